This design comes from an exercise in tuning for small area, a short achievable clock period and few clock cycles per item on the open sky130 flow, not from production work. Where RTL was checked, it was by simulation tests only, not by an equivalence proof against the original. Order is by start time. A run may have started before the one above it ended, and the first run may already hold edits. Some runs may be left out. An edit can pass the tests and still lose a function that they never use. Function not checked in runs 1 to 3: the RTL went through the layout flow alone. Power is estimated from default activity; no workload was simulated.

### flow/run.sh
#!/bin/bash
# synth_recipe.tcl (not shown) runs the flow's synth.tcl, then flattens the netlist and writes it again
# the make line also repeats each setting of config.mk as NAME=value (left out here)
make -C /OpenROAD-flow-scripts/flow DESIGN_CONFIG=/design/flow/config.mk WORK_HOME=/design/flow/orfs CLKGATE_MAP_FILE= SYNTH_SCRIPT=/design/flow/synth_recipe.tcl finish
### flow/config.mk
export PLATFORM = sky130hd
export DESIGN_NAME = rv_exec_core
export DESIGN_NICKNAME = rv_exec_core
export VERILOG_FILES = /design/flow/design.v
export SDC_FILE = /design/flow/constraint.sdc
export NUM_CORES = 4
export LEC_CHECK = 0
export CAP_MARGIN = 20
export CORE_MARGIN = 2
export CORE_UTILIZATION = 40
export SLEW_MARGIN = 20
### flow/constraint.sdc
create_clock -name core_clock -period 7.5 [get_ports {clk}]
set_input_delay 1.5000 -clock core_clock [delete_from_list [all_inputs] [get_ports {clk}]]
set_output_delay 1.5000 -clock core_clock [all_outputs]
set_load 0.01 [all_outputs]
### flow/design.v
`timescale 1ns/10ps
`default_nettype none
module rv_exec_core #(
    parameter int NUM_REGS = 32
) (
    input  logic        clk,
    input  logic        rst_n,
    input  logic [31:0] instr,
    input  logic        instr_req,
    input  logic        result_ack,
    output logic        instr_ack,
    output logic        result_req,
    output logic [4:0]  result_rd,
    output logic [31:0] result_data,
    output logic        result_illegal
);
    localparam logic [6:0] OPC_OP_IMM = 7'b0010011;
    localparam logic [6:0] OPC_OP     = 7'b0110011;
    localparam logic [6:0] OPC_LUI    = 7'b0110111;
    function automatic logic [31:0] rev32(input logic [31:0] x);
        for (int i = 0; i < 32; i++)
            rev32[i] = x[31 - i];
    endfunction
    logic [31:0] ir;
    logic        ir_valid;
    logic        ir_ph;         
    logic [4:0]  raddr;         
    logic [31:0] op1;
    logic [31:0] op2;
    logic        fwd1;          
    logic        ex_valid;
    logic [4:0]  ex_rd;
    logic        ex_we;
    logic        ex_ill;
    logic        ex_cin;
    logic        ex_sra;
    logic        s_add, s_slt, s_sltu, s_xor, s_or, s_and, s_srl, s_sll;
    logic        out_we;
    logic [31:0] regs [1:31];
    logic accept, p0, p1, ex_go;
    assign ex_go  = ex_valid && !result_req && !result_ack;
    assign p0     = ir_valid && !ir_ph && (!ex_valid || ex_go);
    assign p1     = ir_valid && ir_ph;
    assign accept = instr_req && !instr_ack && (!ir_valid || ir_ph);
    always_ff @(posedge clk) begin
        if (!rst_n) begin
            instr_ack <= 1'b0;
            ir_valid  <= 1'b0;
            ex_valid  <= 1'b0;
            result_req <= 1'b0;
            out_we    <= 1'b0;
        end else begin
            if (accept)
                instr_ack <= 1'b1;
            else if (!instr_req)
                instr_ack <= 1'b0;
            if (accept)
                ir_valid <= 1'b1;
            else if (p1)
                ir_valid <= 1'b0;
            if (p1)
                ex_valid <= 1'b1;
            else if (ex_go)
                ex_valid <= 1'b0;
            if (ex_go) begin
                result_req <= 1'b1;
                out_we     <= ex_we;
            end else if (result_ack) begin
                result_req <= 1'b0;
            end
        end
    end
    always_ff @(posedge clk) begin
        if (accept) begin
            ir    <= instr;
            raddr <= instr[19:15];
            ir_ph <= 1'b0;
        end else if (p0) begin
            raddr <= ir[24:20];
            ir_ph <= 1'b1;
        end
    end
    logic [31:0] rsel;
    logic [31:0] rf_q;
    logic [31:0] rdata;
    always_comb begin
        rsel = 32'd0;
        rsel[raddr] = 1'b1;
        rf_q = 32'd0;
        for (int i = 1; i < 32; i++)
            rf_q = rf_q | (regs[i] & {32{rsel[i]}});
    end
    assign rdata = (out_we && result_rd == raddr) ? result_data : rf_q;
    logic [31:0] wsel;
    logic [31:0] wdata;
    always_comb begin
        wsel = 32'd0;
        wsel[result_rd] = out_we;
    end
    assign wdata = result_data & {32{rst_n}};
    always_ff @(posedge clk) begin
        for (int i = 1; i < 32; i++)
            if (wsel[i] || !rst_n)
                regs[i] <= wdata;
    end
    logic [6:0]  opc;
    logic [2:0]  f3;
    logic [6:0]  f7;
    logic        is_op, is_opimm, is_lui;
    logic        f7_base, f7_alt;
    logic        legal;
    logic        alt;
    logic        inv;
    logic [31:0] imm;
    logic [31:0] src1;
    logic [31:0] src2;
    assign opc     = ir[6:0];
    assign f3      = ir[14:12];
    assign f7      = ir[31:25];
    assign is_op    = (opc == OPC_OP);
    assign is_opimm = (opc == OPC_OP_IMM);
    assign is_lui   = (opc == OPC_LUI);
    assign f7_base = (f7 == 7'b0000000);
    assign f7_alt  = (f7 == 7'b0100000);
    always_comb begin
        legal = 1'b0;
        if (is_lui)
            legal = 1'b1;
        else if (is_opimm)
            legal = (f3 == 3'b001) ? f7_base :
                    (f3 == 3'b101) ? (f7_base || f7_alt) : 1'b1;
        else if (is_op)
            legal = f7_base || (f7_alt && (f3 == 3'b000 || f3 == 3'b101));
    end
    assign alt  = f7_alt && (is_op || f3 == 3'b101);
    assign inv  = (f3 == 3'b010) || (f3 == 3'b011) || (f3 == 3'b000 && is_op && alt);
    assign imm  = is_lui ? {ir[31:12], 12'd0} : {{20{ir[31]}}, ir[31:20]};
    assign src1 = fwd1 ? result_data : op1;
    assign src2 = is_op ? rdata : imm;
    always_ff @(posedge clk) begin
        if (p0) begin
            op1  <= rdata;
            fwd1 <= ex_valid && ex_we && (ex_rd == ir[19:15]);
        end else if (p1) begin
            if (!legal || is_lui)
                op1 <= 32'd0;
            else if (f3 == 3'b001 && !is_lui)
                op1 <= rev32(src1);
            else
                op1 <= src1;
        end
    end
    always_ff @(posedge clk) begin
        if (p1) begin
            if (!legal)
                op2 <= 32'd0;
            else if (inv && !is_lui)
                op2 <= ~src2;
            else
                op2 <= src2;
            ex_rd  <= legal ? ir[11:7] : 5'd0;
            ex_we  <= legal && (ir[11:7] != 5'd0);
            ex_ill <= !legal;
            ex_cin <= legal && !is_lui && inv;
            ex_sra <= legal && !is_lui && f3 == 3'b101 && alt;
            s_add  <= !legal || is_lui || f3 == 3'b000;
            s_slt  <= legal && !is_lui && f3 == 3'b010;
            s_sltu <= legal && !is_lui && f3 == 3'b011;
            s_xor  <= legal && !is_lui && f3 == 3'b100;
            s_or   <= legal && !is_lui && f3 == 3'b110;
            s_and  <= legal && !is_lui && f3 == 3'b111;
            s_srl  <= legal && !is_lui && f3 == 3'b101;
            s_sll  <= legal && !is_lui && f3 == 3'b001;
        end
    end
    logic [32:0] sum;
    logic        lt_s, lt_u;
    logic [31:0] sr;
    logic [31:0] sl;
    logic [31:0] alu;
    assign sum  = {1'b0, op1} + {1'b0, op2} + {32'd0, ex_cin};
    assign lt_s = (op1[31] == op2[31]) ? op1[31] : sum[31];
    assign lt_u = !sum[32];
    assign sr   = 32'($signed({ex_sra & op1[31], op1}) >>> op2[4:0]);
    assign sl   = rev32(sr);
    assign alu = ({32{s_add}} & sum[31:0])
               | ({32{s_xor}} & (op1 ^ op2))
               | ({32{s_or}}  & (op1 | op2))
               | ({32{s_and}} & (op1 & op2))
               | ({32{s_srl}} & sr)
               | ({32{s_sll}} & sl)
               | {31'd0, (s_slt & lt_s) | (s_sltu & lt_u)};
    always_ff @(posedge clk) begin
        if (ex_go) begin
            result_data    <= alu;
            result_rd      <= ex_rd;
            result_illegal <= ex_ill;
        end
    end
endmodule
`default_nettype wire
==> impl_metrics.tcl, run 1 <==
set metrics [dict create \
    drt_wl_total_mm 177 \
    power.share.sequential 0.490 \
    yosys_warnings 2 \
    cts_buffers 112 \
    number_of_library_cell_types_mapped_by_synthesis 96 \
    synth-edff-count 1149 \
    relative_slew_slack 0.215 \
    core_area_um2 124000 \
    cts_root_buffer "sky130_fd_sc_hd__clkbuf_16" \
    worst-endpoint-arrival_ns 5.98 \
    max-vdd-ir-drop_v 0.000181 \
    dr.pass1.iters 6 \
    clock_skew_ns 0.0574 \
    placementRows 129 \
    p_per_area_nw_per_um2 276 \
    gr-total-overflow 0 \
    drc 0 \
    finalPower_uw 15800 \
    cp_slowest_cell "sky130_fd_sc_hd__nor4_1" \
    routed-wl-met3_mm 21.2 \
    most-common-layout-cells "sky130_fd_sc_hd__edfxtp_1 (1149), sky130_fd_sc_hd__nand2_1 (265), sky130_fd_sc_hd__a22oi_1 (230), sky130_fd_sc_hd__nand3_1 (145), sky130_fd_sc_hd__buf_4 (124)" \
    initial_antenna_violation_count 8 \
    critical_path_peak_fanout 19 \
    cts.sink_count 1155 \
    globalplace.congestion 0.956 \
    synthFlopType "sky130_fd_sc_hd__edfxtp_1" \
    cap_violations 0 \
    cts_hold_repair.buffers 0 \
    wire_length_of_the_first_global_routing_pass_mm 247 \
    timing.critical_path.required_ns 7.92 \
    synth.net_count 3580 \
    final.period_utilization 0.741 \
    tritoncts "done" \
    final_cell_count_no_fill 5292 \
    top_layer "met5" \
    synth_area_um2 50200 \
    leak_uw 0.0200 \
    relative_contribution_of_combinational_cells_to_total_power 0.150 \
    wl_per_cell_um 33.5 \
    dieWidth_um 358 \
    drt-vias-per-instance 6.50 \
    criticalPathCategory "flop to flop" \
    worstSetupEndpointType "flop" \
    met2_wirelength_mm 78.3 \
    status "finished clean" \
    setup_tns_ns 0 \
    drtIter0Drc 5725 \
    clock_power_frac 0.360 \
    design_internal_power_uw 11400 \
    setup_repair_after_global_routing_missed_its_margin "false" \
    critical_path.n_buffers_inverters 2 \
    nets 3666 \
    mostFrequentLayoutCell "sky130_fd_sc_hd__edfxtp_1" \
    port_buf_inserts 75 \
    post_cts.resized_instances 0 \
    placed_cells 5082 \
    postSynth.asyncResetShare 0 \
    cp_delay_by_family_top "simple AND/OR/NAND/NOR gates" \
    clock_tree.buffer_depth 3 \
    route.vias.total 34403 \
    cts_max_level 3 \
    power_switching_share 0.279 \
    power.switching_uw 4400 \
    setup_viol_count_final 0 \
    timing_hold_violations_final 0 \
    syn_avg_cell_area_um2 14.4 \
    timing.final.crit_period_ns 5.55 \
    grt_pass1_vias 31507 \
    drive_gt1_frac 0.128 \
    timing_max_transition_violations_final 0 \
    worst_setup_path_start_kind "flop" \
    crit_path_max_incr_delay_ns 0.89 \
    clkLatencyLatePin_ns 0.73 \
    die_area_um2 128000 \
    final_antenna_net_count 0 \
    timing.critical_path.cells "inv_1 -> ha_1 -> xor2_1 -> or3_1 -> a21oi_4 -> buf_4 -> a2111oi_0 -> nand3_1 -> nor4_1 -> a31oi_1 -> a221oi_1 -> mux2i_1" \
    detailed_place_hpwl_mm 110 \
    area_growth_pct 14.0 \
    clkTransAtPathRegs_ns 0.06 \
    max_freq_mhz 180 \
    yosys_register_bits 1155 \
    initial_core_util 0.404 \
    synth-seq-area-share 0.690 \
    timing.hold.worst.class "flop to flop" \
    chip_height_um 358 \
    tightest_slew_ns 1.18 \
    buffers_inserted_during_post_cts_setup_optimization 0 \
    groute.usage.overall 0.272 \
    detail_route.wirelength.met1_mm 70.6 \
    synthesis.instances 3474 \
    ios 76 \
    grt_start_max_net_pins 83 \
]
-- power groups by stage --
stage	clock network, µW	logic, µW	registers (µW)
2_1_floorplan	0	1320	7750
3_3_place_gp	0	2300	7850
3_5_place_dp	0	2310	7860
4_1_cts	5720	2320	7720
5_1_grt	5960	2450	7750
6_report	5680	2370	7730
-- final timing paths --
path / start / to / slack (ns) / depth (start not counted)
max reg2reg: raddr[0]$_DFFE_PP_ / op2[28]$_SDFFCE_PP0P_ / 1.95 / 12
max: raddr[0]$_DFFE_PP_ / op2[28]$_SDFFCE_PP0P_ / 1.95 / 12
min reg2reg: ex_ill$_DFFE_PP_ / result_illegal$_DFFE_PP_ / 0.42 / 0
min: ex_ill$_DFFE_PP_ / result_illegal$_DFFE_PP_ / 0.42 / 0
-- synthesized netlist by cell type (7+ instances only) --
| cell type | count | share of area |
|---|---|---|
| sky130_fd_sc_hd__a21oi_1 | 118 | 0.012 |
| sky130_fd_sc_hd__clkbuf_1 | 155 | 0.012 |
| sky130_fd_sc_hd__buf_4 | 8 | 0.0012 |
| sky130_fd_sc_hd__inv_1 | 85 | 0.0064 |
| sky130_fd_sc_hd__o21ai_0 | 152 | 0.015 |
| sky130_fd_sc_hd__a221oi_1 | 26 | 0.0045 |
| sky130_fd_sc_hd__buf_6 | 12 | 0.0027 |
| sky130_fd_sc_hd__buf_2 | 44 | 0.0044 |
| sky130_fd_sc_hd__a222oi_1 | 30 | 0.0060 |
| sky130_fd_sc_hd__buf_1 | 10 | 0.00075 |
| sky130_fd_sc_hd__xor2_1 | 16 | 0.0028 |
| sky130_fd_sc_hd__nor3_1 | 31 | 0.0031 |
| sky130_fd_sc_hd__nand2b_1 | 16 | 0.0020 |
| sky130_fd_sc_hd__o22ai_1 | 11 | 0.0014 |
| sky130_fd_sc_hd__a221o_1 | 24 | 0.0048 |
| sky130_fd_sc_hd__or3_1 | 9 | 0.0011 |
| sky130_fd_sc_hd__a2111oi_0 | 29 | 0.0051 |
| sky130_fd_sc_hd__o21a_1 | 7 | 0.0010 |
| sky130_fd_sc_hd__xnor2_1 | 34 | 0.0059 |
| sky130_fd_sc_hd__a21o_1 | 17 | 0.0025 |
| sky130_fd_sc_hd__nor4_1 | 24 | 0.0030 |
| sky130_fd_sc_hd__mux4_2 | 51 | 0.023 |
| sky130_fd_sc_hd__a31oi_1 | 21 | 0.0026 |
| sky130_fd_sc_hd__a211oi_1 | 13 | 0.0019 |
| sky130_fd_sc_hd__nand2_1 | 265 | 0.020 |
| sky130_fd_sc_hd__nand4_1 | 76 | 0.0095 |
| sky130_fd_sc_hd__o211ai_1 | 18 | 0.0027 |
| sky130_fd_sc_hd__and4_1 | 14 | 0.0024 |
| sky130_fd_sc_hd__a22oi_1 | 230 | 0.034 |
| sky130_fd_sc_hd__a22o_1 | 84 | 0.015 |
| sky130_fd_sc_hd__ha_1 | 68 | 0.017 |
| sky130_fd_sc_hd__o211a_1 | 8 | 0.0016 |
| sky130_fd_sc_hd__mux2_2 | 11 | 0.0025 |
| sky130_fd_sc_hd__mux2i_1 | 58 | 0.012 |
| sky130_fd_sc_hd__a21boi_0 | 7 | 0.0010 |
| sky130_fd_sc_hd__nor2_1 | 98 | 0.0073 |
| sky130_fd_sc_hd__nand3_1 | 146 | 0.015 |
| sky130_fd_sc_hd__edfxtp_1 | 1149 | 0.69 |
| sky130_fd_sc_hd__o31a_1 | 8 | 0.0014 |
| sky130_fd_sc_hd__and3_1 | 107 | 0.013 |
| sky130_fd_sc_hd__nor2b_1 | 8 | 0.0010 |
| sky130_fd_sc_hd__and2_1 | 46 | 0.0057 |
-- stage by stage --
stage	hold WS, ns	area [µm²]	utilization	setup slack (ns)
2_1_floorplan	0.400	50200	-	2.55
3_3_place_gp	0.415	53400	0.430	2.28
3_5_place_dp	0.405	53400	0.431	2.16
4_1_cts	0.419	57100	0.460	2.09
5_1_grt	0.427	57200	0.461	1.87
6_report	0.423	57200	0.461	1.95
-- cell families after synthesis --
group	share of synthesized area
mux	0.0369
fa+ha+maj	0.0178
simple gates	0.0885
xor+xnor	0.00906
flops	0.690
buf+inv	0.0271
compound gates	0.130
-- routing by layer --
| layer | vias to the layer above | global-route usage |
|---|---|---|
| met5 | - | 0 |
| met3 | 316 | 0.0550 |
| met1 | 17542 | 0.393 |
| li1 | 14117 | - |
| met4 | 2 | 0.104 |
| met2 | 2426 | 0.406 |
-- cell type report --
class                           count  area [µm²]
Sequential cell                  1155       34600
Fill cell                       10659       66900
Multi-Input combinational cell   2004       14800
Tap cell                         1637        2050
Clock inverter                     69         714
Inverter                           86         323
Antenna cell                        1        2.50
Timing Repair Buffer              201        1720
Clock buffer                      139        2980
-- sequential cells by signal, summed over array words and instances, names as in the netlist, 5 cells and up --
signal       count
ex_rd            5
ir              32
op1             32
op2             32
raddr            5
regs           992
result_data     32
result_rd        5
==> inputs of run 2 (changes only) <==
--- a/flow/design.v
+++ b/flow/design.v
@@ -18,4 +18,8 @@
     localparam logic [6:0] OPC_OP     = 7'b0110011;
     localparam logic [6:0] OPC_LUI    = 7'b0110111;
+    function automatic logic [31:1] onehot(input logic [4:0] r);
+        for (int i = 1; i < 32; i++)
+            onehot[i] = (r == 5'(i));
+    endfunction
     function automatic logic [31:0] rev32(input logic [31:0] x);
         for (int i = 0; i < 32; i++)
@@ -25,5 +29,5 @@
     logic        ir_valid;
     logic        ir_ph;         
-    logic [4:0]  raddr;         
+    logic [31:1] rsel;          
     logic [31:0] op1;
     logic [31:0] op2;
@@ -37,4 +41,6 @@
     logic        s_add, s_slt, s_sltu, s_xor, s_or, s_and, s_srl, s_sll;
     logic        out_we;
+    logic        rf_clr;        
+    logic        fwd_out;       
     logic [31:0] regs [1:31];
     logic accept, p0, p1, ex_go;
@@ -74,33 +80,39 @@
         if (accept) begin
             ir    <= instr;
-            raddr <= instr[19:15];
+            rsel  <= onehot(instr[19:15]);
             ir_ph <= 1'b0;
         end else if (p0) begin
-            raddr <= ir[24:20];
+            rsel  <= onehot(ir[24:20]);
             ir_ph <= 1'b1;
         end
     end
-    logic [31:0] rsel;
     logic [31:0] rf_q;
     logic [31:0] rdata;
+    logic [31:1] wsel;
+    logic [31:0] wdata;
     always_comb begin
-        rsel = 32'd0;
-        rsel[raddr] = 1'b1;
         rf_q = 32'd0;
         for (int i = 1; i < 32; i++)
             rf_q = rf_q | (regs[i] & {32{rsel[i]}});
     end
-    assign rdata = (out_we && result_rd == raddr) ? result_data : rf_q;
-    logic [31:0] wsel;
-    logic [31:0] wdata;
-    always_comb begin
-        wsel = 32'd0;
-        wsel[result_rd] = out_we;
-    end
-    assign wdata = result_data & {32{rst_n}};
-    always_ff @(posedge clk) begin
+    assign wsel  = out_we ? onehot(result_rd) : 31'd0;
+    assign rdata = fwd_out ? result_data : rf_q;
+    assign wdata = result_data & {32{!rf_clr}};
+    always_ff @(posedge clk) begin
+        rf_clr <= !rst_n;
         for (int i = 1; i < 32; i++)
-            if (wsel[i] || !rst_n)
+            if (wsel[i] || rf_clr)
                 regs[i] <= wdata;
+    end
+    logic [4:0] raddr_nx;
+    logic [4:0] out_rd_nx;
+    logic       out_we_nx;
+    assign raddr_nx  = accept ? instr[19:15] :
+                       (p0 || ir_ph) ? ir[24:20] : ir[19:15];
+    assign out_rd_nx = ex_go ? ex_rd : result_rd;
+    assign out_we_nx = rst_n && (ex_go ? ex_we : out_we);
+    always_ff @(posedge clk) begin
+        if (accept || p0 || ex_go || !rst_n)
+            fwd_out <= out_we_nx && (out_rd_nx == raddr_nx);
     end
     logic [6:0]  opc;
--- a/flow/config.mk
+++ b/flow/config.mk
@@ -6,6 +6,11 @@
 export NUM_CORES = 4
 export LEC_CHECK = 0
+export ABC_CLOCK_PERIOD_IN_PS = 2500
 export CAP_MARGIN = 20
 export CORE_MARGIN = 2
-export CORE_UTILIZATION = 40
+export CORE_UTILIZATION = 45
+export CTS_CLUSTER_DIAMETER = 100
+export CTS_CLUSTER_SIZE = 30
+export PLACE_DENSITY = 0.5
+export SETUP_SLACK_MARGIN = 4.6
 export SLEW_MARGIN = 20
==> run 2 against run 1 <==
Against the previous run:
- core utilization increased by 5.7 points
- routed wire length increased by 9.5%
- synthesized cell count decreased by 6.3%
- still clean
- final cell count decreased by 7.6%
- largest power group unchanged
- die area decreased by 12%
- via count decreased by 2.7%
- non-clock buffer count increased by 148
- highest routed layer unchanged
- largest cell class unchanged
- sequential cell count increased by 28
- clock skew decreased by 0.0039 ns
- total power decreased by 12%
- first-iteration DRC count decreased by 16%
- combinational power increased by 11%
- critical path type unchanged
==> impl_metrics.tcl, run 2 <==
set metrics [dict create \
    min_delay_worst_endpoint "result_illegal$_DFFE_PP_" \
    p_per_area_nw_per_um2 247 \
    timing.critical_path.required_ns 7.92 \
    synth_area_um2 49500 \
    grt_start_max_net_pins 65 \
    setup_repair_after_global_routing_missed_its_margin "true" \
    synthesis.instances 3254 \
    number_of_library_cell_types_mapped_by_synthesis 78 \
    clkTransAtPathRegs_ns 0.11 \
    synth-seq-area-share 0.715 \
    tightest_slew_ns 1.09 \
    detailed_place_hpwl_mm 109 \
    synthFlopType "sky130_fd_sc_hd__edfxtp_1" \
    rr_worst_depth 14 \
    drt-vias-per-instance 6.85 \
    synth_top_cell_by_area "sky130_fd_sc_hd__edfxtp_1" \
    die_area_um2 113000 \
    cts.sink_count 1183 \
    clock_tree.buffer_depth 3 \
    dr.pass1.iters 6 \
    criticalPathCategory "flop to flop" \
    synth.net_count 3356 \
    registers.top_by_ff_count "regs" \
    leak_uw 0.0199 \
    gr-total-overflow 0 \
    wire_length_of_the_first_global_routing_pass_mm 261 \
    drtIter0Drc 4808 \
    relative_slew_slack 0.271 \
    antenna-diode-count 0 \
    yosys_register_bits 1183 \
    critical_path.reg2reg.endpoint "result_data[24]$_DFFE_PP_" \
    min_from "ex_ill$_DFFE_PP_" \
    final.period_utilization 0.439 \
    chip_height_um 336 \
    cts_buffers 49 \
    max_freq_mhz 304 \
    yosys_warnings 2 \
    final_antenna_net_count 0 \
    timing.hold.worst.class "flop to flop" \
    setup_ws_ns 4.21 \
    cts_root_buffer "sky130_fd_sc_hd__clkbuf_16" \
    clkLatencyLatePin_ns 0.71 \
    critical_path.reg2reg.startpoint "op2[0]$_SDFFCE_PP0P_" \
    dp_slack_ns 2.93 \
    ios 76 \
    syn_avg_cell_area_um2 15.2 \
    regArea_um2 35400 \
    globalplace.congestion 0.908 \
    multi_input_comb_area_um2 13900 \
    cts_hold_repair.buffers 0 \
    setup_tns_ns 0 \
    holdPathStages 0 \
    postSynth.asyncResetShare 0 \
    core_area_um2 109000 \
    initial_antenna_violation_count 5 \
    status "finished clean" \
    timing.final.crit_period_ns 3.29 \
    route.vias.total 33484 \
    cap_violations 0 \
    drt_wl_total_mm 194 \
    drc 0 \
    port_buf_inserts 75 \
    largest_register_ff_count 992 \
    grt_pass1_vias 31882 \
    worst_setup_path_start_kind "flop" \
    finalPower_uw 13900 \
    worstSetupEndpointType "flop" \
    most-common-layout-cells "sky130_fd_sc_hd__edfxtp_1 (1171), sky130_fd_sc_hd__buf_4 (204), sky130_fd_sc_hd__a22o_1 (190), sky130_fd_sc_hd__a22oi_1 (172), sky130_fd_sc_hd__a221oi_1 (156)" \
    worst-endpoint-arrival_ns 3.71 \
    leading_cell_types_by_total_area_after_synthesis "sky130_fd_sc_hd__edfxtp_1 (71%), sky130_fd_sc_hd__a22o_1 (3.4%), sky130_fd_sc_hd__a221oi_1 (3.0%)" \
    setup_viol_count_final 0 \
    clock_skew_ns 0.0534 \
    timing_max_transition_violations_final 0 \
    worst_case_register_to_register_setup_slack_ns 4.21 \
    critical_path_peak_fanout 3 \
    max-vdd-ir-drop_v 0.000249 \
    final_cell_count_no_fill 4888 \
    initial_core_util 0.454 \
    synthMostInstantiatedCell "sky130_fd_sc_hd__edfxtp_1" \
    synthTopCellsByCount "sky130_fd_sc_hd__edfxtp_1 (1171), sky130_fd_sc_hd__a22o_1 (190), sky130_fd_sc_hd__a22oi_1 (174)" \
    groute.usage.overall 0.338 \
    cts_max_level 2 \
    tritoncts "done" \
    dieWidth_um 336 \
    drive_gt1_frac 0.177 \
    placementRows 121 \
    placed_cells 4678 \
    mostFrequentLayoutCell "sky130_fd_sc_hd__edfxtp_1" \
    wl_per_cell_um 39.7 \
    fillers 9186 \
    synth-edff-count 1171 \
    synth.top_cell.area_share 0.711 \
    nets 3560 \
    area_growth_pct 14.1 \
    timing_hold_violations_final 0 \
]
run 2: cell types whose count changed in the layout (fill, tap and decap cells not counted), moves of 30 or more:
| cell | delta |
|---|---|
| sky130_fd_sc_hd__and3_1 | -99 |
| sky130_fd_sc_hd__o21ai_0 | -39 |
| sky130_fd_sc_hd__a22o_1 | +107 |
| sky130_fd_sc_hd__nand3_1 | -94 |
| sky130_fd_sc_hd__buf_4 | +80 |
| sky130_fd_sc_hd__clkdlybuf4s50_1 | -40 |
| sky130_fd_sc_hd__inv_1 | +33 |
| sky130_fd_sc_hd__buf_6 | +32 |
| sky130_fd_sc_hd__clkbuf_16 | -60 |
| sky130_fd_sc_hd__a22oi_1 | -58 |
| sky130_fd_sc_hd__a221oi_1 | +130 |
| sky130_fd_sc_hd__a222oi_1 | -30 |
| sky130_fd_sc_hd__nand2_1 | -117 |
run 2: how the worst max path moves through the flow:
stage,endpoint,from
2_1_floorplan,regs[28][0]$_DFFE_PP_,result_rd[2]$_DFF_P_
6_report,result_data[24]$_DFFE_PP_,op2[0]$_SDFFCE_PP0P_
4_1_cts,result_data[20]$_DFFE_PP_,op2[0]$_SDFFCE_PP0P_
3_3_place_gp,fwd_out$_DFFE_PP_,result_ack
5_1_grt,result_data[28]$_DFFE_PP_,op2[0]$_SDFFCE_PP0P_
3_5_place_dp,fwd_out$_DFFE_PP_,result_ack
run 2: final cells by class:
class                           instances  share of cell area
Timing Repair inverter                  1            0.000155
Clock buffer                           55              0.0225
Tap cell                             1414              0.0313
Sequential cell                      1183               0.627
Timing Repair Buffer                  349              0.0591
Multi-Input combinational cell       1746               0.246
Inverter                              128             0.00982
Clock inverter                         12             0.00354
run 2: critical path, stage by stage (launching register included):
cell                       delay (ns)
sky130_fd_sc_hd__edfxtp_1        0.45
sky130_fd_sc_hd__buf_12          0.16
sky130_fd_sc_hd__fa_2            0.45
sky130_fd_sc_hd__inv_2           0.09
sky130_fd_sc_hd__fa_2            0.21
sky130_fd_sc_hd__nor2b_2         0.04
sky130_fd_sc_hd__o31a_1          0.31
sky130_fd_sc_hd__o21ai_4         0.17
sky130_fd_sc_hd__buf_12          0.15
sky130_fd_sc_hd__a211oi_4        0.09
sky130_fd_sc_hd__buf_4           0.17
sky130_fd_sc_hd__a21oi_4         0.17
sky130_fd_sc_hd__o21ai_2         0.09
sky130_fd_sc_hd__xor2_1          0.16
sky130_fd_sc_hd__a221o_1         0.29
run 2: per-stage QoR:
step / utilization / cell area, µm² / hold slack (ns)
global route: 0.518 / 56500 / 0.440
floorplan: - / 49700 / 0.400
global placement: 0.482 / 52600 / 0.405
detailed placement: 0.482 / 52600 / 0.409
CTS: 0.510 / 55600 / 0.436
finish: 0.518 / 56500 / 0.432
run 2: layer usage:
layer | global-route usage | wire [µm] | vias to the layer above
met5 | 0 | 20 | -
met4 | 0.0941 | 5980 | 4
met3 | 0.0620 | 20100 | 269
met2 | 0.527 | 88800 | 2079
met1 | 0.489 | 79300 | 17683
li1 | - | - | 13449
run 2: timing repair:
| action | in CTS | in global routing |
|---|---|---|
| setup endpoints to repair | 765 | 120 |
| resized for setup | 315 | 119 |
| cloned | 3 | 6 |
| pin swaps | 40 | 43 |
| setup buffers | 106 | 27 |
run 2: cells by family after synthesis:
family	count (synthesis)	synth area share
flops	1183	0.715
compound gates	947	0.142
simple gates	546	0.0525
buf+inv	326	0.0270
mux	126	0.0355
fa+ha+maj	66	0.0170
xor+xnor	60	0.0106
run 2: report_power, final:
| part | leakage (µW) | switching [µW] | internal [µW] |
|---|---|---|---|
| registers | 0.0119 | 190 | 7700 |
| logic | 0.00724 | 1810 | 831 |
| clock network | 0.000711 | 2120 | 1270 |
==> inputs of run 3 (changes only) <==
--- a/flow/design.v
+++ b/flow/design.v
@@ -30,4 +30,5 @@
     logic        ir_ph;         
     logic [31:1] rsel;          
+    logic        fwd_out;       
     logic [31:0] op1;
     logic [31:0] op2;
@@ -40,20 +41,25 @@
     logic        ex_sra;
     logic        s_add, s_slt, s_sltu, s_xor, s_or, s_and, s_srl, s_sll;
-    logic        out_we;
+    logic        out_pend;      
+    logic [31:0] wbd;           
+    logic [4:0]  wb_rd;         
+    logic        out_we;        
     logic        rf_clr;        
-    logic        fwd_out;       
     logic [31:0] regs [1:31];
-    logic accept, p0, p1, ex_go;
-    assign ex_go  = ex_valid && !result_req && !result_ack;
-    assign p0     = ir_valid && !ir_ph && (!ex_valid || ex_go);
-    assign p1     = ir_valid && ir_ph;
-    assign accept = instr_req && !instr_ack && (!ir_valid || ir_ph);
+    logic ir_free, accept, p0, p1, ex_go, have;
+    assign ir_free = !ir_valid || ir_ph;
+    assign accept  = ir_free && instr_req && !instr_ack;
+    assign p0      = ir_valid && !ir_ph && (!ex_valid || ex_go);
+    assign p1      = ir_valid && ir_ph;
+    assign ex_go   = ex_valid && !result_req && !out_pend;
+    assign have    = ex_go || out_pend;
     always_ff @(posedge clk) begin
         if (!rst_n) begin
-            instr_ack <= 1'b0;
-            ir_valid  <= 1'b0;
-            ex_valid  <= 1'b0;
+            instr_ack  <= 1'b0;
+            ir_valid   <= 1'b0;
+            ex_valid   <= 1'b0;
             result_req <= 1'b0;
-            out_we    <= 1'b0;
+            out_pend   <= 1'b0;
+            out_we     <= 1'b0;
         end else begin
             if (accept)
@@ -61,22 +67,21 @@
             else if (!instr_req)
                 instr_ack <= 1'b0;
-            if (accept)
-                ir_valid <= 1'b1;
-            else if (p1)
-                ir_valid <= 1'b0;
+            if (ir_free)
+                ir_valid <= accept;
             if (p1)
                 ex_valid <= 1'b1;
             else if (ex_go)
                 ex_valid <= 1'b0;
-            if (ex_go) begin
-                result_req <= 1'b1;
-                out_we     <= ex_we;
-            end else if (result_ack) begin
-                result_req <= 1'b0;
-            end
-        end
-    end
-    always_ff @(posedge clk) begin
-        if (accept) begin
+            if (result_req)
+                result_req <= !result_ack;
+            else
+                result_req <= have && !result_ack;
+            out_pend <= have && result_ack;
+            if (ex_go)
+                out_we <= ex_we;
+        end
+    end
+    always_ff @(posedge clk) begin
+        if (ir_free) begin
             ir    <= instr;
             rsel  <= onehot(instr[19:15]);
@@ -96,7 +101,7 @@
             rf_q = rf_q | (regs[i] & {32{rsel[i]}});
     end
-    assign wsel  = out_we ? onehot(result_rd) : 31'd0;
-    assign rdata = fwd_out ? result_data : rf_q;
-    assign wdata = result_data & {32{!rf_clr}};
+    assign rdata = fwd_out ? wbd : rf_q;
+    assign wsel  = out_we ? onehot(wb_rd) : 31'd0;
+    assign wdata = wbd & {32{!rf_clr}};
     always_ff @(posedge clk) begin
         rf_clr <= !rst_n;
@@ -108,12 +113,9 @@
     logic [4:0] out_rd_nx;
     logic       out_we_nx;
-    assign raddr_nx  = accept ? instr[19:15] :
-                       (p0 || ir_ph) ? ir[24:20] : ir[19:15];
-    assign out_rd_nx = ex_go ? ex_rd : result_rd;
+    assign raddr_nx  = ir_free ? instr[19:15] : p0 ? ir[24:20] : ir[19:15];
+    assign out_rd_nx = ex_go ? ex_rd : wb_rd;
     assign out_we_nx = rst_n && (ex_go ? ex_we : out_we);
-    always_ff @(posedge clk) begin
-        if (accept || p0 || ex_go || !rst_n)
-            fwd_out <= out_we_nx && (out_rd_nx == raddr_nx);
-    end
+    always_ff @(posedge clk)
+        fwd_out <= out_we_nx && (out_rd_nx == raddr_nx);
     logic [6:0]  opc;
     logic [2:0]  f3;
@@ -122,4 +124,5 @@
     logic        f7_base, f7_alt;
     logic        legal;
+    logic        alu_i;         
     logic        alt;
     logic        inv;
@@ -127,12 +130,12 @@
     logic [31:0] src1;
     logic [31:0] src2;
-    assign opc     = ir[6:0];
-    assign f3      = ir[14:12];
-    assign f7      = ir[31:25];
+    assign opc      = ir[6:0];
+    assign f3       = ir[14:12];
+    assign f7       = ir[31:25];
     assign is_op    = (opc == OPC_OP);
     assign is_opimm = (opc == OPC_OP_IMM);
     assign is_lui   = (opc == OPC_LUI);
-    assign f7_base = (f7 == 7'b0000000);
-    assign f7_alt  = (f7 == 7'b0100000);
+    assign f7_base  = (f7 == 7'b0000000);
+    assign f7_alt   = (f7 == 7'b0100000);
     always_comb begin
         legal = 1'b0;
@@ -145,8 +148,9 @@
             legal = f7_base || (f7_alt && (f3 == 3'b000 || f3 == 3'b101));
     end
+    assign alu_i = legal && !is_lui;
     assign alt  = f7_alt && (is_op || f3 == 3'b101);
     assign inv  = (f3 == 3'b010) || (f3 == 3'b011) || (f3 == 3'b000 && is_op && alt);
     assign imm  = is_lui ? {ir[31:12], 12'd0} : {{20{ir[31]}}, ir[31:20]};
-    assign src1 = fwd1 ? result_data : op1;
+    assign src1 = fwd1 ? wbd : op1;
     assign src2 = is_op ? rdata : imm;
     always_ff @(posedge clk) begin
@@ -155,7 +159,7 @@
             fwd1 <= ex_valid && ex_we && (ex_rd == ir[19:15]);
         end else if (p1) begin
-            if (!legal || is_lui)
+            if (!alu_i)
                 op1 <= 32'd0;
-            else if (f3 == 3'b001 && !is_lui)
+            else if (f3 == 3'b001)
                 op1 <= rev32(src1);
             else
@@ -165,23 +169,18 @@
     always_ff @(posedge clk) begin
         if (p1) begin
-            if (!legal)
-                op2 <= 32'd0;
-            else if (inv && !is_lui)
-                op2 <= ~src2;
-            else
-                op2 <= src2;
+            op2    <= (alu_i && inv) ? ~src2 : src2;
             ex_rd  <= legal ? ir[11:7] : 5'd0;
             ex_we  <= legal && (ir[11:7] != 5'd0);
             ex_ill <= !legal;
-            ex_cin <= legal && !is_lui && inv;
-            ex_sra <= legal && !is_lui && f3 == 3'b101 && alt;
-            s_add  <= !legal || is_lui || f3 == 3'b000;
-            s_slt  <= legal && !is_lui && f3 == 3'b010;
-            s_sltu <= legal && !is_lui && f3 == 3'b011;
-            s_xor  <= legal && !is_lui && f3 == 3'b100;
-            s_or   <= legal && !is_lui && f3 == 3'b110;
-            s_and  <= legal && !is_lui && f3 == 3'b111;
-            s_srl  <= legal && !is_lui && f3 == 3'b101;
-            s_sll  <= legal && !is_lui && f3 == 3'b001;
+            ex_cin <= alu_i && inv;
+            ex_sra <= alu_i && f3 == 3'b101 && alt;
+            s_add  <= is_lui || (alu_i && f3 == 3'b000);
+            s_slt  <= alu_i && f3 == 3'b010;
+            s_sltu <= alu_i && f3 == 3'b011;
+            s_xor  <= alu_i && f3 == 3'b100;
+            s_or   <= alu_i && f3 == 3'b110;
+            s_and  <= alu_i && f3 == 3'b111;
+            s_srl  <= alu_i && f3 == 3'b101;
+            s_sll  <= alu_i && f3 == 3'b001;
         end
     end
@@ -208,4 +207,6 @@
             result_rd      <= ex_rd;
             result_illegal <= ex_ill;
+            wbd            <= alu;
+            wb_rd          <= ex_rd;
         end
     end
==> run 3 against run 2 <==
Against the previous run:
- routed wire length decreased by 0.73%
- maximum frequency increased by 2.1%
- hold slack improved by 0.014 ns
- critical endpoint is now result_data[20]$_DFFE_PP_
- still clean
==> impl_metrics.tcl, run 3 <==
set metrics [dict create \
    status "finished clean" \
    final.period_utilization 0.430 \
    globalplace.congestion 0.932 \
    max-vdd-ir-drop_v 0.000197 \
    nets 3514 \
    route.vias.total 33028 \
    drive_gt1_frac 0.162 \
    area_growth_pct 12.4 \
    synth-seq-area-share 0.718 \
    placementRows 121 \
    criticalPathCategory "flop to flop" \
    timing.critical_path.cells "buf_12 -> buf_12 -> fa_2 -> inv_2 -> fa_2 -> nor2b_2 -> o21ai_2 -> a21boi_2 -> o211ai_1 -> nand4_1 -> buf_6 -> a21boi_4 -> o21ai_4 -> mux2i_1 -> a221o_1" \
    grt_start_max_net_pins 57 \
    synth.top_cell.area_share 0.713 \
    clkLatencyLatePin_ns 0.72 \
    cp_slowest_cell "sky130_fd_sc_hd__edfxtp_1" \
    synthMostInstantiatedCell "sky130_fd_sc_hd__edfxtp_1" \
    setup_viol_count_final 0 \
    timing_max_transition_violations_final 0 \
    initial_core_util 0.454 \
    cts_buffers 49 \
    worst-endpoint-arrival_ns 3.69 \
    p_per_area_nw_per_um2 231 \
    cts_max_level 2 \
    critical_path_peak_fanout 3 \
    mostFrequentLayoutCell "sky130_fd_sc_hd__edfxtp_1" \
    die_area_um2 113000 \
    groute.usage.overall 0.337 \
    placed_cells 4646 \
    timing.final.crit_period_ns 3.23 \
    relative_slew_slack 0.284 \
    yosys_warnings 2 \
    antenna-diode-count 0 \
    yosys_register_bits 1189 \
    cts_root_buffer "sky130_fd_sc_hd__clkbuf_16" \
    cts.sink_count 1189 \
    port_buf_inserts 75 \
    tightest_slew_ns 1.07 \
    grt_pass1_vias 31261 \
    synthTopCellsByCount "sky130_fd_sc_hd__edfxtp_1 (1175), sky130_fd_sc_hd__nand2_1 (206), sky130_fd_sc_hd__a22oi_1 (188)" \
    worst_setup_path_start_kind "flop" \
    gr-total-overflow 0 \
    registers.top_by_ff_count "regs" \
    clock_skew_ns 0.0344 \
    syn_avg_cell_area_um2 15.3 \
    clock_tree.buffer_depth 3 \
    drt-vias-per-instance 6.82 \
    synth_top_cell_by_area "sky130_fd_sc_hd__edfxtp_1" \
    timing_hold_violations_final 0 \
    synth-edff-count 1175 \
    synthFlopType "sky130_fd_sc_hd__edfxtp_1" \
    drtIter0Drc 4962 \
    setup_repair_after_global_routing_missed_its_margin "true" \
    dr.pass1.iters 5 \
    drc 0 \
    max_freq_mhz 310 \
    most-common-layout-cells "sky130_fd_sc_hd__edfxtp_1 (1175), sky130_fd_sc_hd__nand2_1 (197), sky130_fd_sc_hd__buf_4 (191), sky130_fd_sc_hd__a22oi_1 (184)" \
    timing.critical_path.required_ns 7.96 \
    detailed_place_hpwl_mm 107 \
    leak_uw 0.0196 \
    synthesis.instances 3238 \
    cp_delay_by_family_top "compound AO/OA/AOI/OAI gates" \
    final_cell_count_no_fill 4845 \
    drt_wl_total_mm 193 \
    ios 76 \
    wl_per_cell_um 39.8 \
    largest_register_ff_count 992 \
    cts_hold_repair.buffers 0 \
    core_area_um2 109000 \
    cap_violations 0 \
    tritoncts "done" \
    finalHoldWorstSlack_ns 0.446 \
    dieWidth_um 336 \
    leading_cell_types_by_total_area_after_synthesis "sky130_fd_sc_hd__edfxtp_1 (71%), sky130_fd_sc_hd__a221oi_1 (2.9%), sky130_fd_sc_hd__a22o_1 (2.9%)" \
    chip_height_um 336 \
    timing.hold.worst.class "flop to flop" \
    number_of_library_cell_types_mapped_by_synthesis 73 \
    crit_path_max_incr_delay_ns 0.45 \
    final_antenna_net_count 0 \
    initial_antenna_violation_count 8 \
    clkTransAtPathRegs_ns 0.12 \
    wire_length_of_the_first_global_routing_pass_mm 260 \
    setup_tns_ns 0 \
    synth_area_um2 49500 \
    postSynth.asyncResetShare 0 \
    synth.net_count 3340 \
    critical_path.n_buffers_inverters 4 \
    worstSetupEndpointType "flop" \
]
[run 3: changes by cell type in the layout (fill, tap and decap cells not counted), moves of 11 or more]
| cell | delta |
|---|---|
| sky130_fd_sc_hd__buf_8 | -11 |
| sky130_fd_sc_hd__mux2i_1 | -20 |
| sky130_fd_sc_hd__buf_4 | -13 |
| sky130_fd_sc_hd__a221oi_2 | -12 |
| sky130_fd_sc_hd__nor2_1 | -19 |
| sky130_fd_sc_hd__buf_12 | -14 |
| sky130_fd_sc_hd__o21ai_0 | +16 |
| sky130_fd_sc_hd__a22o_1 | -28 |
| sky130_fd_sc_hd__a21oi_1 | +12 |
| sky130_fd_sc_hd__a211oi_1 | -11 |
| sky130_fd_sc_hd__nor3_4 | -12 |
| sky130_fd_sc_hd__a22oi_1 | +12 |
| sky130_fd_sc_hd__nand2_1 | +49 |
[run 3: what timing repair did]
item                                    4_1_cts  5_1_grt
gates resized for setup                     283       63
endpoints found under the setup margin      816      253
pin swaps                                    36       29
gates cloned                                  3        2
setup buffers                               104       17
[run 3: area by class of cell]
type	count	area, µm²
clock inverter	10	193
tap	1414	1770
timing repair buffer	319	2800
fill	9226	53300
sequential	1189	35600
inverter	122	494
timing repair inverter	1	7.51
multi-input combinational	1730	13500
clock buffer	60	1290
[run 3: path summary, 6_finish.rpt]
check                        start                   endpoint  slack [ns]  cells after the start
hold / removal    ex_ill$_DFFE_PP_   result_illegal$_DFFE_PP_        0.45                      0
hold reg to reg   ex_ill$_DFFE_PP_   result_illegal$_DFFE_PP_        0.45                      0
setup reg to reg  op2[0]$_DFFE_PP_  result_data[20]$_DFFE_PP_        4.27                     15
setup / recovery  op2[0]$_DFFE_PP_  result_data[20]$_DFFE_PP_        4.27                     15
[run 3: kinds of logic after synthesis]
group	count (synthesis)	synth area share
multiplexers	119	0.0385
AND/OR/NAND/NOR	559	0.0530
adder cells (fa/ha/maj)	66	0.0170
flip-flops	1189	0.718
buffers and inverters	320	0.0258
AO/OA/AOI/OAI	922	0.136
XOR/XNOR	63	0.0111
[run 3: where the power goes]
| part | internal [µW] | total, µW | switching, µW |
|---|---|---|---|
| clock network | 1280 | 3410 | 2130 |
| registers | 7660 | 7850 | 200 |
| logic | 477 | 1580 | 1100 |
| total | 9410 | 12800 | 3430 |
[run 3: per-layer routing]
layer  track usage  wire length [µm]  vias up
met2         0.540             89900     1935
met1         0.479             78800    17497
li1              -                 -    13291
met3        0.0536             17800      295
met5             0                64        -
met4        0.0959              6170       10
[run 3: stage by stage]
step / power, µW / worst slack, ns / instance area, µm² / util
detailed placement: 9410 / 3.29 / 52400 / 0.481
finish: 12800 / 4.27 / 55700 / 0.511
floorplan: 8680 / 3.79 / 49600 / -
CTS: 12800 / 4.26 / 55300 / 0.507
global placement: 9380 / 3.23 / 52400 / 0.481
global route: 13200 / 4.16 / 55700 / 0.511
==> inputs of run 4 (changes only) <==
--- a/flow/design.v
+++ b/flow/design.v
@@ -38,7 +38,7 @@
     logic        ex_we;
     logic        ex_ill;
-    logic        ex_cin;
     logic        ex_sra;
-    logic        s_add, s_slt, s_sltu, s_xor, s_or, s_and, s_srl, s_sll;
+    logic [4:0]  ex_sh;         
+    logic        s_add, s_sub, s_cmp, s_xor, s_or, s_and, s_srl, s_sll;
     logic        out_pend;      
     logic [31:0] wbd;           
@@ -126,5 +126,5 @@
     logic        alu_i;         
     logic        alt;
-    logic        inv;
+    logic        is_sub, is_slt, is_sltu;
     logic [31:0] imm;
     logic [31:0] src1;
@@ -150,5 +150,7 @@
     assign alu_i = legal && !is_lui;
     assign alt  = f7_alt && (is_op || f3 == 3'b101);
-    assign inv  = (f3 == 3'b010) || (f3 == 3'b011) || (f3 == 3'b000 && is_op && alt);
+    assign is_sub  = alu_i && f3 == 3'b000 && is_op && alt;
+    assign is_slt  = alu_i && f3 == 3'b010;
+    assign is_sltu = alu_i && f3 == 3'b011;
     assign imm  = is_lui ? {ir[31:12], 12'd0} : {{20{ir[31]}}, ir[31:20]};
     assign src1 = fwd1 ? wbd : op1;
@@ -163,4 +165,8 @@
             else if (f3 == 3'b001)
                 op1 <= rev32(src1);
+            else if (is_sub || is_sltu)
+                op1 <= ~src1;
+            else if (is_slt)
+                op1 <= {src1[31], ~src1[30:0]};
             else
                 op1 <= src1;
@@ -169,13 +175,13 @@
     always_ff @(posedge clk) begin
         if (p1) begin
-            op2    <= (alu_i && inv) ? ~src2 : src2;
+            op2    <= {src2[31] ^ is_slt, src2[30:0]};
+            ex_sh  <= (alu_i && (f3 == 3'b001 || f3 == 3'b101)) ? src2[4:0] : 5'd0;
             ex_rd  <= legal ? ir[11:7] : 5'd0;
             ex_we  <= legal && (ir[11:7] != 5'd0);
             ex_ill <= !legal;
-            ex_cin <= alu_i && inv;
             ex_sra <= alu_i && f3 == 3'b101 && alt;
-            s_add  <= is_lui || (alu_i && f3 == 3'b000);
-            s_slt  <= alu_i && f3 == 3'b010;
-            s_sltu <= alu_i && f3 == 3'b011;
+            s_add  <= is_lui || (alu_i && f3 == 3'b000 && !is_sub);
+            s_sub  <= is_sub;
+            s_cmp  <= is_slt || is_sltu;
             s_xor  <= alu_i && f3 == 3'b100;
             s_or   <= alu_i && f3 == 3'b110;
@@ -186,14 +192,12 @@
     end
     logic [32:0] sum;
-    logic        lt_s, lt_u;
     logic [31:0] sr;
     logic [31:0] sl;
     logic [31:0] alu;
-    assign sum  = {1'b0, op1} + {1'b0, op2} + {32'd0, ex_cin};
-    assign lt_s = (op1[31] == op2[31]) ? op1[31] : sum[31];
-    assign lt_u = !sum[32];
-    assign sr   = 32'($signed({ex_sra & op1[31], op1}) >>> op2[4:0]);
+    assign sum  = {1'b0, op1} + {1'b0, op2};
+    assign sr   = 32'($signed({ex_sra & op1[31], op1}) >>> ex_sh);
     assign sl   = rev32(sr);
     assign alu = ({32{s_add}} & sum[31:0])
+               | ({32{s_sub}} & ~sum[31:0])
                | ({32{s_xor}} & (op1 ^ op2))
                | ({32{s_or}}  & (op1 | op2))
@@ -201,5 +205,5 @@
                | ({32{s_srl}} & sr)
                | ({32{s_sll}} & sl)
-               | {31'd0, (s_slt & lt_s) | (s_sltu & lt_u)};
+               | {31'd0, s_cmp & sum[32]};
     always_ff @(posedge clk) begin
         if (ex_go) begin
--- a/flow/config.mk
+++ b/flow/config.mk
@@ -6,10 +6,9 @@
 export NUM_CORES = 4
 export LEC_CHECK = 0
-export ABC_CLOCK_PERIOD_IN_PS = 2500
 export CAP_MARGIN = 20
 export CORE_MARGIN = 2
 export CORE_UTILIZATION = 45
-export CTS_CLUSTER_DIAMETER = 100
-export CTS_CLUSTER_SIZE = 30
+export CTS_CLUSTER_DIAMETER = 60
+export CTS_CLUSTER_SIZE = 24
 export PLACE_DENSITY = 0.5
 export SETUP_SLACK_MARGIN = 4.6
==> run 4 against run 3 <==
Against the previous run:
- global-route usage up 0.99 points
- setup slack better by 0.20 ns
- first-iteration DRC count down 1.4%
- core utilization up 2.7 points
- maximum frequency up 6.6%
- final cell count up 6.2%
- sequential power about the same
==> impl_metrics.tcl, run 4 <==
set metrics [dict create \
    status "finished clean" \
    cts.sink_count 1193 \
    wire_length_of_the_first_global_routing_pass_mm 270 \
    cts_buffers 102 \
    synthTopCellsByCount "sky130_fd_sc_hd__edfxtp_1 (1179), sky130_fd_sc_hd__a22o_1 (204), sky130_fd_sc_hd__nand2_1 (188)" \
    worst-endpoint-arrival_ns 3.46 \
    dieWidth_um 336 \
    relative_slew_slack 0.245 \
    synthFlopType "sky130_fd_sc_hd__edfxtp_1" \
    grtUsageMet3 0.0624 \
    ios 76 \
    mostFrequentLayoutCell "sky130_fd_sc_hd__edfxtp_1" \
    worstSetupEndpointType "flop" \
    timing.final.crit_period_ns 3.03 \
    clock_power_frac 0.380 \
    grt_pass1_vias 32782 \
    criticalPathCategory "flop to flop" \
    drtIter0Drc 4894 \
    final.period_utilization 0.404 \
    synthMostInstantiatedCell "sky130_fd_sc_hd__edfxtp_1" \
    design_internal_power_uw 11100 \
    timing_max_transition_violations_final 0 \
    cap_violations 0 \
    clkLatencyLatePin_ns 0.74 \
    synth-edff-count 1179 \
    synthesis.instances 3331 \
    initial_core_util 0.455 \
    setup_viol_count_final 0 \
    top_usage_layer "met2" \
    antenna-diode-count 0 \
    dp_slack_ns 3.74 \
    setup_ws_ns 4.47 \
    nets 3680 \
    tritoncts "done" \
    setup_tns_ns 0 \
    synth_area_um2 49700 \
    synth_top_cell_by_area "sky130_fd_sc_hd__edfxtp_1" \
    relative_contribution_of_combinational_cells_to_total_power 0.102 \
    grt.met1_usage 0.486 \
    die_area_um2 113000 \
    route.vias.total 34467 \
    regArea_um2 35700 \
    timing_hold_violations_final 0 \
    yosys_register_bits 1193 \
    registers.top_by_ff_count "regs" \
    timing.critical_path.cells "ha_4 -> fa_2 -> a211oi_4 -> o21ai_2 -> a22oi_2 -> nand4_1 -> a31oi_2 -> buf_4 -> xnor2_2 -> nor2_1 -> a21oi_1 -> nand3_1" \
    largest_register_ff_count 992 \
    clock_skew_ns 0.0412 \
    syn_avg_cell_area_um2 14.9 \
    clock_tree.buffer_depth 3 \
    crit_path_max_incr_delay_ns 0.43 \
    postSynth.asyncResetShare 0 \
    setup_repair_after_global_routing_missed_its_margin "true" \
    fillers 9069 \
    synth-seq-area-share 0.718 \
    final_antenna_net_count 0 \
    wl_per_cell_um 38.7 \
    yosys_warnings 2 \
    core_area_um2 109000 \
    most-common-layout-cells "sky130_fd_sc_hd__edfxtp_1 (1179), sky130_fd_sc_hd__buf_4 (216), sky130_fd_sc_hd__a22o_1 (204), sky130_fd_sc_hd__nand2_1 (176), sky130_fd_sc_hd__a22oi_1 (171)" \
    drive_gt1_frac 0.200 \
    clkTransAtPathRegs_ns 0.07 \
    p_per_area_nw_per_um2 257 \
    cp_delay_by_family_top "compound AO/OA/AOI/OAI gates" \
    tightest_slew_ns 1.13 \
    drt-vias-per-instance 6.70 \
    cts_root_buffer "sky130_fd_sc_hd__clkbuf_16" \
    timing.critical_path.required_ns 7.94 \
    power_switching_share 0.269 \
    globalplace.congestion 0.940 \
    groute.layer.met2.usage 0.543 \
    dr.pass1.iters 6 \
    worst_setup_path_start_kind "flop" \
    critical_path_peak_fanout 2 \
    leak_uw 0.0211 \
    area_growth_pct 18.2 \
    chip_height_um 336 \
    synth.top_cell.area_share 0.712 \
    gr-total-overflow 0 \
    port_buf_inserts 75 \
    power.share.sequential 0.518 \
    cp_slowest_cell "sky130_fd_sc_hd__edfxtp_1" \
    drt_wl_total_mm 199 \
    max_freq_mhz 330 \
    synth.net_count 3432 \
    placementRows 121 \
    cts_max_level 3 \
    critical_path.n_buffers_inverters 1 \
    power.switching_uw 4070 \
    max-vdd-ir-drop_v 0.000233 \
    final_cell_count_no_fill 5144 \
    initial_antenna_violation_count 1 \
    grt_start_max_net_pins 65 \
    placed_cells 4811 \
    timing.hold.worst.class "flop to flop" \
    groute.usage.overall 0.347 \
    detailed_place_hpwl_mm 115 \
    number_of_library_cell_types_mapped_by_synthesis 71 \
    drc 0 \
    leading_cell_types_by_total_area_after_synthesis "sky130_fd_sc_hd__edfxtp_1 (71%), sky130_fd_sc_hd__a22o_1 (3.6%), sky130_fd_sc_hd__a221oi_1 (2.9%)" \
    multi_input_comb_area_um2 14100 \
]
-- run 4: cell types whose count changed in the layout (fill, tap and decap cells not counted), sizes merged, moves of 26 or more --
| cell | before | now |
|---|---|---|
| inv | 126 | 173 |
| mux2i | 53 | 100 |
| buf | 269 | 296 |
| clkbuf | 61 | 107 |
| mux4 | 53 | 22 |
| clkinv | 4 | 30 |
| a22o | 162 | 204 |
-- run 4: worst paths after layout --
| path | start | slack, ns | cells after the start | to |
|---|---|---|---|---|
| worst max register to register | op1[0]$_DFFE_PP_ | 4.47 | 12 | wbd[22]$_DFFE_PP_ |
| worst min register to register | ex_ill$_DFFE_PP_ | 0.43 | 0 | result_illegal$_DFFE_PP_ |
| worst min-delay path | ex_ill$_DFFE_PP_ | 0.43 | 0 | result_illegal$_DFFE_PP_ |
| worst max-delay path | op1[0]$_DFFE_PP_ | 4.47 | 12 | wbd[22]$_DFFE_PP_ |
-- run 4: power groups by stage --
stage / clock network, µW / registers [µW] / logic (µW)
after floorplan: 0 / 7920 / 707
after global placement: 0 / 7990 / 1300
after detailed placement: 0 / 8010 / 1310
after CTS: 5790 / 7830 / 1440
after global routing: 6030 / 7860 / 1600
final: 5750 / 7840 / 1540
-- run 4: what timing repair did --
action	in CTS	in global routing
resized for setup	279	138
hold buffers	0	0
gates cloned	3	2
endpoints found under the setup margin	343	272
pin swaps	58	74
setup buffers	102	30
-- run 4: per-layer routing --
layer / part of all wire / wire length, µm
met4: 0.043 / 8630
met1: 0.40 / 78900
met2: 0.46 / 91300
met3: 0.10 / 20200
met5: 0 / 0
-- run 4: final cells by class --
| cell class | instances | share of cell area |
|---|---|---|
| Sequential cell | 1193 | 0.607 |
| Multi-Input combinational cell | 1805 | 0.240 |
| Timing Repair Buffer | 345 | 0.0512 |
| Clock buffer | 105 | 0.0443 |
| Tap cell | 1476 | 0.0314 |
| Clock inverter | 88 | 0.0172 |
| Inverter | 132 | 0.00856 |
-- run 4: cell families after synthesis --
| group | after synthesis | synth area share |
|---|---|---|
| xor+xnor | 59 | 0.0104 |
| simple gates | 601 | 0.0576 |
| mux | 134 | 0.0328 |
| compound gates | 946 | 0.139 |
| flops | 1193 | 0.718 |
| buf+inv | 333 | 0.0260 |
| fa+ha+maj | 65 | 0.0165 |
-- run 4: worst reg2reg max path: cells and delay by family (launching register included) --
family / cells / cell delay [ns]
fa+ha+maj: 2 / 0.58
compound gates: 5 / 1.05
buf+inv: 1 / 0.15
flops: 1 / 0.43
simple gates: 3 / 0.41
xor+xnor: 1 / 0.12
-- run 4: stage by stage --
| stage | power, µW | instance area [µm²] | hold slack, ns | utilization |
|---|---|---|---|---|
| after global routing | 15500 | 58800 | 0.442 | 0.538 |
| after floorplan | 8630 | 49800 | 0.400 | - |
| after CTS | 15100 | 57900 | 0.428 | 0.529 |
| after global placement | 9290 | 52800 | 0.414 | 0.483 |
| final | 15100 | 58800 | 0.429 | 0.538 |
| after detailed placement | 9320 | 52900 | 0.407 | 0.484 |
Testbench counts for the RTL of run 4, summed over its fixed seeds: cycles 94,143, items 32,000.
==> inputs of run 5 (changes only) <==
--- a/flow/design.v
+++ b/flow/design.v
@@ -42,6 +42,4 @@
     logic        s_add, s_sub, s_cmp, s_xor, s_or, s_and, s_srl, s_sll;
     logic        out_pend;      
-    logic [31:0] wbd;           
-    logic [4:0]  wb_rd;         
     logic        out_we;        
     logic        rf_clr;        
@@ -101,7 +99,7 @@
             rf_q = rf_q | (regs[i] & {32{rsel[i]}});
     end
-    assign rdata = fwd_out ? wbd : rf_q;
-    assign wsel  = out_we ? onehot(wb_rd) : 31'd0;
-    assign wdata = wbd & {32{!rf_clr}};
+    assign rdata = fwd_out ? result_data : rf_q;
+    assign wsel  = out_we ? onehot(result_rd) : 31'd0;
+    assign wdata = result_data & {32{!rf_clr}};
     always_ff @(posedge clk) begin
         rf_clr <= !rst_n;
@@ -114,5 +112,5 @@
     logic       out_we_nx;
     assign raddr_nx  = ir_free ? instr[19:15] : p0 ? ir[24:20] : ir[19:15];
-    assign out_rd_nx = ex_go ? ex_rd : wb_rd;
+    assign out_rd_nx = ex_go ? ex_rd : result_rd;
     assign out_we_nx = rst_n && (ex_go ? ex_we : out_we);
     always_ff @(posedge clk)
@@ -154,5 +152,5 @@
     assign is_sltu = alu_i && f3 == 3'b011;
     assign imm  = is_lui ? {ir[31:12], 12'd0} : {{20{ir[31]}}, ir[31:20]};
-    assign src1 = fwd1 ? wbd : op1;
+    assign src1 = fwd1 ? result_data : op1;
     assign src2 = is_op ? rdata : imm;
     always_ff @(posedge clk) begin
@@ -211,6 +209,4 @@
             result_rd      <= ex_rd;
             result_illegal <= ex_ill;
-            wbd            <= alu;
-            wb_rd          <= ex_rd;
         end
     end
--- a/flow/config.mk
+++ b/flow/config.mk
@@ -8,8 +8,8 @@
 export CAP_MARGIN = 20
 export CORE_MARGIN = 2
-export CORE_UTILIZATION = 45
-export CTS_CLUSTER_DIAMETER = 60
-export CTS_CLUSTER_SIZE = 24
-export PLACE_DENSITY = 0.5
+export CORE_UTILIZATION = 55
+export CTS_CLUSTER_DIAMETER = 100
+export CTS_CLUSTER_SIZE = 26
+export PLACE_DENSITY = 0.7
 export SETUP_SLACK_MARGIN = 4.6
 export SLEW_MARGIN = 20
==> run 5 against run 4 <==
Against the previous run:
- sequential share of layout area is 3.6 points higher
- die area down 18%
- critical path type unchanged
- first-iteration DRC count increased by 4.8%
==> impl_metrics.tcl, run 5 <==
set metrics [dict create \
    leading_cell_types_by_total_area_after_synthesis "sky130_fd_sc_hd__edfxtp_1 (71%), sky130_fd_sc_hd__a22o_1 (3.6%), sky130_fd_sc_hd__a221oi_1 (2.9%)" \
    setup_ws_ns 4.39 \
    final_antenna_net_count 0 \
    syn_avg_cell_area_um2 14.9 \
    clock_tree.buffer_depth 3 \
    power.share.sequential 0.613 \
    synth.top_cell.area_share 0.711 \
    initial_core_util 0.552 \
    timing_max_transition_violations_final 0 \
    max_freq_mhz 321 \
    p_per_area_nw_per_um2 230 \
    criticalPathCategory "flop to flop" \
    cp_slowest_cell "sky130_fd_sc_hd__edfxtp_1" \
    clkTransAtPathRegs_ns 0.12 \
    chip_height_um 304 \
    design_internal_power_uw 9490 \
    min_delay_worst_endpoint "result_illegal$_DFFE_PP_" \
    synth.net_count 3427 \
    finalPower_uw 12700 \
    tritoncts "done" \
    placed_cells 4495 \
    number_of_library_cell_types_mapped_by_synthesis 70 \
    yosys_register_bits 1188 \
    wire_length_of_the_first_global_routing_pass_mm 236 \
    tightest_slew_ns 1.01 \
    drt_wl_total_mm 170 \
    leak_uw 0.0196 \
    power_switching_share 0.254 \
    detailed_place_hpwl_mm 90.0 \
    clock_skew_ns 0.0584 \
    drive_gt1_frac 0.141 \
    drc 0 \
    ios 76 \
    synthMostInstantiatedCell "sky130_fd_sc_hd__edfxtp_1" \
    dieWidth_um 304 \
    yosys_warnings 2 \
    timing_hold_violations_final 0 \
    synthesis.instances 3326 \
    synth_area_um2 49600 \
    grt_pass1_vias 32134 \
    drtIter0Drc 5128 \
    worst_case_register_to_register_setup_slack_ns 4.39 \
    nets 3584 \
    globalplace.congestion 0.932 \
    initial_antenna_violation_count 4 \
    worst-endpoint-arrival_ns 3.53 \
    critical_path.reg2reg.endpoint "result_data[24]$_DFFE_PP_" \
    cts_max_level 2 \
    core_area_um2 89700 \
    cts_hold_repair.buffers 0 \
    min_from "ex_ill$_DFFE_PP_" \
    placementRows 110 \
    cts_buffers 55 \
    clock_power_frac 0.274 \
    synthFlopType "sky130_fd_sc_hd__edfxtp_1" \
    setup_repair_after_global_routing_missed_its_margin "true" \
    rr_worst_depth 11 \
    timing.critical_path.required_ns 7.92 \
    synthTopCellsByCount "sky130_fd_sc_hd__edfxtp_1 (1174), sky130_fd_sc_hd__a22o_1 (204), sky130_fd_sc_hd__nand2_1 (188)" \
    worstSetupEndpointType "flop" \
    critical_path.reg2reg.startpoint "op1[0]$_DFFE_PP_" \
    registers.top_by_ff_count "regs" \
    synth_top_cell_by_area "sky130_fd_sc_hd__edfxtp_1" \
    timing.final.crit_period_ns 3.11 \
    timing.critical_path.cells "ha_2 -> fa_2 -> a211oi_4 -> o21ai_2 -> a22oi_2 -> nand4_1 -> a31oi_2 -> o21bai_1 -> a21oi_2 -> nor4b_4 -> nor3_1" \
    wl_per_cell_um 36.2 \
    dr.pass1.iters 6 \
    setup_tns_ns 0 \
    port_buf_inserts 75 \
    synth-seq-area-share 0.717 \
    final.period_utilization 0.415 \
    cts_root_buffer "sky130_fd_sc_hd__clkbuf_16" \
    worst_setup_path_start_kind "flop" \
    most-common-layout-cells "sky130_fd_sc_hd__edfxtp_1 (1174), sky130_fd_sc_hd__buf_4 (206), sky130_fd_sc_hd__a22o_1 (204), sky130_fd_sc_hd__nand2_1 (178), sky130_fd_sc_hd__a22oi_1 (174)" \
    largest_register_ff_count 992 \
    dp_slack_ns 3.91 \
    critical_path_peak_fanout 4 \
    cts.sink_count 1188 \
    status "finished clean" \
    crit_path_max_incr_delay_ns 0.42 \
    postSynth.asyncResetShare 0 \
    route.vias.total 33759 \
    gr-total-overflow 0 \
    cap_violations 0 \
    groute.usage.overall 0.359 \
    max-vdd-ir-drop_v 0.000274 \
    relative_contribution_of_combinational_cells_to_total_power 0.114 \
    drt-vias-per-instance 7.20 \
    power.switching_uw 3240 \
    die_area_um2 92600 \
    area_growth_pct 11.5 \
    clkLatencyLatePin_ns 0.71 \
    timing.hold.worst.class "flop to flop" \
    grt_start_max_net_pins 65 \
    mostFrequentLayoutCell "sky130_fd_sc_hd__edfxtp_1" \
    synth-edff-count 1174 \
    finalHoldWorstSlack_ns 0.436 \
    holdPathStages 0 \
    final_cell_count_no_fill 4687 \
    relative_slew_slack 0.323 \
    setup_viol_count_final 0 \
]
[run 5: cell types whose count changed after synthesis]
cell                       before   now
sky130_fd_sc_hd__a211oi_1      11    12
sky130_fd_sc_hd__a211oi_2       1     0
sky130_fd_sc_hd__buf_1         30    29
sky130_fd_sc_hd__clkbuf_1     159   160
sky130_fd_sc_hd__edfxtp_1    1179  1174
[run 5: worst max-delay path by stage]
stage                               startpoint                         to  slack (ns)
after detailed placement      op1[0]$_DFFE_PP_  result_data[18]$_DFFE_PP_        3.91
after global routing          op1[0]$_DFFE_PP_  result_data[18]$_DFFE_PP_        4.28
after floorplan           result_rd[3]$_DFF_P_      regs[25][0]$_DFFE_PP_        3.53
final                         op1[0]$_DFFE_PP_  result_data[24]$_DFFE_PP_        4.39
after global placement        op1[2]$_DFFE_PP_  result_data[31]$_DFFE_PP_        3.95
after CTS                     op1[0]$_DFFE_PP_  result_data[18]$_DFFE_PP_        4.41
[run 5: area by class of cell]
class                      instances  area, µm²
tap                             1176       1470
antenna                            1       2.50
clock inverter                    11        185
clock buffer                      73       1440
multi-input combinational       1805      13600
timing repair buffer             301       2520
inverter                         132        503
fill                            6585      34400
sequential                      1188      35600
[run 5: per-stage QoR]
step | util | area [µm²]
after floorplan | - | 49700
after CTS | 0.611 | 54900
after detailed placement | 0.582 | 52200
after global placement | 0.582 | 52200
final | 0.616 | 55300
after global routing | 0.616 | 55300
[run 5: kinds of logic after synthesis]
logic type,share of synthesized area
and+or+nand+nor,0.0578
xor gates and xnor gates,0.0104
muxes,0.0329
AOI/OAI and AO/OA,0.139
adders and majority gates,0.0166
buffers and inverters,0.0261
DFF,0.717
[run 5: layer usage]
metal	global-route usage	vias up	part of all wire
met5	0	-	0.00024
met4	0.203	6	0.074
met3	0.0831	690	0.13
met2	0.571	2756	0.46
met1	0.457	16765	0.34
li1	-	13542	-
[run 5: worst max-delay path, delay by kind of cell, from the launching register on]
kind                       cells  cell delay [ns]
AOI/OAI and AO/OA              6             1.22
adders and majority gates      2             0.61
DFF                            1             0.42
and+or+nand+nor                3             0.58
[run 5: what timing repair did]
action,CTS,global route
setup buffers,83,21
hold endpoints to repair,0,0
gates resized for setup,210,65
pin swaps,26,28
setup endpoints to repair,158,159
gates cloned,3,0
[run 5: power groups by stage]
stage	registers [µW]	logic, µW	clock network, µW
after floorplan	7890	710	0
after global placement	7950	1220	0
after detailed placement	7970	1240	0
after CTS	7780	1350	3470
after global routing	7810	1500	3680
final	7790	1440	3490
Testbench counts for the RTL of run 5, summed over its fixed seeds: cycles 94,143, items 32,000.
==> inputs of run 6 (changes only) <==
--- a/flow/design.v
+++ b/flow/design.v
@@ -83,10 +83,10 @@
         if (ir_free) begin
             ir    <= instr;
-            rsel  <= onehot(instr[19:15]);
             ir_ph <= 1'b0;
         end else if (p0) begin
-            rsel  <= onehot(ir[24:20]);
             ir_ph <= 1'b1;
         end
+        if (ir_free || p0)
+            rsel <= fwd_nx ? 31'd0 : onehot(raddr_nx);
     end
     logic [31:0] rf_q;
@@ -99,5 +99,5 @@
             rf_q = rf_q | (regs[i] & {32{rsel[i]}});
     end
-    assign rdata = fwd_out ? result_data : rf_q;
+    assign rdata = rf_q | (result_data & {32{fwd_out}});
     assign wsel  = out_we ? onehot(result_rd) : 31'd0;
     assign wdata = result_data & {32{!rf_clr}};
@@ -109,4 +109,5 @@
     end
     logic [4:0] raddr_nx;
+    logic       fwd_nx;
     logic [4:0] out_rd_nx;
     logic       out_we_nx;
@@ -114,6 +115,7 @@
     assign out_rd_nx = ex_go ? ex_rd : result_rd;
     assign out_we_nx = rst_n && (ex_go ? ex_we : out_we);
+    assign fwd_nx    = out_we_nx && (out_rd_nx == raddr_nx);
     always_ff @(posedge clk)
-        fwd_out <= out_we_nx && (out_rd_nx == raddr_nx);
+        fwd_out <= fwd_nx;
     logic [6:0]  opc;
     logic [2:0]  f3;
==> run 6 against run 5 <==
Against the previous run:
- sequential share of layout area decreased by 0.63 points
- count of clock-buffer cells in the layout decreased by 14
- synthesized cell count decreased by 1.2%
- global-route usage increased by 0.70 points
- final cell count decreased by 0.47%
- hold slack improved by 0.0031 ns
- first-iteration DRC count increased by 7.9%
- design area increased by 1.0%
- register-to-register slack about the same
- critical endpoint is now result_data[29]$_DFFE_PP_
- largest cell class unchanged
- largest power group unchanged
==> impl_metrics.tcl, run 6 <==
set metrics [dict create \
    dr.pass1.iters 9 \
    drc 0 \
    worstSetupEndpointType "flop" \
    postSynth.asyncResetShare 0 \
    chip_height_um 305 \
    initial_antenna_violation_count 4 \
    timing.final.crit_period_ns 3.11 \
    min_delay_worst_endpoint "result_illegal$_DFFE_PP_" \
    synthFlopType "sky130_fd_sc_hd__edfxtp_1" \
    yosys_warnings 2 \
    worst_case_register_to_register_setup_slack_ns 4.39 \
    tritoncts "done" \
    relative_slew_slack 0.320 \
    rr_worst_depth 10 \
    drive_gt1_frac 0.172 \
    final.period_utilization 0.415 \
    criticalPathCategory "flop to flop" \
    synth-edff-count 1174 \
    ios 76 \
    largest_register_ff_count 992 \
    drtIter0Drc 5533 \
    critical_path_peak_fanout 3 \
    dieWidth_um 305 \
    synth_mux_area_frac 0.0369 \
    synth_compound_gate_area_share 0.132 \
    fin_util 0.621 \
    synth-seq-area-share 0.714 \
    timing_hold_violations_final 0 \
    route.vias.total 33756 \
    synth_top_cell_by_area "sky130_fd_sc_hd__edfxtp_1" \
    p_per_area_nw_per_um2 227 \
    max-vdd-ir-drop_v 0.000194 \
    syn_avg_cell_area_um2 15.1 \
    cts_hold_repair.buffers 0 \
    synthMostInstantiatedCell "sky130_fd_sc_hd__edfxtp_1" \
    crit_path_max_incr_delay_ns 0.49 \
    xor_xnor_share_of_the_synthesized_area 0.0102 \
    post_synth_fa_ha_maj_area_fraction 0.0165 \
    port_buf_inserts 75 \
    setup_ws_ns 4.39 \
    synth_area_um2 49700 \
    synth.top_cell.area_share 0.709 \
    setup_viol_count_final 0 \
    grt_pass1_vias 31680 \
    final_antenna_net_count 0 \
    synthTopCellsByCount "sky130_fd_sc_hd__edfxtp_1 (1174), sky130_fd_sc_hd__a22oi_1 (403), sky130_fd_sc_hd__clkbuf_1 (149), sky130_fd_sc_hd__nand2_1 (149), sky130_fd_sc_hd__inv_1 (123)" \
    tightest_slew_ns 1.02 \
    gr-total-overflow 0 \
    wire_length_of_the_first_global_routing_pass_mm 239 \
    registers.top_by_ff_count "regs" \
    clkTransAtPathRegs_ns 0.11 \
    setup_repair_after_global_routing_missed_its_margin "true" \
    leading_cell_types_by_total_area_after_synthesis "sky130_fd_sc_hd__edfxtp_1 (71%), sky130_fd_sc_hd__a22oi_1 (6.1%), sky130_fd_sc_hd__mux2i_1 (2.0%)" \
    die_area_um2 92800 \
    critical_path.reg2reg.startpoint "op1[15]$_DFFE_PP_" \
    placementRows 110 \
    grt_start_max_net_pins 65 \
    most-common-layout-cells "sky130_fd_sc_hd__edfxtp_1 (1174), sky130_fd_sc_hd__a22oi_1 (400), sky130_fd_sc_hd__buf_4 (229), sky130_fd_sc_hd__nand2_1 (132), sky130_fd_sc_hd__inv_1 (105)" \
    finalPower_uw 12700 \
    worst_setup_path_start_kind "flop" \
    synth.net_count 3386 \
    clock_tree.buffer_depth 3 \
    number_of_library_cell_types_mapped_by_synthesis 90 \
    initial_core_util 0.553 \
    timing.critical_path.cells "buf_6 -> ha_2 -> a21oi_4 -> o21ai_4 -> a2111oi_4 -> o21ai_2 -> o31ai_4 -> xor2_1 -> mux2_4 -> a211o_1" \
    worst-endpoint-arrival_ns 3.52 \
    status "finished clean" \
    area_growth_pct 12.3 \
    timing.critical_path.required_ns 7.91 \
    cts_buffers 53 \
    wl_per_cell_um 37.2 \
    holdPathStages 0 \
    detailed_place_hpwl_mm 90.8 \
    max_freq_mhz 321 \
    cap_violations 0 \
    fillers 6521 \
    clock_skew_ns 0.0381 \
    post_synth_and_or_nand_nor_area_fraction 0.0629 \
    core_area_um2 89900 \
    setup_tns_ns 0 \
    mostFrequentLayoutCell "sky130_fd_sc_hd__edfxtp_1" \
    drt_wl_total_mm 173 \
    globalplace.congestion 0.983 \
    leak_uw 0.0196 \
    drt-vias-per-instance 7.24 \
    largest_family_of_logic_cells_by_synthesized_area "compound AO/OA/AOI/OAI gates" \
    cp_slowest_cell "sky130_fd_sc_hd__edfxtp_1" \
    cts_max_level 2 \
    synthesis.instances 3285 \
    crit_path_start "op1[15]$_DFFE_PP_" \
    timing.hold.worst.class "flop to flop" \
    dp_slack_ns 3.71 \
    cts.sink_count 1188 \
    clkLatencyLatePin_ns 0.68 \
    yosys_register_bits 1188 \
    timing_max_transition_violations_final 0 \
    nets 3575 \
    cts_root_buffer "sky130_fd_sc_hd__clkbuf_16" \
    critical_path.reg2reg.endpoint "result_data[29]$_DFFE_PP_" \
    finalHoldWorstSlack_ns 0.439 \
    groute.usage.overall 0.366 \
    min_from "ex_ill$_DFFE_PP_" \
]
-- run 6: changes by cell type in the layout (fill, tap and decap cells not counted), moves of 26 or more --
cell                       change
sky130_fd_sc_hd__a22oi_1     +226
sky130_fd_sc_hd__a22o_1      -128
sky130_fd_sc_hd__a221oi_1     -95
sky130_fd_sc_hd__a21oi_1      -69
sky130_fd_sc_hd__nand2_1      -46
sky130_fd_sc_hd__nor2b_1      +40
sky130_fd_sc_hd__nand3_1      +35
sky130_fd_sc_hd__nor3_1       -27
sky130_fd_sc_hd__or4_1        +26
-- run 6: worst max-delay path, delay by kind of cell (launching register included) --
family / cells / cell delay (ns)
buffers and inverters: 1 / 0.17
XOR/XNOR: 1 / 0.24
multiplexers: 1 / 0.32
AO/OA/AOI/OAI: 6 / 1.40
adder cells (fa/ha/maj): 1 / 0.21
flip-flops: 1 / 0.49
-- run 6: report_power, final --
part / switching (µW) / leakage (µW) / internal [µW] / total [µW]
registers: 144 / 0.0121 / 7650 / 7790
logic: 1100 / 0.00677 / 492 / 1590
clock network: 2010 / 0.000713 / 1310 / 3320
total: 3250 / 0.0196 / 9450 / 12700
-- run 6: final cells by class --
type,count,area (µm²),share of cell area
clock buffers,59,1350,0.0242
clock inverters,8,118,0.00211
multi-input cells,1772,14000,0.251
well taps,1176,1470,0.0264
repair inverters,1,7.51,0.000134
repair buffers,333,2810,0.0503
inverters,125,478,0.00856
diodes,3,7.51,0.000134
flip-flops and latches,1188,35600,0.637
-- run 6: kinds of logic (layout without fill, tap and decap cells) --
| kind of cell | count (synthesis) | in the layout |
|---|---|---|
| DFF | 1188 | 1188 |
| and+or+nand+nor | 611 | 611 |
| adders and majority gates | 65 | 65 |
| other | 0 | 3 |
| AOI/OAI and AO/OA | 894 | 894 |
| xor gates and xnor gates | 58 | 58 |
| buffers and inverters | 325 | 526 |
| muxes | 144 | 144 |
-- run 6: per-layer routing --
metal	GRT usage	share of wire	up-vias
met5	0	0	-
met4	0.189	0.063	0
met3	0.0894	0.13	570
met2	0.576	0.46	2769
met1	0.475	0.34	16916
li1	-	-	13501
-- run 6: through the flow --
step,std cells,area [µm²]
3_3_place_gp,4450,52300
5_1_grt,4662,55800
6_report,4665,55800
4_1_cts,4625,55200
2_1_floorplan,3285,49800
3_5_place_dp,4452,52300
-- run 6: worst max-delay path by stage --
stage	end	slack, ns	cells past startpoint
2_1_floorplan	regs[28][0]$_DFFE_PP_	3.69	3
3_3_place_gp	rsel[3]$_SDFFCE_PP0P_	3.77	8
3_5_place_dp	rsel[3]$_SDFFCE_PP0P_	3.71	8
4_1_cts	result_data[26]$_DFFE_PP_	4.46	11
5_1_grt	result_data[29]$_DFFE_PP_	4.36	11
6_report	result_data[29]$_DFFE_PP_	4.39	10
-- run 6: timing repair --
| action | CTS | global route |
|---|---|---|
| setup endpoints to repair | 319 | 120 |
| setup buffers | 103 | 37 |
| gates resized for setup | 255 | 96 |
| pin swaps | 30 | 54 |
| gates cloned | 3 | 0 |
Testbench counts for the RTL of run 6, summed over its fixed seeds: cycles 94,143, items 32,000.
==> inputs of run 7 (changes only) <==
--- a/flow/config.mk
+++ b/flow/config.mk
@@ -6,4 +6,5 @@
 export NUM_CORES = 4
 export LEC_CHECK = 0
+export ABC_AREA = 1
 export CAP_MARGIN = 20
 export CORE_MARGIN = 2
==> run 7 against run 6 <==
Against the previous run:
- still clean
- sequential share of layout area decreased by 1.1 points
- first-iteration DRC count increased by 14%
- critical path depth decreased by 9
- final cell count increased by 29%
- sequential cell count unchanged
- area after synthesis increased by 4.2%
- highest routed layer is now met5
==> impl_metrics.tcl, run 7 <==
set metrics [dict create \
    status "finished clean" \
    placed_cells 5889 \
    drt-vias-per-instance 6.41 \
    p_per_area_nw_per_um2 245 \
    globalplace.congestion 1.06 \
    cp_delay_by_family_top "flip-flops" \
    power_switching_share 0.301 \
    final.period_utilization 0.385 \
    critical_path.reg2reg.endpoint "result_data[24]$_DFFE_PP_" \
    cap_violations 0 \
    mostFrequentLayoutCell "sky130_fd_sc_hd__nand2_1" \
    synthMostInstantiatedCell "sky130_fd_sc_hd__nand2_1" \
    wl_per_cell_um 30.7 \
    synth_area_um2 51800 \
    final_antenna_net_count 0 \
    nets 4867 \
    setup_repair_after_global_routing_missed_its_margin "true" \
    clkLatencyLatePin_ns 0.70 \
    grtUsageMet3 0.0972 \
    timing_hold_violations_final 0 \
    ios 76 \
    top_usage_layer "met2" \
    max_freq_mhz 346 \
    timing_max_transition_violations_final 0 \
    area_growth_pct 9.64 \
    worst_setup_path_start_kind "flop" \
    setup_tns_ns 0 \
    die_area_um2 96700 \
    cts.sink_count 1188 \
    yosys_register_bits 1188 \
    worst_case_register_to_register_setup_slack_ns 4.62 \
    yosys_warnings 2 \
    grt.met1_usage 0.487 \
    crit_path_start "result_data[18]$_DFFE_PP_" \
    initial_antenna_violation_count 4 \
    tightest_slew_ns 1.16 \
    timing.final.crit_period_ns 2.89 \
    timing.hold.worst.class "flop to flop" \
    port_buf_inserts 75 \
    leading_cell_types_by_total_area_after_synthesis "sky130_fd_sc_hd__edfxtp_1 (68%), sky130_fd_sc_hd__nand2_1 (11%), sky130_fd_sc_hd__nand3_1 (3.5%)" \
    postSynth.asyncResetShare 0 \
    design_internal_power_uw 9730 \
    drive_gt1_frac 0.0863 \
    initial_core_util 0.555 \
    crit_path_max_incr_delay_ns 0.40 \
    final_cell_count_no_fill 6039 \
    regArea_um2 35500 \
    placementRows 112 \
    clkTransAtPathRegs_ns 0.10 \
    clock_power_frac 0.241 \
    groute.layer.met2.usage 0.577 \
    drc 0 \
    timing.critical_path.cells "dlygate4sd2_1" \
    synthTopCellsByCount "sky130_fd_sc_hd__nand2_1 (1464), sky130_fd_sc_hd__edfxtp_1 (1174), sky130_fd_sc_hd__nand3_1 (365)" \
    power.share.sequential 0.573 \
    cts_hold_repair.buffers 0 \
    gr-total-overflow 0 \
    largest_register_ff_count 992 \
    tritoncts "done" \
    rr_worst_depth 13 \
    cp_slowest_cell "sky130_fd_sc_hd__edfxtp_1" \
    power.switching_uw 4190 \
    syn_avg_cell_area_um2 11.1 \
    detailed_place_hpwl_mm 109 \
    worstSetupEndpointType "output pin" \
    critical_path.n_buffers_inverters 1 \
    clock_tree.buffer_depth 3 \
    synth_top_cell_by_area "sky130_fd_sc_hd__edfxtp_1" \
    synth.net_count 4754 \
    cts_root_buffer "sky130_fd_sc_hd__clkbuf_16" \
    synth-seq-area-share 0.686 \
    relative_slew_slack 0.227 \
    critical_path_peak_fanout 2 \
    relative_contribution_of_combinational_cells_to_total_power 0.186 \
    drtIter0Drc 6283 \
    max-vdd-ir-drop_v 0.000186 \
    route.vias.total 38681 \
    min_delay_worst_endpoint "result_illegal$_DFFE_PP_" \
    critical_path.reg2reg.startpoint "op1[15]$_DFFE_PP_" \
    grt_start_max_net_pins 76 \
    drt_wl_total_mm 185 \
    most-common-layout-cells "sky130_fd_sc_hd__nand2_1 (1459), sky130_fd_sc_hd__edfxtp_1 (1174), sky130_fd_sc_hd__nand3_1 (362), sky130_fd_sc_hd__inv_1 (321), sky130_fd_sc_hd__nor2_1 (213)" \
    dieWidth_um 311 \
    synth-edff-count 1174 \
    clock_skew_ns 0.0402 \
    synth.top_cell.area_share 0.681 \
    leak_uw 0.0220 \
    min_from "ex_ill$_DFFE_PP_" \
    worst-endpoint-arrival_ns 1.39 \
    setup_viol_count_final 0 \
    multi_input_comb_area_um2 14700 \
    core_area_um2 93300 \
    fillers 7599 \
    grt_pass1_vias 35451 \
    synthFlopType "sky130_fd_sc_hd__edfxtp_1" \
    timing.critical_path.required_ns 6.00 \
    dr.pass1.iters 6 \
    groute.usage.overall 0.374 \
    cts_max_level 2 \
    registers.top_by_ff_count "regs" \
    cts_buffers 53 \
    criticalPathCategory "flop to output pin" \
    wire_length_of_the_first_global_routing_pass_mm 257 \
    number_of_library_cell_types_mapped_by_synthesis 53 \
    holdPathStages 0 \
    synthesis.instances 4653 \
    chip_height_um 311 \
]
[run 7: cell types whose count changed in the layout (fill, tap and decap cells not counted), sizes merged, moves of 77 or more]
cell   delta
a22oi   -403
nand4    +77
mux2i    -99
nor2    +121
nand3   +261
buf      -88
nand2  +1317
inv     +241
[run 7: kinds of logic after synthesis]
kind of cell             after synthesis  share of synthesized area
AND/OR/NAND/NOR                     2286                      0.186
flip-flops                          1188                      0.686
XOR/XNOR                               9                    0.00152
buffers and inverters                573                     0.0424
adder cells (fa/ha/maj)               65                     0.0158
AO/OA/AOI/OAI                        532                     0.0683
[run 7: how the worst max path moves through the flow]
stage / end / cells after the start
global placement: op1[13]$_DFFE_PP_ / 11
detailed placement: op1[25]$_DFFE_PP_ / 11
finish: result_data[18] / 1
CTS: result_data[19]$_DFFE_PP_ / 10
global route: result_data[24]$_DFFE_PP_ / 11
floorplan: regs[10][0]$_DFFE_PP_ / 4
[run 7: metrics by stage]
stage	cell area, µm²	total power (µW)	setup slack [ns]	hold slack (ns)	utilization
final	56800	13900	4.61	0.430	0.609
after global routing	56800	14300	4.55	0.454	0.609
after CTS	56300	13700	4.60	0.434	0.604
after detailed placement	54600	10500	3.18	0.409	0.585
after global placement	54500	10500	3.34	0.406	0.584
after floorplan	51800	9370	4.01	0.400	-
[run 7: what timing repair did]
| item | in CTS | in global routing |
|---|---|---|
| setup buffers | 33 | 33 |
| setup endpoints to repair | 133 | 104 |
| pin swaps | 2 | 5 |
| cloned | 3 | 4 |
| gates resized for setup | 97 | 53 |
[run 7: final cells by class]
cell class | count | area share
antenna | 1 | 0.0000441
inverter | 368 | 0.0246
timing repair inverter | 3 | 0.000352
clock inverter | 9 | 0.00205
tap | 1254 | 0.0276
sequential | 1188 | 0.626
clock buffer | 64 | 0.0241
multi-input combinational | 2896 | 0.258
timing repair buffer | 256 | 0.0371
[run 7: power by group through the flow]
stage,combinational (µW),sequential [µW],clock [µW]
after global routing,2710,8000,3550
after CTS,2420,7970,3350
after detailed placement,2390,8130,0
final,2590,7980,3350
after global placement,2370,8120,0
after floorplan,1310,8060,0
[run 7: layer usage]
metal	wire, µm	up-vias
li1	-	16554
met1	64700	18493
met2	83100	2983
met3	25000	645
met4	12500	6
met5	41	-
==> inputs of run 8 (changes only) <==
--- a/flow/config.mk
+++ b/flow/config.mk
@@ -13,4 +13,4 @@
 export CTS_CLUSTER_SIZE = 26
 export PLACE_DENSITY = 0.7
-export SETUP_SLACK_MARGIN = 4.6
+export SETUP_SLACK_MARGIN = 4.8
 export SLEW_MARGIN = 20
==> run 8 against run 7 <==
Against the previous run:
- still clean on timing, DRC and antenna
- clock power about the same
- core utilization is 0.64 points higher
- hold slack barely moved
- clock skew down 0.0022 ns
- maximum frequency is essentially flat
- via count is 1.1% higher
- final cell count up 0.83%
- critical endpoint is now result_data[7]
- largest power group unchanged
==> impl_metrics.tcl, run 8 <==
set metrics [dict create \
    synthTopCellsByCount "sky130_fd_sc_hd__nand2_1 (1464), sky130_fd_sc_hd__edfxtp_1 (1174), sky130_fd_sc_hd__nand3_1 (365)" \
    final_cell_count_no_fill 6089 \
    relative_slew_slack 0.281 \
    clkLatencyLatePin_ns 0.71 \
    mostFrequentLayoutCell "sky130_fd_sc_hd__nand2_1" \
    postSynth.asyncResetShare 0 \
    p_per_area_nw_per_um2 245 \
    area_growth_pct 10.8 \
    number_of_library_cell_types_mapped_by_synthesis 53 \
    clock_tree.buffer_depth 3 \
    setup_tns_ns 0 \
    crit_path_max_incr_delay_ns 0.49 \
    registers.top_by_ff_count "regs" \
    cap_violations 0 \
    cts.sink_count 1188 \
    tritoncts "done" \
    design_internal_power_uw 9810 \
    timing.critical_path.cells "buf_2" \
    detailed_place_hpwl_mm 109 \
    synth-seq-area-share 0.686 \
    final.period_utilization 0.385 \
    cts_buffers 53 \
    most-common-layout-cells "sky130_fd_sc_hd__nand2_1 (1453), sky130_fd_sc_hd__edfxtp_1 (1174), sky130_fd_sc_hd__nand3_1 (358), sky130_fd_sc_hd__inv_1 (316), sky130_fd_sc_hd__buf_4 (215)" \
    wire_length_of_the_first_global_routing_pass_mm 261 \
    holdPathStages 0 \
    max-vdd-ir-drop_v 0.000185 \
    setup_repair_after_global_routing_missed_its_margin "true" \
    timing_hold_violations_final 0 \
    worst_case_register_to_register_setup_slack_ns 4.74 \
    post-route-cell-area_um2 57400 \
    dp_slack_ns 3.18 \
    clkTransAtPathRegs_ns 0.10 \
    worstSetupEndpointType "output pin" \
    power_switching_share 0.302 \
    synth-edff-count 1174 \
    drt-vias-per-instance 6.43 \
    worst-endpoint-arrival_ns 1.39 \
    leak_uw 0.0223 \
    placed_cells 5889 \
    synth_area_um2 51800 \
    yosys_warnings 2 \
    globalplace.congestion 1.06 \
    status "finished clean" \
    cp_slowest_cell "sky130_fd_sc_hd__edfxtp_1" \
    groute.usage.overall 0.380 \
    initial_core_util 0.555 \
    clock_skew_ns 0.0379 \
    setup_viol_count_final 0 \
    timing.final.crit_period_ns 2.89 \
    dieWidth_um 311 \
    synthFlopType "sky130_fd_sc_hd__edfxtp_1" \
    port_buf_inserts 75 \
    min_delay_worst_endpoint "result_illegal$_DFFE_PP_" \
    critical_path_peak_fanout 2 \
    cts_max_level 2 \
    timing_max_transition_violations_final 0 \
    wl_per_cell_um 30.9 \
    timing.hold.worst.class "flop to flop" \
    syn_avg_cell_area_um2 11.1 \
    power.switching_uw 4250 \
    core_area_um2 93300 \
    timing.critical_path.required_ns 6.00 \
    grt_pass1_vias 35759 \
    fillers 7540 \
    chip_height_um 311 \
    gr-total-overflow 0 \
    drtIter0Drc 6337 \
    placementRows 112 \
    synth.net_count 4754 \
    synthMostInstantiatedCell "sky130_fd_sc_hd__nand2_1" \
    tightest_slew_ns 1.08 \
    synth_top_cell_by_area "sky130_fd_sc_hd__edfxtp_1" \
    min_from "ex_ill$_DFFE_PP_" \
    regArea_um2 35600 \
    setup_ws_ns 4.61 \
    drt_wl_total_mm 188 \
    max_freq_mhz 346 \
    yosys_register_bits 1188 \
    dr.pass1.iters 8 \
    cts_root_buffer "sky130_fd_sc_hd__clkbuf_16" \
    multi_input_comb_area_um2 14900 \
    drive_gt1_frac 0.113 \
    final_antenna_net_count 0 \
    rr_worst_depth 12 \
    drc 0 \
    relative_contribution_of_combinational_cells_to_total_power 0.196 \
    power.share.sequential 0.566 \
    critical_path.reg2reg.startpoint "op1[23]$_DFFE_PP_" \
    clock_power_frac 0.238 \
    criticalPathCategory "flop to output pin" \
    leading_cell_types_by_total_area_after_synthesis "sky130_fd_sc_hd__edfxtp_1 (68%), sky130_fd_sc_hd__nand2_1 (11%), sky130_fd_sc_hd__nand3_1 (3.5%)" \
    cp_delay_by_family_top "flip-flops" \
    die_area_um2 96700 \
    route.vias.total 39124 \
    placed_area_um2 54600 \
    grt_start_max_net_pins 76 \
    initial_antenna_violation_count 7 \
    worst_setup_path_start_kind "flop" \
    ios 76 \
    nets 4916 \
    synthesis.instances 4653 \
    critical_path.reg2reg.endpoint "result_data[24]$_DFFE_PP_" \
    largest_register_ff_count 992 \
    synth.top_cell.area_share 0.681 \
    critical_path.n_buffers_inverters 1 \
]
run 8: power groups by stage:
stage          Clock (µW)  Sequential, µW  Combinational, µW
6_report             3350            7960               2750
3_5_place_dp            0            8130               2390
5_1_grt              3550            7990               2860
3_3_place_gp            0            8120               2370
4_1_cts              3350            7950               2540
2_1_floorplan           0            8060               1310
run 8: kinds of logic after synthesis:
logic type	share of synthesized area
adder cells (fa/ha/maj)	0.0158
flip-flops	0.686
AND/OR/NAND/NOR	0.186
buffers and inverters	0.0424
XOR/XNOR	0.00152
AO/OA/AOI/OAI	0.0683
run 8: per-layer routing:
layer  wire length, µm  share of wire  GRT usage  vias up
met4             13000          0.069      0.217       10
met1             64600           0.34      0.489    18785
met2             84400           0.45      0.585     2990
li1                  -              -          -    16659
met5               138        0.00073          0        -
met3             26200           0.14      0.105      680
run 8: worst register-to-register path: stages (launching register included):
cell                       delay [ns]
sky130_fd_sc_hd__edfxtp_1        0.58
sky130_fd_sc_hd__inv_1           0.19
sky130_fd_sc_hd__ha_2            0.43
sky130_fd_sc_hd__inv_1           0.07
sky130_fd_sc_hd__o21ai_0         0.31
sky130_fd_sc_hd__nor2_1          0.10
sky130_fd_sc_hd__a21boi_2        0.19
sky130_fd_sc_hd__nand3_1         0.09
sky130_fd_sc_hd__nand2_1         0.05
sky130_fd_sc_hd__nand2_1         0.16
sky130_fd_sc_hd__nor2_1          0.07
sky130_fd_sc_hd__nor2_1          0.10
sky130_fd_sc_hd__nand2_1         0.13
run 8: final cells by class:
class,instances,share of cell area
tap,1254,0.0273
multi-input combinational,2897,0.260
clock inverter,9,0.00203
clock buffer,64,0.0238
timing repair inverter,5,0.000567
antenna,2,0.0000872
timing repair buffer,302,0.0417
inverter,368,0.0247
sequential,1188,0.619
run 8: stage by stage:
stage	hold slack, ns	total power [µW]	utilization
2_1_floorplan	0.400	9370	-
3_3_place_gp	0.406	10500	0.584
3_5_place_dp	0.409	10500	0.585
4_1_cts	0.434	13800	0.607
5_1_grt	0.454	14400	0.615
6_report	0.430	14100	0.615
run 8: how the worst max path moves through the flow:
stage	from	endpoint	slack, ns	depth (start not counted)
floorplan	result_rd[3]$_DFF_P_	regs[10][0]$_DFFE_PP_	4.01	4
global placement	ir[6]$_DFFE_PN_	op1[13]$_DFFE_PP_	3.34	11
detailed placement	ir[6]$_DFFE_PN_	op1[25]$_DFFE_PP_	3.18	11
CTS	result_data[15]$_DFFE_PP_	result_data[15]	4.63	1
global route	result_data[15]$_DFFE_PP_	result_data[15]	4.62	1
finish	result_data[7]$_DFFE_PP_	result_data[7]	4.61	1
run 8: repair_timing:
action / in CTS / in global routing
hold buffers: 0 / 0
pin swaps: 8 / 13
setup buffers: 70 / 42
endpoints found under the hold margin: 0 / 0
cloned: 5 / 5
endpoints found under the setup margin: 159 / 142
resized for setup: 236 / 85
==> inputs of run 9 (changes only) <==
--- a/flow/design.v
+++ b/flow/design.v
@@ -26,5 +26,6 @@
             rev32[i] = x[31 - i];
     endfunction
-    logic [31:0] ir;
+    logic [31:7] ir;
+    logic [2:0]  ir_cls;        
     logic        ir_valid;
     logic        ir_ph;         
@@ -39,5 +40,4 @@
     logic        ex_ill;
     logic        ex_sra;
-    logic [4:0]  ex_sh;         
     logic        s_add, s_sub, s_cmp, s_xor, s_or, s_and, s_srl, s_sll;
     logic        out_pend;      
@@ -82,5 +82,6 @@
     always_ff @(posedge clk) begin
         if (ir_free) begin
-            ir    <= instr;
+            ir     <= instr[31:7];
+            ir_cls <= {instr[6:0] == OPC_OP, instr[6:0] == OPC_OP_IMM, instr[6:0] == OPC_LUI};
             ir_ph <= 1'b0;
         end else if (p0) begin
@@ -118,5 +119,4 @@
     always_ff @(posedge clk)
         fwd_out <= fwd_nx;
-    logic [6:0]  opc;
     logic [2:0]  f3;
     logic [6:0]  f7;
@@ -130,10 +130,7 @@
     logic [31:0] src1;
     logic [31:0] src2;
-    assign opc      = ir[6:0];
     assign f3       = ir[14:12];
     assign f7       = ir[31:25];
-    assign is_op    = (opc == OPC_OP);
-    assign is_opimm = (opc == OPC_OP_IMM);
-    assign is_lui   = (opc == OPC_LUI);
+    assign {is_op, is_opimm, is_lui} = ir_cls;
     assign f7_base  = (f7 == 7'b0000000);
     assign f7_alt   = (f7 == 7'b0100000);
@@ -176,5 +173,4 @@
         if (p1) begin
             op2    <= {src2[31] ^ is_slt, src2[30:0]};
-            ex_sh  <= (alu_i && (f3 == 3'b001 || f3 == 3'b101)) ? src2[4:0] : 5'd0;
             ex_rd  <= legal ? ir[11:7] : 5'd0;
             ex_we  <= legal && (ir[11:7] != 5'd0);
@@ -196,5 +192,5 @@
     logic [31:0] alu;
     assign sum  = {1'b0, op1} + {1'b0, op2};
-    assign sr   = 32'($signed({ex_sra & op1[31], op1}) >>> ex_sh);
+    assign sr   = 32'($signed({ex_sra & op1[31], op1}) >>> op2[4:0]);
     assign sl   = rev32(sr);
     assign alu = ({32{s_add}} & sum[31:0])
==> run 9 against run 8 <==
Against the previous run:
- clock skew rose by 0.036 ns
- sequential power barely moved
- routed wire length fell by 1.6%
- synthesized cell count fell by 1.7%
- area after synthesis fell by 1.0%
- sequential cell count fell by 9
- critical path type unchanged
- total power rose by 1.2%
- global-route usage rose by 0.37 points
- maximum frequency fell by 1.0%
- count of clock-buffer cells in the layout rose by 7
- final cell count fell by 1.4%
- clock power rose by 3%
==> impl_metrics.tcl, run 9 <==
set metrics [dict create \
    status "finished clean" \
    p_per_area_nw_per_um2 250 \
    core_area_um2 92900 \
    synth.net_count 4677 \
    timing.hold.worst.class "flop to flop" \
    timing_hold_violations_final 0 \
    timing.final.crit_period_ns 2.92 \
    most-common-layout-cells "sky130_fd_sc_hd__nand2_1 (1390), sky130_fd_sc_hd__edfxtp_1 (1165), sky130_fd_sc_hd__nand3_1 (329), sky130_fd_sc_hd__inv_1 (322), sky130_fd_sc_hd__nor2_1 (219)" \
    holdPathStages 0 \
    largest_register_ff_count 992 \
    placementRows 112 \
    rr_worst_depth 13 \
    chip_height_um 309 \
    initial_core_util 0.552 \
    setup_tns_ns 0 \
    worst-endpoint-arrival_ns 1.42 \
    relative_slew_slack 0.260 \
    number_of_library_cell_types_mapped_by_synthesis 54 \
    cts_buffers 54 \
    cap_violations 0 \
    clock_tree.buffer_depth 3 \
    dp_slack_ns 3.88 \
    globalplace.congestion 1.02 \
    yosys_warnings 2 \
    critical_path.n_buffers_inverters 1 \
    max_freq_mhz 343 \
    grt_start_max_net_pins 65 \
    synthesis.instances 4576 \
    clkTransAtPathRegs_ns 0.10 \
    cp_delay_by_family_top "flip-flops" \
    dieWidth_um 309 \
    mostFrequentLayoutCell "sky130_fd_sc_hd__nand2_1" \
    drtIter0Drc 6139 \
    finalHoldWorstSlack_ns 0.452 \
    initial_antenna_violation_count 2 \
    cts_root_buffer "sky130_fd_sc_hd__clkbuf_16" \
    clock_skew_ns 0.0739 \
    cp_slowest_cell "sky130_fd_sc_hd__edfxtp_1" \
    yosys_register_bits 1179 \
    drt-vias-per-instance 6.43 \
    setup_ws_ns 4.58 \
    timing.critical_path.required_ns 6.00 \
    dr.pass1.iters 6 \
    worst_setup_path_start_kind "flop" \
    cts_hold_repair.buffers 0 \
    timing.critical_path.cells "buf_6" \
    setup_viol_count_final 0 \
    worstSetupPathDepth 1 \
    synthTopCellsByCount "sky130_fd_sc_hd__nand2_1 (1411), sky130_fd_sc_hd__edfxtp_1 (1165), sky130_fd_sc_hd__nand3_1 (344)" \
    synth.top_cell.area_share 0.682 \
    die_area_um2 95700 \
    synthMostInstantiatedCell "sky130_fd_sc_hd__nand2_1" \
    leading_cell_types_by_total_area_after_synthesis "sky130_fd_sc_hd__edfxtp_1 (68%), sky130_fd_sc_hd__nand2_1 (10%), sky130_fd_sc_hd__nand3_1 (3.4%)" \
    final.period_utilization 0.389 \
    max-vdd-ir-drop_v 0.000256 \
    wire_length_of_the_first_global_routing_pass_mm 257 \
    critical_path_peak_fanout 2 \
    tightest_slew_ns 1.11 \
    nets 4824 \
    clkLatencyLatePin_ns 0.71 \
    grt_pass1_vias 35469 \
    crit_path_max_incr_delay_ns 0.56 \
    ios 76 \
    synth-seq-area-share 0.688 \
    gr-total-overflow 0 \
    syn_avg_cell_area_um2 11.2 \
    criticalPathCategory "flop to output pin" \
    detailed_place_hpwl_mm 108 \
    worstSetupEndpointType "output pin" \
    setup_repair_after_global_routing_missed_its_margin "true" \
    timing_max_transition_violations_final 0 \
    registers.top_by_ff_count "regs" \
    leak_uw 0.0222 \
    cts_max_level 2 \
    area_growth_pct 11.2 \
    cts.sink_count 1179 \
    groute.usage.overall 0.384 \
    port_buf_inserts 75 \
    drt_wl_total_mm 185 \
    wl_per_cell_um 30.9 \
    drc 0 \
    synth-edff-count 1165 \
    tritoncts "done" \
    postSynth.asyncResetShare 0 \
    drive_gt1_frac 0.110 \
    final_antenna_net_count 0 \
    route.vias.total 38596 \
    synth_area_um2 51300 \
    synth_top_cell_by_area "sky130_fd_sc_hd__edfxtp_1" \
    synthFlopType "sky130_fd_sc_hd__edfxtp_1" \
]
-- run 9: metal layers --
metal / track usage / routed length (µm)
met1: 0.481 / 62900
met2: 0.600 / 84300
met3: 0.0847 / 23000
met4: 0.265 / 15200
met5: 0 / 28
-- run 9: timing repair --
item / in CTS / in global routing
setup buffers: 53 / 36
gates cloned: 5 / 2
setup endpoints to repair: 181 / 176
pin swaps: 14 / 23
resized for setup: 266 / 127
-- run 9: final cells by class --
type	instances	area, µm²
Sequential cell	1179	35300
Antenna cell	1	2.50
Multi-Input combinational cell	2844	14800
Fill cell	7395	35900
Inverter	355	1370
Timing Repair Buffer	289	2410
Clock inverter	9	158
Clock buffer	71	1430
Tap cell	1254	1570
-- run 9: cell families (layout without fill, tap and decap cells) --
| group | after synthesis | count (layout) | share of synthesized area |
|---|---|---|---|
| adder cells (fa/ha/maj) | 65 | 65 | 0.0160 |
| AO/OA/AOI/OAI | 563 | 563 | 0.0724 |
| AND/OR/NAND/NOR | 2200 | 2204 | 0.180 |
| flip-flops | 1179 | 1179 | 0.688 |
| buffers and inverters | 557 | 724 | 0.0418 |
| XOR/XNOR | 12 | 12 | 0.00205 |
| other | 0 | 1 | 0 |
-- run 9: stage by stage --
stage	util	area (µm²)	std cells	power, µW
after floorplan	-	51300	4576	9400
after global placement	0.582	54100	5825	10600
final	0.614	57000	6002	14200
after detailed placement	0.582	54100	5825	10600
after CTS	0.606	56300	5963	14000
after global routing	0.614	57000	6001	14600
-- run 9: report_power, final --
group | total (µW) | switching (µW) | internal (µW)
logic | 2860 | 2110 | 755
clock network | 3440 | 2070 | 1380
registers | 7930 | 193 | 7740
-- run 9: final timing paths --
kind,start,endpoint,slack (ns)
max reg2reg,op2[0]$_DFFE_PP_,result_data[30]$_DFFE_PP_,4.71
min,ex_ill$_DFFE_PP_,result_illegal$_DFFE_PP_,0.45
min reg2reg,ex_ill$_DFFE_PP_,result_illegal$_DFFE_PP_,0.45
max,result_data[17]$_DFFE_PP_,result_data[17],4.58
Testbench counts for the RTL of run 9, summed over its fixed seeds: cycles 94,143, items 32,000.
==> inputs of run 10 (changes only) <==
--- a/flow/config.mk
+++ b/flow/config.mk
@@ -13,4 +13,4 @@
 export CTS_CLUSTER_SIZE = 26
 export PLACE_DENSITY = 0.7
-export SETUP_SLACK_MARGIN = 4.8
+export SETUP_SLACK_MARGIN = 4.7
 export SLEW_MARGIN = 20
==> run 10 against run 9 <==
Against the previous run:
- maximum frequency barely moved
- combinational power fell by 4%
- register-to-register slack got worse by 0.03 ns
- sequential cell count did not move
- hold slack got worse by 0.00069 ns
- critical endpoint unchanged
==> impl_metrics.tcl, run 10 <==
set metrics [dict create \
    timing.critical_path.required_ns 6.00 \
    timing_hold_violations_final 0 \
    final.period_utilization 0.389 \
    registers.top_by_ff_count "regs" \
    final_cell_count_no_fill 5969 \
    drive_gt1_frac 0.0910 \
    initial_core_util 0.552 \
    globalplace.congestion 1.02 \
    nets 4791 \
    groute.layer.met2.usage 0.598 \
    initial_antenna_violation_count 1 \
    timing.critical_path.cells "buf_6" \
    cts_max_level 2 \
    cts_buffers 54 \
    leading_cell_types_by_total_area_after_synthesis "sky130_fd_sc_hd__edfxtp_1 (68%), sky130_fd_sc_hd__nand2_1 (10%), sky130_fd_sc_hd__nand3_1 (3.4%)" \
    most-common-layout-cells "sky130_fd_sc_hd__nand2_1 (1405), sky130_fd_sc_hd__edfxtp_1 (1165), sky130_fd_sc_hd__nand3_1 (339), sky130_fd_sc_hd__inv_1 (328), sky130_fd_sc_hd__nor2_1 (224)" \
    max-vdd-ir-drop_v 0.000256 \
    drt_wl_total_mm 184 \
    p_per_area_nw_per_um2 250 \
    status "finished clean" \
    groute.usage.overall 0.382 \
    synthFlopType "sky130_fd_sc_hd__edfxtp_1" \
    setup_tns_ns 0 \
    final_antenna_net_count 0 \
    fillers 7432 \
    cp_slowest_cell "sky130_fd_sc_hd__edfxtp_1" \
    multi_input_comb_area_um2 14500 \
    synthTopCellsByCount "sky130_fd_sc_hd__nand2_1 (1411), sky130_fd_sc_hd__edfxtp_1 (1165), sky130_fd_sc_hd__nand3_1 (344)" \
    synth-edff-count 1165 \
    mostFrequentLayoutCell "sky130_fd_sc_hd__nand2_1" \
    synth-seq-area-share 0.688 \
    cp_delay_by_family_top "flip-flops" \
    drtIter0Drc 6186 \
    cts.sink_count 1179 \
    yosys_warnings 2 \
    worst_setup_path_start_kind "flop" \
    cts_hold_repair.buffers 0 \
    ios 76 \
    regArea_um2 35300 \
    core_area_um2 92900 \
    gr-total-overflow 0 \
    yosys_register_bits 1179 \
    crit_path_max_incr_delay_ns 0.57 \
    synthesis.instances 4576 \
    drc 0 \
    setup_repair_after_global_routing_missed_its_margin "true" \
    relative_slew_slack 0.242 \
    critical_path_peak_fanout 2 \
    largest_register_ff_count 992 \
    clkLatencyLatePin_ns 0.71 \
    worst-endpoint-arrival_ns 1.42 \
    synth.top_cell.area_share 0.682 \
    syn_avg_cell_area_um2 11.2 \
    synthMostInstantiatedCell "sky130_fd_sc_hd__nand2_1" \
    cts_root_buffer "sky130_fd_sc_hd__clkbuf_16" \
    number_of_library_cell_types_mapped_by_synthesis 54 \
    tightest_slew_ns 1.13 \
    top_usage_layer "met2" \
    placementRows 112 \
    criticalPathCategory "flop to output pin" \
    clock_tree.buffer_depth 3 \
    timing_max_transition_violations_final 0 \
    grtUsageMet3 0.0803 \
    wl_per_cell_um 30.8 \
    chip_height_um 309 \
    finalHoldWorstSlack_ns 0.451 \
    drt-vias-per-instance 6.42 \
    grt.met1_usage 0.482 \
    worstSetupEndpointType "output pin" \
    grt_pass1_vias 35295 \
    grt_start_max_net_pins 65 \
    route.vias.total 38321 \
    wire_length_of_the_first_global_routing_pass_mm 256 \
    detailed_place_hpwl_mm 108 \
    leak_uw 0.0220 \
    tritoncts "done" \
    synth_area_um2 51300 \
    cap_violations 0 \
    clock_skew_ns 0.0809 \
    port_buf_inserts 75 \
    timing.hold.worst.class "flop to flop" \
    synth_top_cell_by_area "sky130_fd_sc_hd__edfxtp_1" \
    die_area_um2 95700 \
    max_freq_mhz 343 \
    placed_cells 5825 \
    clkTransAtPathRegs_ns 0.10 \
    setup_viol_count_final 0 \
    area_growth_pct 10.0 \
    dr.pass1.iters 8 \
    synth.net_count 4677 \
    critical_path.n_buffers_inverters 1 \
    postSynth.asyncResetShare 0 \
    dieWidth_um 309 \
    timing.final.crit_period_ns 2.92 \
]
[run 10: metal layers]
metal  vias up  routed length (µm)
met3       698               22700
met5         -                   0
li1      16336                   -
met4         0               15300
met1     18441               63200
met2      2846               82900
[run 10: power by group]
group          internal [µW]  switching (µW)  leakage, µW
Clock                   1380            2060     0.000760
Combinational            694            2050      0.00930
Sequential              7740             192       0.0119
[run 10: logic make-up after synthesis]
family                   Yosys count  synth area share
adder cells (fa/ha/maj)           65            0.0160
AO/OA/AOI/OAI                    563            0.0724
AND/OR/NAND/NOR                 2200             0.180
XOR/XNOR                          12           0.00205
flip-flops                      1179             0.688
buffers and inverters            557            0.0418
[run 10: worst paths after layout]
check                                               start                       end  slack (ns)  depth (start not counted)
worst max-delay path            result_data[17]$_DFFE_PP_           result_data[17]        4.58                          1
worst min-delay path                     ex_ill$_DFFE_PP_  result_illegal$_DFFE_PP_        0.45                          0
worst max register to register           op2[0]$_DFFE_PP_  result_data[1]$_DFFE_PP_        4.68                         11
worst min register to register           ex_ill$_DFFE_PP_  result_illegal$_DFFE_PP_        0.45                          0
[run 10: per-stage QoR]
stage	area, µm²	util	worst slack, ns	power, µW
floorplan	51300	-	4.01	9400
global placement	54100	0.582	4.01	10600
detailed placement	54100	0.582	3.88	10600
CTS	56000	0.603	4.60	13900
global route	56400	0.607	4.57	14500
finish	56400	0.607	4.58	14100
[run 10: area by class of cell]
| class | count | share of cell area |
|---|---|---|
| repair buffers | 257 | 0.0370 |
| clock buffers | 71 | 0.0253 |
| diodes | 1 | 0.0000444 |
| clock inverters | 9 | 0.00279 |
| inverters | 355 | 0.0240 |
| well taps | 1254 | 0.0278 |
| multi-input cells | 2843 | 0.258 |
| flip-flops and latches | 1179 | 0.625 |
[run 10: repair_timing]
item	in CTS	in global routing
setup buffers	40	17
gates resized for setup	199	83
setup endpoints to repair	149	110
pin swaps	2	2
gates cloned	3	3
==> inputs of run 11 (changes only) <==
--- a/flow/design.v
+++ b/flow/design.v
@@ -37,7 +37,8 @@
     logic        ex_valid;
     logic [4:0]  ex_rd;
-    logic        ex_we;
+    logic        ex_we;         
     logic        ex_ill;
     logic        ex_sra;
+    assign ex_we = (ex_rd != 5'd0);
     logic        s_add, s_sub, s_cmp, s_xor, s_or, s_and, s_srl, s_sll;
     logic        out_pend;      
@@ -174,5 +175,4 @@
             op2    <= {src2[31] ^ is_slt, src2[30:0]};
             ex_rd  <= legal ? ir[11:7] : 5'd0;
-            ex_we  <= legal && (ir[11:7] != 5'd0);
             ex_ill <= !legal;
             ex_sra <= alu_i && f3 == 3'b101 && alt;
==> run 11 against run 10 <==
Against the previous run:
- core utilization up 1.2 points
- design area increased by 0.41%
- critical path type unchanged
- sequential power about the same
- still clean on timing, DRC and antenna
- hold slack got worse by 0.014 ns
- via count decreased by 2.8%
==> impl_metrics.tcl, run 11 <==
set metrics [dict create \
    status "finished clean" \
    clkLatencyLatePin_ns 0.71 \
    leading_cell_types_by_total_area_after_synthesis "sky130_fd_sc_hd__edfxtp_1 (69%), sky130_fd_sc_hd__nand2_1 (9.8%), sky130_fd_sc_hd__nand3_1 (2.6%)" \
    setup_viol_count_final 0 \
    grt_pass1_vias 34445 \
    clock_tree.buffer_depth 3 \
    groute.usage.overall 0.367 \
    mostFrequentLayoutCell "sky130_fd_sc_hd__nand2_1" \
    dieWidth_um 308 \
    area_growth_pct 11.6 \
    synth-seq-area-share 0.694 \
    syn_avg_cell_area_um2 11.5 \
    timing.final.crit_period_ns 2.94 \
    placed_cells 5583 \
    initial_core_util 0.555 \
    synthMostInstantiatedCell "sky130_fd_sc_hd__nand2_1" \
    max-vdd-ir-drop_v 0.000209 \
    die_area_um2 94800 \
    setup_tns_ns 0 \
    leak_uw 0.0216 \
    drt_wl_total_mm 177 \
    synth.top_cell.area_share 0.688 \
    relative_slew_slack 0.242 \
    crit_path_max_incr_delay_ns 0.54 \
    drt-vias-per-instance 6.45 \
    dr.pass1.iters 6 \
    cap_violations 0 \
    gr-total-overflow 0 \
    tightest_slew_ns 1.14 \
    final_cell_count_no_fill 5777 \
    synth_top_cell_by_area "sky130_fd_sc_hd__edfxtp_1" \
    worstSetupEndpointType "output pin" \
    cts_max_level 2 \
    synth_area_um2 50800 \
    tritoncts "done" \
    yosys_register_bits 1178 \
    timing.critical_path.cells "buf_2" \
    p_per_area_nw_per_um2 250 \
    cts_buffers 53 \
    synth-edff-count 1164 \
    cp_slowest_cell "sky130_fd_sc_hd__edfxtp_1" \
    synthFlopType "sky130_fd_sc_hd__edfxtp_1" \
    yosys_warnings 2 \
    clock_skew_ns 0.0439 \
    globalplace.congestion 1.00 \
    detailed_place_hpwl_mm 111 \
    cts.sink_count 1178 \
    worst-endpoint-arrival_ns 1.44 \
    ios 76 \
    criticalPathCategory "flop to output pin" \
    worst_setup_path_start_kind "flop" \
    registers.top_by_ff_count "regs" \
    chip_height_um 308 \
    wire_length_of_the_first_global_routing_pass_mm 246 \
    drtIter0Drc 6007 \
    cp_delay_by_family_top "flip-flops" \
    max_freq_mhz 340 \
    cts_root_buffer "sky130_fd_sc_hd__clkbuf_16" \
    placementRows 111 \
    critical_path.n_buffers_inverters 1 \
    synthTopCellsByCount "sky130_fd_sc_hd__nand2_1 (1327), sky130_fd_sc_hd__edfxtp_1 (1164), sky130_fd_sc_hd__nand3_1 (259)" \
    initial_antenna_violation_count 4 \
    postSynth.asyncResetShare 0 \
    number_of_library_cell_types_mapped_by_synthesis 51 \
    grt_start_max_net_pins 65 \
    timing_hold_violations_final 0 \
    cts_hold_repair.buffers 0 \
    wl_per_cell_um 30.6 \
    drive_gt1_frac 0.119 \
    synth.net_count 4497 \
    critical_path_peak_fanout 2 \
    fin_util 0.619 \
    final_antenna_net_count 0 \
    finalPower_uw 14200 \
    most-common-layout-cells "sky130_fd_sc_hd__nand2_1 (1310), sky130_fd_sc_hd__edfxtp_1 (1164), sky130_fd_sc_hd__nand3_1 (254), sky130_fd_sc_hd__inv_1 (238), sky130_fd_sc_hd__buf_4 (216)" \
    timing.critical_path.required_ns 6.00 \
    nets 4668 \
    setup_repair_after_global_routing_missed_its_margin "true" \
    drc 0 \
    route.vias.total 37257 \
    synthesis.instances 4396 \
    timing_max_transition_violations_final 0 \
    final.period_utilization 0.392 \
    clkTransAtPathRegs_ns 0.11 \
    port_buf_inserts 75 \
    timing.hold.worst.class "flop to flop" \
    largest_register_ff_count 992 \
    core_area_um2 91500 \
]
==> run 11: changes by cell type after synthesis, sizes merged, moves of 15 or more <==
cell / before / now
o211ai: 12 / 35
nor2: 244 / 221
inv: 351 / 258
nand4: 134 / 119
nand3b: 3 / 39
a221oi: 97 / 77
nand2: 1415 / 1331
nand3: 349 / 261
o21ai: 179 / 198
nor3: 20 / 36
a211oi: 11 / 31
==> run 11: what timing repair did <==
action	CTS	global route
endpoints found under the setup margin	148	224
resized for setup	253	103
gates cloned	4	6
pin swaps	12	24
setup buffers	58	47
==> run 11: layout make-up <==
class,count,area [µm²]
inverters,259,990
repair buffers,313,2580
flip-flops and latches,1178,35300
clock buffers,68,1380
well taps,1186,1480
clock inverters,9,148
diodes,2,5.00
multi-input cells,2762,14800
fillers,7185,34900
==> run 11: power by group <==
part           switching [µW]  total (µW)  internal [µW]
Combinational            2040        2820            779
Sequential                199        7940           7740
Clock                    2050        3420           1370
Total                    4290       14200           9890
==> run 11: cell families after synthesis <==
family	after synthesis	synth area share
xor+xnor	24	0.00414
mux	7	0.00138
simple gates	2043	0.170
fa+ha+maj	65	0.0162
buf+inv	461	0.0355
flops	1178	0.694
compound gates	618	0.0790
==> run 11: final timing paths <==
path | from | end | slack, ns | cells past startpoint
min reg2reg | ex_ill$_DFFE_PP_ | result_illegal$_DFFE_PP_ | 0.44 | 0
min | ex_ill$_DFFE_PP_ | result_illegal$_DFFE_PP_ | 0.44 | 0
max | result_data[20]$_DFFE_PP_ | result_data[20] | 4.56 | 1
max reg2reg | op2[0]$_DFFE_PP_ | result_data[29]$_DFFE_PP_ | 4.70 | 12
==> run 11: per-layer routing <==
| layer | vias up | part of all wire | GRT usage | wire (µm) |
|---|---|---|---|---|
| li1 | 15991 | - | - | - |
| met3 | 475 | 0.12 | 0.0776 | 21400 |
| met5 | - | 0.00019 | 0 | 34 |
| met1 | 18197 | 0.37 | 0.504 | 66000 |
| met2 | 2588 | 0.45 | 0.564 | 79200 |
| met4 | 6 | 0.056 | 0.175 | 9950 |
==> run 11: metrics by stage <==
step	setup WS, ns	area (µm²)	hold slack (ns)
detailed placement	3.57	53600	0.415
finish	4.56	56600	0.438
CTS	4.47	55800	0.442
global route	4.54	56600	0.455
global placement	3.56	53600	0.406
floorplan	3.87	50800	0.400
Testbench counts for the RTL of run 11, summed over its fixed seeds: cycles 94,143, items 32,000.
==> inputs of run 12 (changes only) <==
--- a/flow/design.v
+++ b/flow/design.v
@@ -37,8 +37,7 @@
     logic        ex_valid;
     logic [4:0]  ex_rd;
-    logic        ex_we;         
+    logic        ex_we;
     logic        ex_ill;
     logic        ex_sra;
-    assign ex_we = (ex_rd != 5'd0);
     logic        s_add, s_sub, s_cmp, s_xor, s_or, s_and, s_srl, s_sll;
     logic        out_pend;      
@@ -175,4 +174,5 @@
             op2    <= {src2[31] ^ is_slt, src2[30:0]};
             ex_rd  <= legal ? ir[11:7] : 5'd0;
+            ex_we  <= legal && (ir[11:7] != 5'd0);
             ex_ill <= !legal;
             ex_sra <= alu_i && f3 == 3'b101 && alt;
--- a/flow/config.mk
+++ b/flow/config.mk
@@ -9,8 +9,8 @@
 export CAP_MARGIN = 20
 export CORE_MARGIN = 2
-export CORE_UTILIZATION = 55
+export CORE_UTILIZATION = 60
 export CTS_CLUSTER_DIAMETER = 100
 export CTS_CLUSTER_SIZE = 26
-export PLACE_DENSITY = 0.7
+export PLACE_DENSITY = 0.75
 export SETUP_SLACK_MARGIN = 4.7
 export SLEW_MARGIN = 20
==> run 12 against run 11 <==
Against the previous run:
- maximum frequency down 0.18%
- routed wire length is 5.1% higher
- register-to-register slack got worse by 0.06 ns
- combinational power barely moved
- sequential cell count grew 1
- global-route usage grew 5.4 points
- die area down 7.3%
- total power grew 0.51%
- area after synthesis rose by 1.0%
- clock skew rose by 0.0041 ns
==> impl_metrics.tcl, run 12 <==
set metrics [dict create \
    timing_max_transition_violations_final 0 \
    worst_case_register_to_register_setup_slack_ns 4.64 \
    initial_core_util 0.604 \
    synthMostInstantiatedCell "sky130_fd_sc_hd__nand2_1" \
    timing.critical_path.cells "buf_2" \
    registers.top_by_ff_count "regs" \
    largest_family_of_logic_cells_by_synthesized_area "simple AND/OR/NAND/NOR gates" \
    fin_util 0.668 \
    timing.final.crit_period_ns 2.94 \
    crit_path_max_incr_delay_ns 0.56 \
    worst_setup_path_start_kind "flop" \
    largest_register_ff_count 992 \
    drc 0 \
    worstSetupPathDepth 1 \
    tritoncts "done" \
    post_synth_and_or_nand_nor_area_fraction 0.180 \
    min_from "ex_ill$_DFFE_PP_" \
    area_growth_pct 10.6 \
    yosys_warnings 2 \
    grt_start_max_net_pins 65 \
    dr.pass1.iters 6 \
    dp_slack_ns 3.32 \
    cp_slowest_cell "sky130_fd_sc_hd__edfxtp_1" \
    route.vias.total 38754 \
    drtIter0Drc 5893 \
    clkTransAtPathRegs_ns 0.11 \
    globalplace.congestion 1.06 \
    critical_path.reg2reg.endpoint "result_data[30]$_DFFE_PP_" \
    die_area_um2 87800 \
    finalHoldWorstSlack_ns 0.450 \
    chip_height_um 296 \
    setup_tns_ns 0 \
    final_antenna_net_count 0 \
    synthTopCellsByCount "sky130_fd_sc_hd__nand2_1 (1411), sky130_fd_sc_hd__edfxtp_1 (1165), sky130_fd_sc_hd__nand3_1 (344)" \
    grt_pass1_vias 35986 \
    dieWidth_um 296 \
    critical_path_peak_fanout 2 \
    groute.usage.overall 0.422 \
    finalPower_uw 14300 \
    holdPathStages 0 \
    clkLatencyLatePin_ns 0.69 \
    drive_gt1_frac 0.0992 \
    wire_length_of_the_first_global_routing_pass_mm 257 \
    min_delay_worst_endpoint "result_illegal$_DFFE_PP_" \
    synthFlopType "sky130_fd_sc_hd__edfxtp_1" \
    yosys_register_bits 1179 \
    worstSetupEndpointType "output pin" \
    postSynth.asyncResetShare 0 \
    placementRows 107 \
    initial_antenna_violation_count 0 \
    core_area_um2 84900 \
    cts_buffers 55 \
    final.period_utilization 0.393 \
    wl_per_cell_um 31.5 \
    timing.hold.worst.class "flop to flop" \
    synth_area_um2 51300 \
    synth.top_cell.area_share 0.682 \
    setup_viol_count_final 0 \
    synthesis.instances 4576 \
    leading_cell_types_by_total_area_after_synthesis "sky130_fd_sc_hd__edfxtp_1 (68%), sky130_fd_sc_hd__nand2_1 (10%), sky130_fd_sc_hd__nand3_1 (3.4%)" \
    p_per_area_nw_per_um2 251 \
    cp_delay_by_family_top "flip-flops" \
    post_synth_fa_ha_maj_area_fraction 0.0160 \
    clock_skew_ns 0.0480 \
    synth-edff-count 1165 \
    relative_slew_slack 0.250 \
    clock_tree.buffer_depth 3 \
    synth_mux_area_frac 0 \
    cts_root_buffer "sky130_fd_sc_hd__clkbuf_16" \
    mostFrequentLayoutCell "sky130_fd_sc_hd__nand2_1" \
    fillers 6377 \
    synth_compound_gate_area_share 0.0724 \
    port_buf_inserts 75 \
    cap_violations 0 \
    detailed_place_hpwl_mm 113 \
    synth_top_cell_by_area "sky130_fd_sc_hd__edfxtp_1" \
    nets 4825 \
    timing.critical_path.required_ns 6.00 \
    max-vdd-ir-drop_v 0.000213 \
    drt_wl_total_mm 186 \
    status "finished clean" \
    most-common-layout-cells "sky130_fd_sc_hd__nand2_1 (1400), sky130_fd_sc_hd__edfxtp_1 (1165), sky130_fd_sc_hd__nand3_1 (341), sky130_fd_sc_hd__inv_1 (324), sky130_fd_sc_hd__nor2_1 (225)" \
    drt-vias-per-instance 6.58 \
    cts.sink_count 1179 \
    synth-seq-area-share 0.688 \
    xor_xnor_share_of_the_synthesized_area 0.00205 \
    number_of_library_cell_types_mapped_by_synthesis 54 \
    rr_worst_depth 11 \
    timing_hold_violations_final 0 \
    setup_ws_ns 4.56 \
    synth.net_count 4677 \
    cts_hold_repair.buffers 0 \
    syn_avg_cell_area_um2 11.2 \
    worst-endpoint-arrival_ns 1.44 \
    leak_uw 0.0221 \
    setup_repair_after_global_routing_missed_its_margin "true" \
    gr-total-overflow 0 \
    max_freq_mhz 340 \
    ios 76 \
    criticalPathCategory "flop to output pin" \
    tightest_slew_ns 1.12 \
    cts_max_level 2 \
    critical_path.reg2reg.startpoint "op2[0]$_DFFE_PP_" \
    antenna-diode-count 0 \
    critical_path.n_buffers_inverters 1 \
]
run 12: report_power, final:
| part | internal (µW) | leakage, µW | switching [µW] |
|---|---|---|---|
| sequential | 7730 | 0.0119 | 198 |
| combinational | 711 | 0.00944 | 2080 |
| clock | 1440 | 0.000797 | 2090 |
| total | 9890 | 0.0221 | 4370 |
run 12: per-layer routing:
| metal | share of wire | vias to the layer above | track usage |
|---|---|---|---|
| met5 | 0 | - | 0 |
| met2 | 0.44 | 3144 | 0.646 |
| met1 | 0.34 | 18464 | 0.545 |
| li1 | - | 16408 | - |
| met3 | 0.14 | 738 | 0.106 |
| met4 | 0.079 | 0 | 0.264 |
run 12: stage by stage:
stage                     instances  area (µm²)
after floorplan                4576       51300
after global placement         5724       54000
after detailed placement       5724       54000
after CTS                      5848       56000
after global routing           5892       56700
final                          5892       56700
run 12: worst max-delay path by stage:
stage                              startpoint                        end  slack, ns
finish               result_data[4]$_DFFE_PP_             result_data[4]       4.56
global route        result_data[26]$_DFFE_PP_            result_data[26]       4.56
CTS                 result_data[23]$_DFFE_PP_            result_data[23]       4.56
detailed placement           op2[3]$_DFFE_PP_  result_data[30]$_DFFE_PP_       3.32
global placement             op2[3]$_DFFE_PP_  result_data[30]$_DFFE_PP_       3.38
floorplan                result_rd[3]$_DFF_P_      regs[10][0]$_DFFE_PP_       4.01
run 12: area by class of cell:
| cell class | count | area [µm²] | area share |
|---|---|---|---|
| Clock inverter | 11 | 219 | 0.00386 |
| Inverter | 355 | 1380 | 0.0242 |
| Timing Repair inverter | 1 | 5.00 | 0.0000882 |
| Multi-Input combinational cell | 2846 | 14700 | 0.259 |
| Tap cell | 1144 | 1430 | 0.0252 |
| Sequential cell | 1179 | 35300 | 0.622 |
| Clock buffer | 70 | 1440 | 0.0254 |
| Timing Repair Buffer | 286 | 2310 | 0.0408 |
run 12: repair_timing:
item,4_1_cts,5_1_grt
endpoints found under the setup margin,196,433
setup buffers,39,39
resized for setup,216,90
pin swaps,5,13
cloned,4,4
run 12: cell families after synthesis:
family	after synthesis
XOR/XNOR	12
flip-flops	1179
AO/OA/AOI/OAI	563
adder cells (fa/ha/maj)	65
buffers and inverters	557
AND/OR/NAND/NOR	2200
Testbench counts for the RTL of run 12, summed over its fixed seeds: cycles 94,143, items 32,000.

-- afterwards: timing with drivers on the ports --
In the flow no input, the clock included, has a driving cell. The finished layouts below were timed again as built, in two steps. Step 1 assumes that a clkbuf_16 drives the clock port and a buf_2 every other input. Step 2 also shifts input and output timing later by t, the mid clock arrival at the registers, as if the neighbouring blocks saw the same clock. Slacks: ideal ports / drivers / drivers and shift; pairs: ideal ports / drivers.
run	t, ns	setup slack, ns	slew at the worst register clock pin (ns)
run 1	0.788	1.946 / 1.946 / 1.946	0.07 / 0.07
run 2	0.758	4.206 / 4.206 / 3.917	0.12 / 0.12
run 3	0.776	4.273 / 4.273 / 4.067	0.12 / 0.12
run 4	0.798	4.473 / 4.470 / 4.125	0.09 / 0.09
run 5	0.752	4.386 / 4.386 / 4.216	0.12 / 0.12
run 6	0.736	4.389 / 4.389 / 3.994	0.11 / 0.11
run 7	0.750	4.613 / 4.544 / 4.062	0.11 / 0.11
run 8	0.752	4.612 / 4.551 / 4.179	0.12 / 0.12
run 9	0.747	4.582 / 4.508 / 4.173	0.11 / 0.11
run 10	0.752	4.585 / 4.507 / 4.003	0.11 / 0.11
run 11	0.760	4.561 / 4.488 / 4.044	0.11 / 0.11
run 12	0.747	4.556 / 4.481 / 3.976	0.11 / 0.11
After both steps every run listed still meets setup and hold. The setup slack of run 10, which loses most, moves by -0.078 ns with the drivers and by -0.582 ns with both steps.
